Source: an optimization exercise on an open RTL-to-GDS flow (aim: small area). Production flows keep margins and buffers that such runs may drop.
RTL that was checked went through simulation tests only; none was proved equivalent to the original.
Order is by start time. A run may have started before the one above it ended, and the first run may already hold edits.
The series may have gaps, and a smaller design here may also do less where the tests do not look.
For run 1, only the layout was checked, not whether the RTL still works.
Power and IR drop assume default switching activity.

==> flow/run.sh <==
#!/bin/bash
# synth_recipe.tcl (not shown) runs the flow's synth.tcl, then flattens the netlist and writes it again
# the make line also repeats each setting of config.mk as NAME=value (left out here)
make -C /OpenROAD-flow-scripts/flow DESIGN_CONFIG=/design/flow/config.mk WORK_HOME=/design/flow/orfs CLKGATE_MAP_FILE= SYNTH_SCRIPT=/design/flow/synth_recipe.tcl finish
==> flow/config.mk <==
export PLATFORM = sky130hd
export DESIGN_NAME = execCore
export DESIGN_NICKNAME = execCore
export VERILOG_FILES = /design/flow/design.v
export SDC_FILE = /design/flow/constraint.sdc
export NUM_CORES = 4
export LEC_CHECK = 0
export CAP_MARGIN = 20
export CORE_MARGIN = 2
export CORE_UTILIZATION = 40
export SLEW_MARGIN = 20
==> flow/constraint.sdc <==
create_clock -name core_clock -period 7.0 [get_ports {clk}]
set_input_delay 1.4000 -clock core_clock [delete_from_list [all_inputs] [get_ports {clk}]]
set_output_delay 1.4000 -clock core_clock [all_outputs]
set_load 0.01 [all_outputs]
==> flow/design.v <==
package rv32Pkg;
    typedef logic [32-1:0]         word_t;
    typedef logic [$clog2(32)-1:0] regIdx_t;
    typedef logic [27-1:0]          opVec_t;
    typedef enum logic [4:0] {
        OP_ADD = 5'd0,
        OP_SUB,
        OP_SLL,
        OP_SLT,
        OP_SLTU,
        OP_XOR,
        OP_SRL,
        OP_SRA,
        OP_OR,
        OP_AND,
        OP_ADDI,
        OP_SLTI,
        OP_SLTIU,
        OP_XORI,
        OP_ORI,
        OP_ANDI,
        OP_SLLI,
        OP_SRLI,
        OP_SRAI,
        OP_LUI,
        OP_AUIPC,
        OP_BEQ,
        OP_BNE,
        OP_BLT,
        OP_BGE,
        OP_BLTU,
        OP_BGEU
    } opBit_e;
    typedef struct packed {
        opVec_t  op;
        word_t   imm;
        regIdx_t rs1;
        regIdx_t rs2;
        regIdx_t rd;
        word_t   pc;
    } decoded_t;
    typedef struct packed {
        logic    en;
        regIdx_t rd;
        word_t   data;
    } writeBack_t;
endpackage
`timescale 1ns/100ps
module instrDecoder (
    input  rv32Pkg::word_t    instr,
    input  rv32Pkg::word_t    pc,
    output rv32Pkg::decoded_t dec
);
    logic [6:0]     opcode;
    logic [2:0]     funct3;
    logic [6:0]     funct7;
    rv32Pkg::opVec_t opVec;
    rv32Pkg::word_t  immVal;
    assign opcode = instr[6:0];
    assign funct3 = instr[14:12];
    assign funct7 = instr[31:25];
    always_comb begin
        opVec = '0;
        case (opcode)
            7'b0110011: begin
                case ({funct7, funct3})
                    {7'b0000000, 3'b000}: opVec[rv32Pkg::OP_ADD]  = 1'b1;
                    {7'b0100000,  3'b000}: opVec[rv32Pkg::OP_SUB]  = 1'b1;
                    {7'b0000000, 3'b001}: opVec[rv32Pkg::OP_SLL]  = 1'b1;
                    {7'b0000000, 3'b010}: opVec[rv32Pkg::OP_SLT]  = 1'b1;
                    {7'b0000000, 3'b011}: opVec[rv32Pkg::OP_SLTU] = 1'b1;
                    {7'b0000000, 3'b100}: opVec[rv32Pkg::OP_XOR]  = 1'b1;
                    {7'b0000000, 3'b101}: opVec[rv32Pkg::OP_SRL]  = 1'b1;
                    {7'b0100000,  3'b101}: opVec[rv32Pkg::OP_SRA]  = 1'b1;
                    {7'b0000000, 3'b110}: opVec[rv32Pkg::OP_OR]   = 1'b1;
                    {7'b0000000, 3'b111}: opVec[rv32Pkg::OP_AND]  = 1'b1;
                    default: ;
                endcase
            end
            7'b0010011: begin
                case (funct3)
                    3'b000: opVec[rv32Pkg::OP_ADDI]  = 1'b1;
                    3'b010: opVec[rv32Pkg::OP_SLTI]  = 1'b1;
                    3'b011: opVec[rv32Pkg::OP_SLTIU] = 1'b1;
                    3'b100: opVec[rv32Pkg::OP_XORI]  = 1'b1;
                    3'b110: opVec[rv32Pkg::OP_ORI]   = 1'b1;
                    3'b111: opVec[rv32Pkg::OP_ANDI]  = 1'b1;
                    3'b001: begin
                        if (funct7 == 7'b0000000) begin
                            opVec[rv32Pkg::OP_SLLI] = 1'b1;
                        end
                    end
                    3'b101: begin
                        if (funct7 == 7'b0000000) begin
                            opVec[rv32Pkg::OP_SRLI] = 1'b1;
                        end else if (funct7 == 7'b0100000) begin
                            opVec[rv32Pkg::OP_SRAI] = 1'b1;
                        end
                    end
                    default: ;
                endcase
            end
            7'b0110111:   opVec[rv32Pkg::OP_LUI]   = 1'b1;
            7'b0010111: opVec[rv32Pkg::OP_AUIPC] = 1'b1;
            7'b1100011: begin
                case (funct3)
                    3'b000: opVec[rv32Pkg::OP_BEQ]  = 1'b1;
                    3'b001: opVec[rv32Pkg::OP_BNE]  = 1'b1;
                    3'b100: opVec[rv32Pkg::OP_BLT]  = 1'b1;
                    3'b101: opVec[rv32Pkg::OP_BGE]  = 1'b1;
                    3'b110: opVec[rv32Pkg::OP_BLTU] = 1'b1;
                    3'b111: opVec[rv32Pkg::OP_BGEU] = 1'b1;
                    default: ;
                endcase
            end
            default: ;
        endcase
    end
    always_comb begin
        case (opcode)
            7'b0010011:  immVal = {{20{instr[31]}}, instr[31:20]};
            7'b1100011: immVal = {{19{instr[31]}}, instr[31], instr[7],
                                      instr[30:25], instr[11:8], 1'b0};
            7'b0110111,
            7'b0010111:  immVal = {instr[31:12], 12'b0};
            default:        immVal = '0;
        endcase
    end
    always_comb begin
        dec.op  = opVec;
        dec.imm = immVal;
        dec.rs1 = instr[19:15];
        dec.rs2 = instr[24:20];
        dec.rd  = instr[11:7];
        dec.pc  = pc;
    end
endmodule
`timescale 1ns/100ps
module regFile (
    input  logic                clk,
    input  logic                rst,
    input  rv32Pkg::regIdx_t    rs1,
    input  rv32Pkg::regIdx_t    rs2,
    input  rv32Pkg::writeBack_t wb,
    output rv32Pkg::word_t      rs1Data,
    output rv32Pkg::word_t      rs2Data
);
    rv32Pkg::word_t regs [1:32-1];
    always_ff @(posedge clk) begin
        if (rst) begin
            for (int i = 1; i < 32; i++) begin
                regs[i] <= '0;
            end
        end else if (wb.en && (wb.rd != '0)) begin
            regs[wb.rd] <= wb.data;
        end
    end
    function automatic rv32Pkg::word_t readPort(input rv32Pkg::regIdx_t idx);
        rv32Pkg::word_t val;
        if (idx == '0) begin
            val = '0;
        end else if (wb.en && (wb.rd == idx)) begin
            val = wb.data;
        end else begin
            val = regs[idx];
        end
        readPort = val;
    endfunction
    assign rs1Data = readPort(rs1);
    assign rs2Data = readPort(rs2);
endmodule
`timescale 1ns/100ps
module aluUnit (
    input  logic                clk,
    input  logic                rst,
    input  logic                instValid,
    input  rv32Pkg::decoded_t   dec,
    input  rv32Pkg::word_t      rs1Data,
    input  rv32Pkg::word_t      rs2Data,
    output rv32Pkg::writeBack_t wb,
    output logic                resultValid,
    output rv32Pkg::word_t      result,
    output rv32Pkg::regIdx_t    resultRd,
    output logic                branchValid,
    output logic                branchTaken,
    output rv32Pkg::word_t      branchTarget,
    output logic                illegal
);
    logic               useImm;
    logic               isAlu;
    logic               isBranch;
    rv32Pkg::word_t     opB;
    logic [4:0]         shamt;
    logic signed [32:0] diffS;
    logic [32:0]        diffU;
    logic               ltS;
    logic               ltU;
    logic               eq;
    rv32Pkg::word_t     aluRes;
    logic               taken;
    assign useImm   = |dec.op[rv32Pkg::OP_SRAI:rv32Pkg::OP_ADDI];
    assign isAlu    = |dec.op[rv32Pkg::OP_AUIPC:rv32Pkg::OP_ADD];
    assign isBranch = |dec.op[rv32Pkg::OP_BGEU:rv32Pkg::OP_BEQ];
    assign opB   = useImm ? dec.imm : rs2Data;
    assign shamt = opB[4:0];
    assign diffS = $signed({rs1Data[31], rs1Data}) - $signed({opB[31], opB});
    assign diffU = {1'b0, rs1Data} - {1'b0, opB};
    assign ltS   = diffS[32];
    assign ltU   = diffU[32];
    assign eq    = (rs1Data == opB);
    always_comb begin
        case (1'b1)
            dec.op[rv32Pkg::OP_ADD],
            dec.op[rv32Pkg::OP_ADDI]:  aluRes = rs1Data + opB;
            dec.op[rv32Pkg::OP_SUB]:   aluRes = diffU[31:0];
            dec.op[rv32Pkg::OP_SLL],
            dec.op[rv32Pkg::OP_SLLI]:  aluRes = rs1Data << shamt;
            dec.op[rv32Pkg::OP_SLT],
            dec.op[rv32Pkg::OP_SLTI]:  aluRes = {31'b0, ltS};
            dec.op[rv32Pkg::OP_SLTU],
            dec.op[rv32Pkg::OP_SLTIU]: aluRes = {31'b0, ltU};
            dec.op[rv32Pkg::OP_XOR],
            dec.op[rv32Pkg::OP_XORI]:  aluRes = rs1Data ^ opB;
            dec.op[rv32Pkg::OP_SRL],
            dec.op[rv32Pkg::OP_SRLI]:  aluRes = rs1Data >> shamt;
            dec.op[rv32Pkg::OP_SRA],
            dec.op[rv32Pkg::OP_SRAI]:  aluRes = $unsigned($signed(rs1Data) >>> shamt);
            dec.op[rv32Pkg::OP_OR],
            dec.op[rv32Pkg::OP_ORI]:   aluRes = rs1Data | opB;
            dec.op[rv32Pkg::OP_AND],
            dec.op[rv32Pkg::OP_ANDI]:  aluRes = rs1Data & opB;
            dec.op[rv32Pkg::OP_LUI]:   aluRes = dec.imm;
            dec.op[rv32Pkg::OP_AUIPC]: aluRes = dec.pc + dec.imm;
            default:                   aluRes = '0;
        endcase
    end
    always_comb begin
        case (1'b1)
            dec.op[rv32Pkg::OP_BEQ]:  taken = eq;
            dec.op[rv32Pkg::OP_BNE]:  taken = !eq;
            dec.op[rv32Pkg::OP_BLT]:  taken = ltS;
            dec.op[rv32Pkg::OP_BGE]:  taken = !ltS;
            dec.op[rv32Pkg::OP_BLTU]: taken = ltU;
            dec.op[rv32Pkg::OP_BGEU]: taken = !ltU;
            default:                  taken = 1'b0;
        endcase
    end
    always_ff @(posedge clk) begin
        if (rst) begin
            resultValid <= 1'b0;
            branchValid <= 1'b0;
            illegal     <= 1'b0;
        end else begin
            resultValid <= instValid && isAlu;
            branchValid <= instValid && isBranch;
            illegal     <= instValid && !isAlu && !isBranch;
        end
    end
    always_ff @(posedge clk) begin
        result       <= aluRes;
        resultRd     <= dec.rd;
        branchTaken  <= taken;
        branchTarget <= dec.pc + dec.imm;
    end
    assign wb.en   = resultValid;
    assign wb.rd   = resultRd;
    assign wb.data = result;
endmodule
`timescale 1ns/100ps
module execCore (
    input  logic             clk,
    input  logic             rst,
    input  logic             instValid,
    input  rv32Pkg::word_t   instr,
    input  rv32Pkg::word_t   pc,
    output logic             resultValid,
    output rv32Pkg::word_t   result,
    output rv32Pkg::regIdx_t resultRd,
    output logic             branchValid,
    output logic             branchTaken,
    output rv32Pkg::word_t   branchTarget,
    output logic             illegal
);
    rv32Pkg::decoded_t   dec;
    rv32Pkg::writeBack_t wb;
    rv32Pkg::word_t      rs1Data;
    rv32Pkg::word_t      rs2Data;
    instrDecoder iDecoder (
        .instr (instr),
        .pc    (pc),
        .dec   (dec)
    );
    regFile iRegFile (
        .clk     (clk),
        .rst     (rst),
        .rs1     (dec.rs1),
        .rs2     (dec.rs2),
        .wb      (wb),
        .rs1Data (rs1Data),
        .rs2Data (rs2Data)
    );
    aluUnit iAlu (
        .clk          (clk),
        .rst          (rst),
        .instValid    (instValid),
        .dec          (dec),
        .rs1Data      (rs1Data),
        .rs2Data      (rs2Data),
        .wb           (wb),
        .resultValid  (resultValid),
        .result       (result),
        .resultRd     (resultRd),
        .branchValid  (branchValid),
        .branchTaken  (branchTaken),
        .branchTarget (branchTarget),
        .illegal      (illegal)
    );
endmodule
==> results of run 1 <==
-- kinds of logic after synthesis --
family	share of synthesized area (%)
AOI/OAI and AO/OA	9.85
buffers and inverters	3.91
xor gates and xnor gates	0.526
DFF	47.2
muxes	21.0
other	0.00550
and+or+nand+nor	15.1
adders and majority gates	2.44
-- area by class of cell --
class	count	area, um^2
tap	2218	2780
sequential	1097	32200
clock inverter	87	827
inverter	116	438
timing repair buffer	664	5770
clock buffer	141	3080
multi-input combinational	3918	33600
antenna	3	7.51
fill	15100	90700
-- flip-flops by register name, summed over array words and instances, names as in the netlist --
signal,count
iAlu.resultRd,5
iAlu.illegal,1
iAlu.branchTarget,32
iRegFile.regs,1024
iAlu.branchTaken,1
iAlu.resultValid,1
iAlu.result,32
iAlu.branchValid,1
-- path summary, 6_finish.rpt --
| check | startpoint | to | slack [ns] | cells after the start |
|---|---|---|---|---|
| hold / removal | iAlu.result[15]$_DFF_P_ | iRegFile.regs[0][15]$_DFFE_PP_ | 0.67 | 0 |
| setup reg to reg | iRegFile.regs[0][0]$_DFFE_PP_ | iAlu.result[28]$_DFF_P_ | 1.13 | 22 |
| hold reg to reg | iAlu.result[15]$_DFF_P_ | iRegFile.regs[0][15]$_DFFE_PP_ | 0.67 | 0 |
| setup / recovery | instr[24] | iAlu.result[28]$_DFF_P_ | 0.35 | 24 |
-- cell usage in the layout (no fill, tap or decap), drive strengths merged, types with 73 or more instances in the layout --
cell type / netlist / final
nand2: 237 / 237
nor2: 282 / 282
clkbuf: 373 / 142
buf: 145 / 534
inv: 113 / 120
and2: 861 / 861
o21ai: 172 / 172
clkdlybuf4s50: 0 / 129
ha: 128 / 128
nor3: 201 / 201
nand3: 73 / 73
a21oi: 229 / 229
a22oi: 103 / 103
mux2i: 320 / 320
edfxtp: 1024 / 1024
mux4: 473 / 473
dfxtp: 73 / 73
-- power groups by stage --
stage          sequential [uW]  combinational, uW  clock [uW]
6_report                  7530               4110        6480
5_1_grt                   7560               4280        6740
4_1_cts                   7530               3980        6500
3_5_place_dp              7670               3970           0
3_3_place_gp              7650               3970           0
2_1_floorplan             7640               2230           0
-- layer usage --
metal / track usage [%] / vias to the layer above / share of wire [%]
li1: - / 22100 / -
met1: 41.9 / 27000 / 37
met2: 50.3 / 3684 / 45
met3: 7.41 / 725 / 12
met4: 15.8 / 4 / 5.6
met5: 0 / - / 0.012
-- worst reg2reg max path: stages, from the launching register on --
cell,delay [ns]
edfxtp_1,0.44
mux4_2,0.54
a22o_1,0.21
a221oi_1,0.41
buf_4,0.23
nand3_1,0.21
a221oi_4,0.32
inv_2,0.08
ha_1,0.24
fa_1,0.45
a21o_1,0.17
a21oi_1,0.25
nor2b_1,0.08
o21a_1,0.19
o41ai_1,0.28
buf_4,0.18
o21a_1,0.21
o21ai_0,0.24
nand4_1,0.17
nand3_1,0.18
a21boi_0,0.32
a221oi_1,0.15
o32a_1,0.19
-- stage by stage --
step                area [um^2]  worst slack (ns)  hold WS [ns]  std cells  total power (uW)
global route              78700             0.126         0.638       8242             18600
floorplan                 68400           -0.0132         0.499       5649              9870
global placement          74800           -0.0879         0.666       8011             11600
CTS                       78700             0.562         0.659       8239             18000
detailed placement        74800            -0.217         0.673       8011             11600
finish                    78700             0.352         0.665       8244             18100
==> notes.md, run 1 <==
The area of the die is 174000 um^2. The area share of the largest cell type after synthesis is between 40% and 50%. In this run the worst path has a maximum fanout of 22. The number of flip-flops and latches in the synthesized netlist came out at between 1000 and 1500. The number of remaining DRC errors is 0. The first global-routing pass estimated 400 mm of wire.

In this run the core area contains 151 standard-cell rows. The share of flip-flops with an asynchronous set or reset came out at 0%. Dividing the detail-routed via count by the number of cells gives around 6.5. The number of hold violations in the final report is 0. On the final layout, the worst clock skew is around 0.045 ns. The type of element launching the critical path is an input port. In this run the post-CTS setup repair buffer count came out at 0. Among all stages on the critical path, the largest delay is contributed by a221oi_1. The core footprint is 169000 um^2.

The analysis attributes to net switching a power of 5590 uW. The remaining number of nets flagged by the antenna check after routing is 0. In this run, post-CTS repair resized a total of 0 instances. The number of buffer and inverter instances along the worst setup path came out at 5. The initial cell density of the core came out at between 40% and 50%. The maximum clock frequency is 150 MHz. The total via count in the routed design came out at 53400.

Across the run, the number of max-cap violations was 0. The post-route core utilization is 46.5%. The total clock buffers created by CTS is 120. The quantity of hold-fixing buffers added after cts is 0. The largest total area in the synthesized netlist belongs to edfxtp_1.

In this run the tool buffered the top-level ports with between 100 and 150 buffer cells. Setup repair after global routing left no endpoint under its margin. The final critical path time including I/O delays and setup is 6.65 ns. The required time of the worst setup path came out at about 7.7 ns. The signed area change from the synthesized netlist to the final layout is 15.4%. The fraction of power consumed by combinational cells came out at 22.7%.

Sorting the synthesized cells by area gives the leading types as edfxtp_1 (45%), mux4_2 (16%), and2_1 (7.9%). Dividing total power by cell area gives a power density of between 200 and 250 nW/um^2. The final layout contains around 6100 nets. The final worst-path cycle share came out at 95.0%. The slew at the pin closest to its max-slew limit is around 1.2 ns. The count of H-tree levels built during CTS came out at 3. The clock latency on the worst-skew pair came out at 0.80 ns. The initial antenna violation count is 14. The tree is rooted in a clkbuf_16. The largest incremental delay on the critical path came out at 0.52 ns. Yosys mapped a number of flops with a built-in enable equal to 1024.

The worst setup path is of the input port to register kind. The total count of max-transition violations in the final report was 0. The via count of the first global-routing pass is 52600. The internal portion of the total power is 12500 uW. The synthesized instance count is 5618. The switching share of power is 30.8%.

The signal arrival time at the worst endpoint came out at about 7.3 ns. The count of boundary I/O pins came out at 140. The most common cell in the synthesized netlist is edfxtp_1. The largest vdd supply drop is 0.193 mV. The worst pin sits at a relative slew slack of between 15 and 20%. The last weighted congestion value of the routability-driven placer came out at approximately 1.0. The buffer levels on the longest clock path is 3.

The part of the power in the clock network is 35.8%. The TritonCTS clock tree is done. The sequential cell area fraction in the yosys report is 47.2%. The number of setup violations in the final report is 0.

In the synthesized netlist the dominant register cell turns out to be edfxtp_1. The detail-routed net length per standard cell came out at around 34 um. The clock slew at the register clock pins of the worst setup and hold paths is 0.07 ns. The first-pass iteration count of the detailed router came out at 6. The part of the power in registers came out at 41.6%. The HPWL after detailed placement is 195 mm. The overall fraction of global-route tracks in use came out at 32.1%. The kind of cell with the highest combined delay along the critical path is compound AO/OA/AOI/OAI gates.

The count of unique library cells instantiated by Yosys came out at 93. The number of clock sinks is 1097. The path class of the tightest hold or removal check is register to register. In this run, the number of DRC markers left after iteration 0 of detailed routing was 8279. In the final timing run, aggregate negative setup slack is 0 ns.

In this run the horizontal extent of the chip is 417 um. The run finished with no timing, DRC or antenna violations. STA classifies the critical path endpoint as a register. The warning count from the yosys run came out at 3. The post-detailed-routing wire length came out at 284 mm.

A synthesized cell averages 12.1 um^2. The leakage power came out at ~0.030 uW. The remaining global-route overflow is 0.

The proportion of layout cells with a drive suffix above 1 is ~22%. The largest net degree at the start of global routing came out at 74. Walking the worst path, the cells encountered are clkdlybuf4s50_1 -> buf_12 -> nand2b_1 -> nor2_1 -> a221oi_1 -> buf_4 -> nand3_1 -> a221oi_4 -> inv_2 -> ha_1 -> fa_1 -> a21o_1 -> a21oi_1 -> nor2b_1 -> o21a_1 -> o41ai_1 -> buf_4 -> o21a_1 -> o21ai_0 -> nand4_1 -> nand3_1 -> a21boi_0 -> a221oi_1 -> o32a_1. By count the netlist is led by edfxtp_1 (1024), and2_1 (860), mux4_2 (472).

The area of the mapped netlist is 68200 um^2. From bottom edge to top edge, the die measures 417 um.
==> run 2, diff against run 1 <==
==> flow/design.v (replaced) <==
package rv32Pkg;
    typedef logic [32-1:0]         word_t;
    typedef logic [$clog2(32)-1:0] regIdx_t;
endpackage
`timescale 1ns/100ps
module instrDecoder (
    input  rv32Pkg::word_t instr,
    output logic           isAlu,
    output logic           isBranch
);
    logic [6:0] opcode;
    logic [2:0] funct3;
    logic [6:0] funct7;
    logic       f7Base;
    logic       f7Alt;
    assign opcode = instr[6:0];
    assign funct3 = instr[14:12];
    assign funct7 = instr[31:25];
    assign f7Base = (funct7 == 7'b0000000);
    assign f7Alt  = (funct7 == 7'b0100000);
    always_comb begin
        isAlu    = 1'b0;
        isBranch = 1'b0;
        case (opcode)
            7'b0110011:
                isAlu = f7Base || (f7Alt && (funct3 == 3'b000 || funct3 == 3'b101));
            7'b0010011:
                case (funct3)
                    3'b001:  isAlu = f7Base;
                    3'b101:  isAlu = f7Base || f7Alt;
                    default: isAlu = 1'b1;
                endcase
            7'b0110111,
            7'b0010111:  isAlu = 1'b1;
            7'b1100011: isBranch = (funct3[2:1] != 2'b01);
            default: ;
        endcase
    end
endmodule
`timescale 1ns/100ps
module rfAoi3 (
    input  logic [2:0] sel,
    input  logic [2:0] d,
    output logic       qn
);
    assign qn = !(|(sel & d));
endmodule
module rfJoin (
    input  logic [10:0] qn,
    output logic        q_n
);
    assign q_n = &qn;
endmodule
module rfReadBit (
    input  logic [32:0] sel,
    input  logic [32:0] d,
    output logic        q_n
);
    logic [10:0] qn;
    for (genvar g = 0; g < 11; g++) begin : gGrp
        rfAoi3 iAoi (
            .sel (sel[3*g+2:3*g]),
            .d   (d[3*g+2:3*g]),
            .qn  (qn[g])
        );
    end
    rfJoin iJoin (
        .qn  (qn),
        .q_n (q_n)
    );
endmodule
module selAnd3 (
    input  logic lo,
    input  logic hi,
    input  logic en,
    output logic sel
);
    assign sel = lo && hi && en;
endmodule
`timescale 1ns/100ps
module gpNode (
    input  logic gh,
    input  logic ph,
    input  logic gl,
    input  logic pl,
    output logic go,
    output logic po
);
    assign go = gh || (ph && gl);
    assign po = ph && pl;
endmodule
module gNode (
    input  logic gh,
    input  logic ph,
    input  logic gl,
    output logic go
);
    assign go = gh || (ph && gl);
endmodule
module prefixCarry #(
    parameter int W = 32
) (
    input  logic [W-1:0] g,
    input  logic [W-1:0] p,
    input  logic         cin,
    output logic [W:0]   c
);
    localparam int L = $clog2(W);
    logic [W-1:0] gs [0:L];
    logic [W-1:0] ps [0:L];
    gNode iCin (.gh(g[0]), .ph(p[0]), .gl(cin), .go(gs[0][0]));
    assign gs[0][W-1:1] = g[W-1:1];
    assign ps[0]        = p;
    for (genvar k = 1; k <= L; k++) begin : gLvl
        for (genvar i = 0; i < W; i++) begin : gBit
            localparam int J = ((i >> (k-1)) << (k-1)) - 1;
            if ((i >> (k-1)) % 2 == 1) begin : gN
                if (k == L || ((i >> k) % 2 == 0 && (i >> k) == 0)) begin : gG
                    gNode iN (
                        .gh (gs[k-1][i]),
                        .ph (ps[k-1][i]),
                        .gl (gs[k-1][J]),
                        .go (gs[k][i])
                    );
                    assign ps[k][i] = 1'b0;
                end else begin : gGP
                    gpNode iN (
                        .gh (gs[k-1][i]),
                        .ph (ps[k-1][i]),
                        .gl (gs[k-1][J]),
                        .pl (ps[k-1][J]),
                        .go (gs[k][i]),
                        .po (ps[k][i])
                    );
                end
            end else begin : gPass
                assign gs[k][i] = gs[k-1][i];
                assign ps[k][i] = ps[k-1][i];
            end
        end
    end
    assign c[0]   = cin;
    assign c[W:1] = gs[L];
endmodule
module and4 (
    input  logic [3:0] a,
    output logic       y
);
    assign y = &a;
endmodule
module aoSel4 (
    input  logic [3:0] sel,
    input  logic [3:0] d,
    output logic       q
);
    assign q = |(sel & d);
endmodule
module aoSel6 (
    input  logic [5:0] sel,
    input  logic [5:0] d,
    output logic       q
);
    assign q = |(sel & d);
endmodule
module shifter (
    input  logic [31:0] a_n,
    input  logic [4:0]  amt,
    input  logic        left,
    input  logic        arith,
    output logic [31:0] q
);
    logic [31:0] in;
    logic        fill;
    logic [3:0]  s0;
    logic [3:0]  s1;
    logic [34:0] x0;
    logic [31:0] x1;
    logic [43:0] x1e;
    logic [31:0] x2;
    always_comb begin
        for (int i = 0; i < 32; i++) begin
            in[i] = !(left ? a_n[31-i] : a_n[i]);
        end
    end
    assign fill = arith && !left && !a_n[31];
    always_comb begin
        for (int k = 0; k < 4; k++) begin
            s0[k] = (amt[1:0] == k);
            s1[k] = (amt[3:2] == k);
        end
    end
    assign x0 = {{3{fill}}, in};
    for (genvar i = 0; i < 32; i++) begin : gL0
        aoSel4 iS (.sel(s0), .d(x0[i+3:i]), .q(x1[i]));
    end
    assign x1e = {{12{fill}}, x1};
    for (genvar i = 0; i < 32; i++) begin : gL1
        aoSel4 iS (.sel(s1), .d({x1e[i+12], x1e[i+8], x1e[i+4], x1e[i]}), .q(x2[i]));
    end
    always_comb begin
        for (int i = 0; i < 32; i++) begin
            q[i] = amt[4] ? ((i < 16) ? x2[i+16] : fill) : x2[i];
        end
    end
endmodule
module branchTarget (
    input  logic [31:0] pc,
    input  logic [12:1] imm,
    output logic [31:0] t
);
    logic [11:0] g;
    logic [11:0] p;
    logic [12:0] c;
    logic [18:0] hi;
    logic [18:0] allOne;
    logic [18:0] allZero;
    logic        up;
    logic        down;
    assign g = pc[12:1] & imm;
    assign p = pc[12:1] ^ imm;
    prefixCarry #(.W(12)) iCarry (
        .g   (g),
        .p   (p),
        .cin (1'b0),
        .c   (c)
    );
    assign t[0]    = pc[0];
    assign t[12:1] = p ^ c[11:0];
    assign hi   = pc[31:13];
    assign up   = c[12] && !imm[12];
    assign down = !c[12] && imm[12];
    always_comb begin
        allOne[0]  = 1'b1;
        allZero[0] = 1'b1;
        for (int i = 1; i < 19; i++) begin
            allOne[i]  = allOne[i-1] && hi[i-1];
            allZero[i] = allZero[i-1] && !hi[i-1];
        end
    end
    assign t[31:13] = hi ^ ((allOne & {19{up}}) | (allZero & {19{down}}));
endmodule
module aluUnit (
    input  rv32Pkg::word_t instr,
    input  rv32Pkg::word_t pc,
    input  rv32Pkg::word_t opA_n,
    input  rv32Pkg::word_t opB_n,
    output rv32Pkg::word_t res,
    output logic           taken
);
    rv32Pkg::word_t opA;
    rv32Pkg::word_t opB;
    logic [2:0]     funct3;
    logic           isU;
    logic           isBr;
    logic           isAlu;
    logic           sub;
    rv32Pkg::word_t target;
    rv32Pkg::word_t bx;
    rv32Pkg::word_t p;
    rv32Pkg::word_t g;
    logic [32:0]    c;
    rv32Pkg::word_t sum;
    logic           ltU;
    logic           ltS;
    logic           eq;
    rv32Pkg::word_t shOut;
    rv32Pkg::word_t shRev;
    logic [5:0]     sel;
    logic           selLt;
    assign opA    = ~opA_n;
    assign opB    = ~opB_n;
    assign funct3 = instr[14:12];
    assign isU    = instr[2];
    assign isBr   = instr[6];
    assign isAlu  = !instr[6] && !instr[2];
    assign sub = !isU && (isBr || (!funct3[2] && (funct3[1] || (instr[5] && instr[30]))));
    assign bx  = opB ^ {32{sub}};
    assign p   = opA ^ bx;
    assign g   = opA & bx;
    prefixCarry #(.W(32)) iCarry (
        .g   (g),
        .p   (p),
        .cin (sub),
        .c   (c)
    );
    assign sum = p ^ c[31:0];
    assign ltU = !c[32];
    assign ltS = ltU ^ opA[31] ^ opB[31];
    logic [7:0] eq8;
    logic [1:0] eq2;
    for (genvar i = 0; i < 8; i++) begin : gEq8
        and4 iA (.a(p[4*i+3:4*i]), .y(eq8[i]));
    end
    for (genvar i = 0; i < 2; i++) begin : gEq2
        and4 iA (.a(eq8[4*i+3:4*i]), .y(eq2[i]));
    end
    assign eq = &eq2;
    always_comb begin
        case (funct3[2:1])
            2'b00:   taken = eq;
            2'b10:   taken = ltS;
            default: taken = ltU;
        endcase
        taken = taken ^ funct3[0];
    end
    shifter iShift (
        .a_n   (opA_n),
        .amt   (opB[4:0]),
        .left  (!funct3[2]),
        .arith (instr[30]),
        .q     (shOut)
    );
    always_comb begin
        for (int i = 0; i < 32; i++) begin
            shRev[i] = shOut[31-i];
        end
    end
    branchTarget iTarget (
        .pc  (pc),
        .imm ({instr[31], instr[7], instr[30:25], instr[11:8]}),
        .t   (target)
    );
    assign sel[0] = isU || (isAlu && funct3 == 3'b000);
    assign sel[1] = isAlu && (funct3 == 3'b100 || funct3 == 3'b110);
    assign sel[2] = isAlu && funct3[2:1] == 2'b11;
    assign sel[3] = isAlu && funct3 == 3'b001;
    assign sel[4] = isAlu && funct3 == 3'b101;
    assign sel[5] = isBr;
    assign selLt  = isAlu && funct3[2:1] == 2'b01;
    for (genvar i = 0; i < 32; i++) begin : gRes
        logic r;
        aoSel6 iR (
            .sel (sel),
            .d   ({target[i], shOut[i], shRev[i], g[i], p[i], sum[i]}),
            .q   (r)
        );
        if (i == 0) begin : gLt
            assign res[i] = r || (selLt && (funct3[0] ? ltU : ltS));
        end else begin : gBit
            assign res[i] = r;
        end
    end
endmodule
`timescale 1ns/100ps
module execCore (
    input  logic             clk,
    input  logic             rst,
    input  logic             instValid,
    input  rv32Pkg::word_t   instr,
    input  rv32Pkg::word_t   pc,
    output logic             resultValid,
    output rv32Pkg::word_t   result,
    output rv32Pkg::regIdx_t resultRd,
    output logic             branchValid,
    output logic             branchTaken,
    output rv32Pkg::word_t   branchTarget,
    output logic             illegal
);
    logic                isAlu;
    logic                isBranch;
    rv32Pkg::regIdx_t    rs1;
    rv32Pkg::regIdx_t    rs2;
    rv32Pkg::regIdx_t    rd;
    logic                useRs1;
    logic                useRs2;
    logic                usePc;
    rv32Pkg::word_t      imm;
    rv32Pkg::word_t      opA_n;
    rv32Pkg::word_t      opB_n;
    rv32Pkg::word_t      res;
    logic                taken;
    rv32Pkg::word_t      outData;
    rv32Pkg::word_t      regs [1:32-1];
    rv32Pkg::word_t      wd;
    logic [32-1:1] pend;
    logic [32-1:1] we;
    logic [32-1:1] sel1L;
    logic [32-1:1] sel1H;
    logic [32-1:1] sel2L;
    logic [32-1:1] sel2H;
    logic                byp1;
    logic                byp2;
    assign rs1 = instr[19:15];
    assign rs2 = instr[24:20];
    assign rd  = instr[11:7];
    instrDecoder iDecoder (
        .instr    (instr),
        .isAlu    (isAlu),
        .isBranch (isBranch)
    );
    assign useRs1 = !instr[2];
    assign usePc  = instr[2] && !instr[5];
    assign useRs2 = instr[5] && !instr[2];
    assign imm    = instr[2] ? {instr[31:12], 12'b0} : {{20{instr[31]}}, instr[31:20]};
    assign wd = outData & {32{~rst}};
    logic [3:0]          lo1;
    logic [3:0]          lo2;
    logic [7:0]          hi1;
    logic [7:0]          hi2;
    logic [32-1:1] en1;
    logic [32-1:1] en2;
    always_comb begin
        for (int k = 0; k < 4; k++) begin
            lo1[k] = (rs1[1:0] == k);
            lo2[k] = (rs2[1:0] == k);
        end
        for (int k = 0; k < 8; k++) begin
            hi1[k] = (rs1[4:2] == k);
            hi2[k] = (rs2[4:2] == k);
        end
    end
    always_comb begin
        for (int i = 1; i < 32; i++) begin
            pend[i] = resultValid && (resultRd == i);
            we[i]   = rst || pend[i];
            en1[i]  = useRs1 && !pend[i];
            en2[i]  = useRs2 && !pend[i];
        end
    end
    for (genvar i = 1; i < 32; i++) begin : gSel
        selAnd3 iSel1L (.lo(lo1[i%4]), .hi(hi1[i/4]), .en(en1[i]), .sel(sel1L[i]));
        selAnd3 iSel1H (.lo(lo1[i%4]), .hi(hi1[i/4]), .en(en1[i]), .sel(sel1H[i]));
        selAnd3 iSel2L (.lo(lo2[i%4]), .hi(hi2[i/4]), .en(en2[i]), .sel(sel2L[i]));
        selAnd3 iSel2H (.lo(lo2[i%4]), .hi(hi2[i/4]), .en(en2[i]), .sel(sel2H[i]));
    end
    assign byp1 = useRs1 && resultValid && (rs1 == resultRd) && (rs1 != '0);
    assign byp2 = useRs2 && resultValid && (rs2 == resultRd) && (rs2 != '0);
    always_ff @(posedge clk) begin
        for (int i = 1; i < 32; i++) begin
            if (we[i]) begin
                regs[i] <= wd;
            end
        end
    end
    for (genvar b = 0; b < 32; b++) begin : gRead
        logic [32-1:1] col;
        for (genvar r = 1; r < 32; r++) begin : gCol
            assign col[r] = regs[r][b];
        end
        rfReadBit iRd1 (
            .sel ({byp1, usePc, (b < 16) ? sel1L : sel1H}),
            .d   ({outData[b], pc[b], col}),
            .q_n (opA_n[b])
        );
        rfReadBit iRd2 (
            .sel ({byp2, !useRs2, (b < 16) ? sel2L : sel2H}),
            .d   ({outData[b], imm[b], col}),
            .q_n (opB_n[b])
        );
    end
    aluUnit iAlu (
        .instr (instr),
        .pc    (pc),
        .opA_n (opA_n),
        .opB_n (opB_n),
        .res   (res),
        .taken (taken)
    );
    always_ff @(posedge clk) begin
        if (rst) begin
            resultValid <= 1'b0;
            branchValid <= 1'b0;
            illegal     <= 1'b0;
        end else begin
            resultValid <= instValid && isAlu;
            branchValid <= instValid && isBranch;
            illegal     <= instValid && !isAlu && !isBranch;
        end
    end
    always_ff @(posedge clk) begin
        outData     <= res;
        resultRd    <= rd;
        branchTaken <= taken;
    end
    assign result       = outData;
    assign branchTarget = outData;
endmodule
==> flow/flow/run.sh (new file) <==
#!/bin/bash
# Standard ORFS layout (standard.sh, standard synthesis unchanged) with:
#  - port buffers from a plain buf_2 rather than the library's delay buffer
#  - CTS without dummy balancing loads

# Each make run's full output goes to its own log file in the work folder.
set -euo pipefail
cd "$(dirname "$0")/.."
CTS="-sink_clustering_enable -repair_clock_nets -dont_use_dummy_load"
CTS="$CTS -sink_clustering_size ${CTS_SIZE:-30} -sink_clustering_max_diameter ${CTS_DIAM:-80}"
CTS="$CTS -buf_list {sky130_fd_sc_hd__clkbuf_8 sky130_fd_sc_hd__clkbuf_16}"
bash standard.sh \
    "BUFFER_PORTS_ARGS=-buffer_cell sky130_fd_sc_hd__buf_2" \
    "CTS_ARGS=$CTS" \
    finish > flow_make.log 2>&1
==> flow/standard.sh (new file) <==
#!/bin/bash
# synth_recipe.tcl (not shown) runs the flow's synth.tcl, then flattens the netlist and writes it again
# the make line also repeats each setting of config.mk as NAME=value (left out here)
make -C /OpenROAD-flow-scripts/flow DESIGN_CONFIG=/design/flow/config.mk WORK_HOME=/design/flow/orfs CLKGATE_MAP_FILE= SYNTH_SCRIPT=/design/flow/synth_recipe.tcl "${@:-finish}"
--- a/flow/config.mk
+++ b/flow/config.mk
@@ -9,3 +9,6 @@
 export CORE_MARGIN = 2
-export CORE_UTILIZATION = 40
+export CORE_UTILIZATION = 55
+export GPL_TIMING_DRIVEN = 0
+export SETUP_SLACK_MARGIN = 0.15
 export SLEW_MARGIN = 20
+export SYNTH_HIERARCHICAL = 1
removed: flow/run.sh
==> run 2 against run 1 <==
  * Still clean on timing, DRC and antenna
  * Design area shrank 32%
  * Sequential power rose by 16%
  * Clock skew up 0.078 ns
  * Via count shrank 27%
  * Largest power group unchanged
  * Highest routed layer unchanged
==> notes.md, run 2 <==
The run finished with no timing, DRC or antenna violations. The half-perimeter wire length of the detailed placement result came out at 128 mm (-35%). The number of flip-flops and latches in the synthesized netlist is 1033 (-5.8%). The largest registers in the layout are regs: 992 flops, outData: 32 flops, resultRd: 5 flops.

The most instantiated flip-flop cell in the synthesis netlist is edfxtp_1. Of all cell types, the one taking the most synthesized area is edfxtp_1. The count of boundary I/O pins is 140 (unchanged). The proportion of layout cells with a drive suffix above 1 came out at 16.4% (-5.7 points). The buffer levels on the longest clock path is 3 (unchanged).

The setup slack at placement came out at -1.30 ns (-1.08 ns). The total via count in the routed design came out at 39100 (-27%). The worst slew margin relative to its limit was 12.9% (-6.4 points). The global-route wire length before repair was 262 mm (-34%). The warning count from the yosys run came to 22 (+19). In the layout the commonest cells are edfxtp_1 (992), a222oi_1 (704), a22oi_1 (227), buf_2 (147), nand4_1 (133). The total count of max-transition violations in the final report is 0 (unchanged). Counting flops per register, the top entry is regs. The required time of the worst setup path came out at 7.46 ns (-0.20 ns).

The share of flip-flops with an asynchronous set or reset is 0% (unchanged). The count of maximum capacitance violations came out at 0 (unchanged). The most common cell in the synthesized netlist is edfxtp_1. The largest vdd supply drop came out at 0.255 mV (+32%). The via count of the first global-routing pass is 36200 (-31%). The final sum of negative setup slack came out at 0 ns (unchanged). The count of H-tree levels built during CTS is 2 (-1). The detail-routed net length per standard cell came out at 39.3 um (+14%).

The maximum clock frequency came out at 147 MHz (-2.5%). Setup repair after global routing could not meet its margin everywhere. The quantity of hold-fixing buffers added after cts is 0 (unchanged). By count the netlist is led by edfxtp_1 (992), a222oi_1 (704), a22oi_1 (228).

The net switching power is 4560 uW (-18%). Leaving out fill and tap cells, the most frequent cell in the layout is edfxtp_1. The final standard cell area without fillers came to 53400 um^2 (-32%). The count of flip-flops with a built-in enable after synthesis is 992 (-3.1%).

The power density over the cells is 281 nW/um^2 (+22%). The die span in x came to 303 um (-27%). The count of unique library cells instantiated by Yosys came out at 64 (-31%).

The post-detailed-routing wire length is 188 mm (-34%). The leakage power came to 0.0198 uW (-34%). The number of remaining DRC errors came out at 0 (unchanged). The number of clock sinks came out at 1033 (-5.8%). Traced cell by cell, the critical path runs through buf_2 -> nand2b_1 -> clkbuf_2 -> clkbuf_8 -> buf_12 -> nor2_1 -> and3_1 -> a222oi_1 -> nand4_1 -> nor3_4 -> inv_2 -> xnor2_1 -> ha_1 -> a21o_1 -> a21o_1 -> a21o_1 -> a21o_1 -> a21o_4 -> a21o_2 -> o311a_1 -> a211o_1. The internal power summed over all cells came out at 10500 uW (-17%). The post-synthesis average cell area came to 14.5 um^2 (+19%). The area share of the largest cell type after synthesis was 60.8% (+16 points). The net total in the final layout is 3733 (-39%). The remaining number of nets flagged by the antenna check after routing is 0 (unchanged). The clock latency on the worst-skew pair came out at 0.69 ns (-0.11 ns). The floorplan row count is 109 (-28%). The cell with the most instances on the worst path is a21o_1. The number of I/O port buffers came out at 135 (-2.9%). By area the synthesized netlist is led by edfxtp_1 (61%), a222oi_1 (14%), a22oi_1 (3.5%).

STA classifies the critical path startpoint as an input port. The area of the mapped netlist is 49000 um^2 (-28%). The instance area at placement is 52000 um^2 (-30%).

The path class of the tightest hold or removal check is register to register. The remaining global-route overflow came out at 0 (unchanged). The number of buffer and inverter instances along the worst setup path was 5 (unchanged). The initial antenna violation count came out at 2 (-12). The part of the power in the clock network came out at 20.1% (-16 points). The slew at the pin closest to its max-slew limit is 1.30 ns (+0.100 ns).

The count of routing violations after the opening detailed-route iteration was 11000 (+32%). The area of the die is 91500 um^2 (-47%). Compared with the post-synthesis result, the final layout area differs by 8.99%.

The initial cell density of the core came out at 55.5% (+15 points). TritonCTS built the clock tree. The synthesized instance count came out at 3378 (-40%). The largest net degree at the start of global routing came out at 39 (-47%). The core footprint is 88400 um^2 (-48%).

The final worst-path cycle share is 97.4% (+2.4 points). The last weighted congestion value of the routability-driven placer came to 0.962 (-8.2%). The via density per instance is 8.16 (+26%).

The total clock buffers created by CTS came out at 47 (-61%). The worst-case setup margin in the final layout is 0.183 ns (-0.168 ns). The library cell contributing the largest single delay on the critical path is a222oi_1. The family of cells with the greatest summed delay on the critical path is compound AO/OA/AOI/OAI gates. The number of setup violations in the final report came out at 0 (unchanged). The number of hold violations in the final report came out at 0 (unchanged). The type of element capturing the critical path is a register. The final critical path time including I/O delays and setup is 6.82 ns (+0.168 ns).

The first-pass iteration count of the detailed router is 12 (+6). The part of the power in registers is 58.4% (+17 points). The signal arrival time at the worst endpoint is 7.27 ns (-0.04 ns).

The number of flip-flops in the largest register came to 992 (-3.1%). The overall fraction of global-route tracks in use came out at 40.2% (+8.1 points). The switching share of power came to 30.4% (-0.41 points).

The sequential cell area fraction in the yosys report came to 62.5% (+15 points). The largest incremental delay on the critical path came out at 0.63 ns (+0.11 ns). The clock slew at the register clock pins of the worst setup and hold paths came out at 0.11 ns (+0.04 ns). The fraction of power consumed by combinational cells came out at 21.5% (-1.2 points).

The maximum fanout count along the critical path is 25 (+14%). The clock root buffer master is clkbuf_16. The worst setup path is of the input port to register kind. The vertical die dimension is 303 um (-27%). The clock skew after layout came to 0.123 ns (+0.0785 ns).
==> run 2: what timing repair did <==
action                                  in CTS  in global routing
endpoints found under the setup margin      30                 26
resized for setup                           21                 34
pin swaps                                    0                 12
gates cloned                                 0                  0
setup buffers                                0                  2
==> run 2: logic make-up after synthesis <==
logic type / Yosys count / share of synthesized area, %
and+or+nand+nor: 868 / 10.5
AOI/OAI and AO/OA: 1073 / 20.0
DFF: 1033 / 62.5
adders and majority gates: 46 / 1.17
xor gates and xnor gates: 106 / 2.26
buffers and inverters: 200 / 2.47
muxes: 51 / 1.08
other: 1 / 0.00765
==> run 2: routing by layer <==
metal	vias up	track usage (%)	share of wire [%]
met5	-	0	0.0069
met4	2	17.5	5.3
met3	484	11.5	16
met2	3651	61.8	44
met1	19300	53.6	34
li1	15700	-	-
==> run 2: worst paths after layout <==
kind / slack (ns) / end / cells after the start / startpoint
max: 0.18 / branchTaken$_DFF_P_ / 21 / instr[2]
min: 0.71 / regs[26][15]$_DFFE_PP_ / 1 / outData[15]$_DFF_P_
max reg2reg: 0.40 / branchTaken$_DFF_P_ / 17 / resultRd[1]$_DFF_P_
min reg2reg: 0.71 / regs[26][15]$_DFFE_PP_ / 1 / outData[15]$_DFF_P_
==> run 2: stage by stage <==
step,power [uW],utilization [%],instances,hold WS [ns]
finish,15000,60.4,4785,0.714
global placement,11700,57.9,4679,1.08
global route,15500,60.4,4783,0.699
detailed placement,12000,58.9,4734,0.779
floorplan,10500,-,3379,0.914
CTS,14900,60.3,4781,0.678
==> run 2: cell type report <==
| class | instances | area [um^2] |
|---|---|---|
| clock buffer | 47 | 1180 |
| antenna | 2 | 5.00 |
| timing repair buffer | 192 | 1370 |
| tap | 1165 | 1460 |
| fill | 6739 | 35000 |
| buffer | 138 | 1000 |
| inverter | 62 | 236 |
| multi-input combinational | 2146 | 17600 |
| sequential | 1033 | 30600 |
==> run 2: modules after synthesis (local to each module, per instance), a selection <==
module        cell area (um^2)  cells inside
and4                      8.76             1
aoSel6                    27.5             4
aoSel4                    18.8             3
aluUnit                   1790           198
gNode                     7.51             1
instrDecoder               109            17
shifter                    842            99
rfAoi3                    10.0             1
execCore                 32400          1366
rfJoin                    27.5             4
selAnd3                   6.26             1
gpNode                    13.8             2
branchTarget               818           102
==> run 2: power by group through the flow <==
stage / logic, uW / clock network [uW] / registers [uW]
global placement: 2900 / 0 / 8800
detailed placement: 3100 / 0 / 8860
CTS: 3120 / 3030 / 8720
finish: 3230 / 3020 / 8770
floorplan: 1810 / 0 / 8650
global route: 3390 / 3230 / 8840
==> run 2: worst reg2reg max path, stage by stage, from the launching register on <==
cell,delay [ns]
dfxtp_1,0.78
nand2_1,0.58
nor2_4,0.25
nor2_1,0.07
and3_1,0.53
a222oi_1,0.51
nand4_1,0.39
nor3_4,0.59
inv_1,0.12
ha_1,0.37
a21o_1,0.21
a21o_1,0.19
a21o_1,0.23
a21o_1,0.31
a21o_4,0.35
a21o_2,0.33
o311a_1,0.40
a211o_1,0.26
==> run 3, diff against run 2 <==
--- a/flow/flow/run.sh
+++ b/flow/flow/run.sh
@@ -9,3 +9,3 @@
 CTS="-sink_clustering_enable -repair_clock_nets -dont_use_dummy_load"
-CTS="$CTS -sink_clustering_size ${CTS_SIZE:-30} -sink_clustering_max_diameter ${CTS_DIAM:-80}"
+CTS="$CTS -sink_clustering_size ${CTS_SIZE:-30} -sink_clustering_max_diameter ${CTS_DIAM:-70}"
 CTS="$CTS -buf_list {sky130_fd_sc_hd__clkbuf_8 sky130_fd_sc_hd__clkbuf_16}"
--- a/flow/config.mk
+++ b/flow/config.mk
@@ -11,3 +11,3 @@
 export GPL_TIMING_DRIVEN = 0
-export SETUP_SLACK_MARGIN = 0.15
+export SETUP_SLACK_MARGIN = 0.35
 export SLEW_MARGIN = 20
==> run 3 against run 2 <==
  * Still clean
  * Design area grew 0.49%
  * Register-to-register slack gained 0.19 ns
  * Non-clock buffer count rose by 1
  * Sequential power barely moved
  * Global-route usage increased by 0.090 points
  * Critical path type unchanged
  * Critical endpoint is now outData[5]$_DFF_P_
  * Largest cell class unchanged
  * Largest power group unchanged
==> notes.md, run 3 <==
The flow ran to the end and the layout has no timing, DRC or antenna violations. The buffer levels on the longest clock path came out at 3 (unchanged). The synthesized instance count was 3378 (unchanged).

The part of the power in the clock network came to 21.5% (+1.4 points). The clock slew at the register clock pins of the worst setup and hold paths came out at 0.12 ns (about the same). The via density per instance is 8.14 (-0.31%). The final worst-path cycle share came out at 96.8% (-0.54 points).

The post-detailed-routing wire length was 188 mm (about the same). The count of flip-flops with a built-in enable after synthesis is 992 (unchanged). The launch instance of the worst register-to-register path is resultValid$_SDFF_PP0_.

The worst slew margin relative to its limit was 16.3% (+3.3 points). The half-perimeter wire length of the detailed placement result is 128 mm (unchanged). The clock latency on the worst-skew pair came out at 0.72 ns (+0.03 ns). The slew at the pin closest to its max-slew limit is 1.25 ns (-0.0499 ns). The library cell used most frequently in the layout, excluding fill and tap cells, is edfxtp_1. The net switching power came out at 4630 uW (+1.4%).

The number of setup violations in the final report is 0 (unchanged). The last weighted congestion value of the routability-driven placer came out at 0.962 (unchanged). The total count of max-transition violations in the final report is 0 (unchanged). The area of the die came out at 91500 um^2 (unchanged). The launching element of the worst setup path is instr[24]. The power density over the cells is 285 nW/um^2 (+1.4%).

The final sum of negative setup slack is 0 ns (unchanged). Counting flops per register, the top entry is regs. The total clock buffers created by CTS is 56 (+19%).

The remaining global-route overflow is 0 (unchanged). The most common cell in the synthesized netlist is edfxtp_1. The leakage power is 0.0199 uW (+0.56%). The part of the power in registers is 57.3% (-1.1 points). The largest vdd supply drop came out at 0.290 mV (+14%). The signal arrival time at the worst endpoint was 7.34 ns (+0.07 ns).

The number of clock sinks came out at 1033 (unchanged). The area of the mapped netlist is 49000 um^2 (unchanged). The area share of the largest cell type after synthesis is 60.8% (unchanged). The first-pass iteration count of the detailed router came to 13 (+1). The count of routing violations after the opening detailed-route iteration is 11100 (+1.1%). The setup slack of the worst register-to-register path came to 0.59 ns (+0.19 ns). The maximum fanout count along the critical path is 32 (+28%).

The post-synthesis average cell area came to 14.5 um^2 (unchanged). In the layout the commonest cells are edfxtp_1 (992), a222oi_1 (704), a22oi_1 (227), buf_2 (148), nand4_1 (133). The maximum clock frequency is 148 MHz (+0.56%). The via count of the first global-routing pass was 36200 (-0.041%). The cell type contributing the most total cell area after synthesis is edfxtp_1. The count of H-tree levels built during CTS came out at 2 (unchanged). The sequential cell area fraction in the yosys report is 62.5% (unchanged). The final instance count without filler cells came out at 4793 (+0.17%).

The category of the critical setup timing path is input port to register. The endpoint of the lowest-slack register-to-register path is branchTaken$_DFF_P_. The number of placed instances, taps included is 4734 (unchanged).

The initial antenna violation count came out at 5 (+3). The share of flip-flops with an asynchronous set or reset came out at 0% (unchanged). In the post-synthesis netlist, the biggest area contributors are edfxtp_1 (61%), a222oi_1 (14%), a22oi_1 (3.5%).

The total power after layout came to 15300 uW (+1.9%). The die span in x came out at 303 um (unchanged). The floorplan row count is 109 (unchanged). The internal power summed over all cells is 10700 uW (+2.1%). The TritonCTS clock tree is done. The number of hold violations in the final report came out at 0 (unchanged). The critical path ends at outData[5]$_DFF_P_.

The overall fraction of global-route tracks in use is 40.3% (+0.090 points). The count of maximum capacitance violations came out at 0 (unchanged). The proportion of layout cells with a drive suffix above 1 came out at 17.0% (+0.53 points). The number of remaining DRC errors came out at 0 (unchanged). In the final layout, the registers with the most flip-flops are regs: 992 flops, outData: 32 flops, resultRd: 5 flops. The number of flip-flops and latches in the synthesized netlist is 1033 (unchanged).

The final critical path time including I/O delays and setup is 6.78 ns (-0.0380 ns). The count of fill cells added during filler insertion is 6726 (-0.19%). The count of unique library cells instantiated by Yosys was 64 (unchanged). The clock skew after layout is 0.131 ns (+0.00794 ns). Setup repair after global routing left no endpoint under its margin. The type of element capturing the critical path is a register. The initial cell density of the core is 55.5% (unchanged).

The antenna diode instance count came out at 0 (-2). The global-route wire length before repair came out at 263 mm (+0.22%). The vertical die dimension is 303 um (unchanged). The detail-routed net length per standard cell came out at 39.3 um (about the same). The warning count from the yosys run came out at 22 (unchanged). The number of flip-flops in the largest register is 992 (unchanged). The commonest cells after synthesis are edfxtp_1 (992), a222oi_1 (704), a22oi_1 (228).

The min-delay analysis places its worst path in the category register to register. The signed area change from the synthesized netlist to the final layout came out at 9.52%. The fraction of power consumed by combinational cells is 21.2% (-0.3 points). The net total in the final layout came to 3743 (+0.27%). The core footprint came out at 88400 um^2 (unchanged). The number of I/O port buffers came out at 135 (unchanged).

The switching share of power is 30.3% (-0.14 points). The clock root buffer master is clkbuf_16. The most instantiated flip-flop cell in the synthesis netlist is edfxtp_1.

The remaining number of nets flagged by the antenna check after routing came out at 0 (unchanged). The required time of the worst setup path came to 7.57 ns (+0.11 ns). The worst setup path is launched from an input port. The number of cells on the worst reg-to-reg path was 17 (unchanged). The count of boundary I/O pins is 140 (unchanged). The total via count in the routed design came to 39000 (-0.15%). The largest net degree at the start of global routing was 39 (unchanged).
==> run 3: cells by family (layout without fill, tap and decap cells) <==
| group | after synthesis | count (layout) | share of synthesized area, % |
|---|---|---|---|
| AOI/OAI and AO/OA | 1073 | 1073 | 20.0 |
| xor gates and xnor gates | 106 | 106 | 2.26 |
| adders and majority gates | 46 | 46 | 1.17 |
| buffers and inverters | 200 | 449 | 2.47 |
| DFF | 1033 | 1033 | 62.5 |
| muxes | 51 | 51 | 1.08 |
| other | 1 | 2 | 0.00765 |
| and+or+nand+nor | 868 | 868 | 10.5 |
==> run 3: final cells by class <==
type | count | area, um^2 | share of cell area, %
Buffer | 138 | 1000 | 1.87
Clock buffer | 56 | 1400 | 2.61
Inverter | 62 | 236 | 0.441
Multi-Input combinational cell | 2146 | 17600 | 32.8
Sequential cell | 1033 | 30600 | 57.0
Tap cell | 1165 | 1460 | 2.72
Timing Repair Buffer | 193 | 1380 | 2.58
==> run 3: layer usage <==
layer | wire [um] | track usage (%)
met1 | 64200 | 53.8
met2 | 82600 | 61.9
met5 | 122 | 0.621
met4 | 10600 | 17.3
met3 | 30900 | 11.6
==> run 3: how the worst min path moves through the flow <==
stage	start	endpoint	slack (ns)	depth (start not counted)
after floorplan	outData[0]$_DFF_P_	regs[10][0]$_DFFE_PP_	0.91	1
after global placement	regs[26][13]$_DFFE_PP_	outData[13]$_DFF_P_	1.08	8
after detailed placement	outData[13]$_DFF_P_	regs[31][13]$_DFFE_PP_	0.78	1
after CTS	outData[15]$_DFF_P_	regs[26][15]$_DFFE_PP_	0.69	1
after global routing	outData[15]$_DFF_P_	regs[26][15]$_DFFE_PP_	0.70	1
final	outData[15]$_DFF_P_	regs[26][15]$_DFFE_PP_	0.71	1
==> run 3: critical path, cell delays in order <==
cell and delay, ns:
buf_2 0.16, clkbuf_1 0.54, nand2_1 0.11, nor2_1 0.57
and3_1 0.92, a222oi_1 0.21, nand3_1 0.18, nor3_4 0.07
inv_1 0.32, nor2b_4 0.72, a22oi_1 0.19, nand2_1 0.19
a22oi_1 0.11, nand2_1 0.14, inv_1 0.04, o21ai_0 0.93
a22oi_1 0.22, nand3_1 0.18, buf_4 0.11
==> run 3: power groups by stage <==
stage / logic [uW] / clock network [uW] / registers (uW)
6_report: 3240 / 3290 / 8770
3_3_place_gp: 2900 / 0 / 8800
5_1_grt: 3400 / 3510 / 8850
3_5_place_dp: 3100 / 0 / 8860
4_1_cts: 3130 / 3300 / 8720
2_1_floorplan: 1810 / 0 / 8650
==> run 3: Yosys stat by module, one instance, submodules excluded, a selection <==
module | copies in the design | area, um^2 | cells inside
and4 | 10 | 8.76 | 1
gpNode | 58 | 13.8 | 2
rfJoin | 64 | 27.5 | 4
aluUnit | 1 | 1790 | 198
instrDecoder | 1 | 109 | 17
shifter | 1 | 842 | 99
execCore | 1 | 32400 | 1366
aoSel4 | 64 | 18.8 | 3
selAnd3 | 124 | 6.26 | 1
rfAoi3 | 704 | 10.0 | 1
branchTarget | 1 | 818 | 102
gNode | 44 | 7.51 | 1
==> run 3: timing repair <==
item / in CTS / in global routing
setup buffers: 0 / 3
endpoints found under the hold margin: 0 / 0
pin swaps: 8 / 13
gates resized for setup: 35 / 39
setup endpoints to repair: 33 / 23
hold buffers: 0 / 0
gates cloned: 0 / 0
==> run 3: per-stage QoR <==
stage	hold slack, ns	setup WS, ns	cell area, um^2	util (%)
2_1_floorplan	0.914	0.433	49000	-
5_1_grt	0.701	0.361	53700	60.7
4_1_cts	0.686	0.380	53500	60.6
3_5_place_dp	0.779	-1.30	52000	58.9
6_report	0.707	0.221	53700	60.7
3_3_place_gp	1.08	-3.61	51200	57.9
==> run 4, diff against run 3 <==
==> flow/flow/run.sh (replaced) <==
#!/bin/bash
# Standard ORFS layout (standard.sh, standard synthesis unchanged) with:
#  - port buffers from a plain buf_1 rather than the library's delay buffer
#  - CTS without dummy balancing loads

# Each make run's full output goes to its own log file in the work folder.
set -euo pipefail
cd "$(dirname "$0")/.."
CTS="-sink_clustering_enable -repair_clock_nets -dont_use_dummy_load"
CTS="$CTS -sink_clustering_size ${CTS_SIZE:-30} -sink_clustering_max_diameter ${CTS_DIAM:-75}"
CTS="$CTS -buf_list {sky130_fd_sc_hd__clkbuf_8 sky130_fd_sc_hd__clkbuf_16}"
bash standard.sh \
    "BUFFER_PORTS_ARGS=-buffer_cell sky130_fd_sc_hd__buf_1" \
    "CTS_ARGS=$CTS" \
    finish > flow_make.log 2>&1
--- a/flow/config.mk
+++ b/flow/config.mk
@@ -9,5 +9,5 @@
 export CORE_MARGIN = 2
-export CORE_UTILIZATION = 55
+export CORE_UTILIZATION = 65
 export GPL_TIMING_DRIVEN = 0
-export SETUP_SLACK_MARGIN = 0.35
+export SETUP_SLACK_MARGIN = 0.25
 export SLEW_MARGIN = 20
==> run 4 against run 3 <==
  * First-iteration DRC count increased by 28%
  * Synthesized cell count unchanged
  * Die area decreased by 15%
  * Count of clock-buffer cells in the layout decreased by 8
  * Critical endpoint is now branchTaken$_DFF_P_
  * Largest power group unchanged
==> notes.md, run 4 <==
The die span in x is 279 um (-7.9%). The type of element launching the critical path is an input port. The warning count from the yosys run is 22 (unchanged). The leakage power is 0.0195 uW (-2.1%). The proportion of layout cells with a drive suffix above 1 came out at 13.3% (-3.6 points). Yosys attributes the largest share of cell area to edfxtp_1 (61%), a222oi_1 (14%), a22oi_1 (3.5%). The biggest area contributor in the post-synthesis netlist is edfxtp_1. The final critical path time including I/O delays and setup came to 6.86 ns (+0.0833 ns). The maximum clock frequency is 146 MHz (-1.2%). TritonCTS built the clock tree. The worst hold path depth is 1 (unchanged).

The last weighted congestion value of the routability-driven placer is 0.972 (+1.1%). The share of flip-flops with an asynchronous set or reset came out at 0% (unchanged). The run finished with no timing, DRC or antenna violations. The global-route wire length before repair came out at 265 mm (+0.75%). The sequential cell area fraction in the yosys report was 62.5% (unchanged). The buffer levels on the longest clock path is 3 (unchanged). The worst hold margin is 0.738 ns (+0.0307 ns). The slew at the pin closest to its max-slew limit is 1.20 ns (-0.0548 ns).

The post-route core utilization is 71.3% (+11 points). The first-pass iteration count of the detailed router came out at 15 (+2). The clock latency on the worst-skew pair is 0.69 ns (-0.03 ns). The final instance count without filler cells is 4600 (-4.0%). The net total in the final layout came out at 3742 (-0.027%). The setup slack of the worst register-to-register path came out at 0.43 ns (-0.16 ns). In the layout the commonest cells are edfxtp_1 (992), a222oi_1 (704), a22oi_1 (228), nand4_1 (133), buf_1 (132). The launch instance of the worst register-to-register path is resultRd[0]$_DFF_P_.

The number of hold violations in the final report came to 0 (unchanged). The most instantiated flip-flop cell in the synthesis netlist is edfxtp_1. The total via count in the routed design is 40500 (+3.8%). The remaining global-route overflow came out at 0 (unchanged).

The power density over the cells came out at 284 nW/um^2 (-0.29%). The endpoint of the lowest-slack register-to-register path is branchTaken$_DFF_P_. The number of remaining DRC errors came out at 0 (unchanged). The register with the most flip-flops in the final layout is regs. The worst slew margin relative to its limit came out at 20.2% (+4.0 points). The count of maximum capacitance violations came out at 0 (unchanged).

The number of clock sinks came out at 1033 (unchanged). The post-synthesis average cell area was 14.5 um^2 (unchanged). The count of flip-flops with a built-in enable after synthesis came to 992 (unchanged). The worst-case setup margin in the final layout came out at 0.138 ns (-0.0832 ns).

The via count of the first global-routing pass was 38000 (+5.2%). The count of routing violations after the opening detailed-route iteration is 14100 (+28%). The combined flip-flop and latch cell area came out at 30600 um^2 (unchanged). The category of the critical setup timing path is input port to register.

The count of fill cells added during filler insertion was 4807 (-29%). The total count of max-transition violations in the final report is 0 (unchanged). The setup slack at placement is -1.48 ns (-0.181 ns). The number of I/O port buffers came to 135 (unchanged).

The via density per instance is 8.80 (+8.2%). The vertical die dimension is 279 um (-7.9%). The floorplan row count is 100 (-8.3%). The required time of the worst setup path is 7.45 ns (-0.12 ns). The signal arrival time at the worst endpoint is 7.31 ns (-0.03 ns). Setup repair after global routing left no endpoint under its margin. The total clock buffers created by CTS came out at 48 (-14%). The area share of the largest cell type after synthesis is 60.8% (unchanged).

The hold-critical path endpoint is regs[13][3]$_DFFE_PP_. The worst hold path belongs to the class register to register. The critical path goes through clkbuf_1 -> nor2_1 -> and3_1 -> a222oi_1 -> nand4_1 -> nor3_2 -> inv_1 -> ha_1 -> and2_1 -> and2_1 -> a21o_2 -> a21o_4 -> a21o_2 -> o311a_1 -> a211o_1. The most common cell in the synthesized netlist is edfxtp_1. The core footprint came out at 74600 um^2 (-16%). The total power after layout was 15100 uW (-1.2%). The clock slew at the register clock pins of the worst setup and hold paths was 0.11 ns (about the same).

The number of setup violations in the final report is 0 (unchanged). The number of placed instances, taps included came out at 4546 (-4.0%). The half-perimeter wire length of the detailed placement result came out at 124 mm (-2.7%). The largest individual stage delay along the critical path comes from the cell nor3_2.

The multi-input combinational cell area came out at 17600 um^2 (-0.14%). The overall fraction of global-route tracks in use came out at 47.5% (+7.2 points). The launch point of the worst hold path is outData[3]$_DFF_P_. Ranked by instance count, the synthesized netlist is headed by edfxtp_1 (992), a222oi_1 (704), a22oi_1 (228). The number of cells on the worst reg-to-reg path came to 17 (unchanged).

The initial cell density of the core was 65.7% (+10 points). The number of flip-flops and latches in the synthesized netlist came out at 1033 (unchanged). The quantity of hold-fixing buffers added after cts came out at 0 (unchanged). The remaining number of nets flagged by the antenna check after routing is 0 (unchanged). The maximum fanout count along the critical path is 17 (-47%).

The initial antenna violation count is 4 (-1). The detail-routed net length per standard cell is 40.9 um (+4.2%). The largest vdd supply drop is 0.301 mV (+4.0%). The clock root buffer master is clkbuf_16. The most common library cell in the layout ignoring fill and taps is edfxtp_1. The count of H-tree levels built during CTS is 2 (unchanged). From synthesis to final layout, the design area changed by 8.49%. The clock skew after layout is 0.134 ns (+0.00356 ns). The final worst-path cycle share came out at 98.0% (+1.2 points). In the final layout, the registers with the most flip-flops are regs: 992 flops, outData: 32 flops, resultRd: 5 flops. The post-detailed-routing wire length came out at 188 mm (about the same).

The area of the mapped netlist is 49000 um^2 (unchanged). The largest incremental delay on the critical path came out at 0.90 ns (-0.03 ns). The largest net degree at the start of global routing came out at 33 (-15%). The area of the die is 77600 um^2 (-15%).

The count of unique library cells instantiated by Yosys came to 64 (unchanged). The count of boundary I/O pins came out at 140 (unchanged). The number of flip-flops in the largest register is 992 (unchanged). The type of element capturing the critical path is a register. The synthesized instance count came to 3378 (unchanged).
## run 4: critical path: cells and delay by family
| kind | cells | cell delay, ns |
|---|---|---|
| AO/OA/AOI/OAI | 6 | 2.02 |
| adder cells (fa/ha/maj) | 1 | 0.41 |
| buffers and inverters | 2 | 0.77 |
| AND/OR/NAND/NOR | 6 | 2.65 |
## run 4: layer usage
metal | vias to the layer above | track usage (%) | wire, um
met5 | - | 0 | 18
met4 | 2 | 27.1 | 15200
met3 | 1052 | 17.9 | 35500
met2 | 4790 | 70.2 | 79700
met1 | 19000 | 60.6 | 57900
li1 | 15700 | - | -
## run 4: kinds of logic after synthesis
logic type      share of synthesized area [%]
buf+inv                                  2.47
xor+xnor                                 2.26
fa+ha+maj                                1.17
compound gates                           20.0
simple gates                             10.5
other cells                           0.00765
mux                                      1.08
flops                                    62.5
## run 4: per-module statistics from Yosys (local to each module, per instance), excerpt
module / cell area [um^2] / cells / copies in the design
execCore: 32400 / 1366 / 1
rfJoin: 27.5 / 4 / 64
aoSel6: 27.5 / 4 / 32
shifter: 842 / 99 / 1
selAnd3: 6.26 / 1 / 124
aoSel4: 18.8 / 3 / 64
instrDecoder: 109 / 17 / 1
branchTarget: 818 / 102 / 1
## run 4: cell type report
| class | instances | area share (%) |
|---|---|---|
| Antenna cell | 4 | 0.0188 |
| Buffer | 138 | 1.89 |
| Clock buffer | 48 | 2.26 |
| Inverter | 62 | 0.438 |
| Multi-Input combinational cell | 2146 | 33.0 |
| Sequential cell | 1033 | 57.6 |
| Tap cell | 969 | 2.28 |
| Timing Repair Buffer | 200 | 2.53 |
## run 4: repair_timing
action,in CTS,in global routing
hold endpoints to repair,0,0
pin swaps,2,12
setup buffers,0,2
setup endpoints to repair,33,22
gates resized for setup,30,42
## run 4: worst max path at each step
| stage | from | endpoint | slack (ns) |
|---|---|---|---|
| floorplan | instr[2] | outData[31]$_DFF_P_ | 0.43 |
| global placement | instr[2] | outData[27]$_DFF_P_ | -4.06 |
| detailed placement | instr[2] | branchTaken$_DFF_P_ | -1.48 |
| CTS | instr[5] | branchTaken$_DFF_P_ | 0.25 |
| global route | instr[17] | branchTaken$_DFF_P_ | 0.27 |
| finish | instr[17] | branchTaken$_DFF_P_ | 0.14 |
## run 4: metrics by stage
stage / setup TNS [ns] / instance area [um^2]
after global routing: 0 / 53200
after global placement: -113.29 / 50700
final: 0 / 53200
after floorplan: 0 / 49000
after detailed placement: -28.46 / 51700
after CTS: 0 / 53000
## run 4: where the power goes
group / switching (uW) / internal, uW / leakage [uW] / total (uW)
sequential: 705 / 8120 / 0.0105 / 8820
combinational: 2120 / 1110 / 0.00841 / 3230
clock: 1830 / 1230 / 0.000592 / 3050
total: 4650 / 10500 / 0.0195 / 15100
==> run 5, diff against run 4 <==
--- a/flow/design.v
+++ b/flow/design.v
@@ -399,4 +399,3 @@
     logic [7:0]          hi2;
-    logic [32-1:1] en1;
-    logic [32-1:1] en2;
+    logic [32-1:1] free;
     always_comb begin
@@ -407,4 +406,4 @@
         for (int k = 0; k < 8; k++) begin
-            hi1[k] = (rs1[4:2] == k);
-            hi2[k] = (rs2[4:2] == k);
+            hi1[k] = useRs1 && (rs1[4:2] == k);
+            hi2[k] = useRs2 && (rs2[4:2] == k);
         end
@@ -415,4 +414,3 @@
             we[i]   = rst || pend[i];
-            en1[i]  = useRs1 && !pend[i];
-            en2[i]  = useRs2 && !pend[i];
+            free[i] = !pend[i];
         end
@@ -420,6 +418,6 @@
     for (genvar i = 1; i < 32; i++) begin : gSel
-        selAnd3 iSel1L (.lo(lo1[i%4]), .hi(hi1[i/4]), .en(en1[i]), .sel(sel1L[i]));
-        selAnd3 iSel1H (.lo(lo1[i%4]), .hi(hi1[i/4]), .en(en1[i]), .sel(sel1H[i]));
-        selAnd3 iSel2L (.lo(lo2[i%4]), .hi(hi2[i/4]), .en(en2[i]), .sel(sel2L[i]));
-        selAnd3 iSel2H (.lo(lo2[i%4]), .hi(hi2[i/4]), .en(en2[i]), .sel(sel2H[i]));
+        selAnd3 iSel1L (.lo(lo1[i%4]), .hi(hi1[i/4]), .en(free[i]), .sel(sel1L[i]));
+        selAnd3 iSel1H (.lo(lo1[i%4]), .hi(hi1[i/4]), .en(free[i]), .sel(sel1H[i]));
+        selAnd3 iSel2L (.lo(lo2[i%4]), .hi(hi2[i/4]), .en(free[i]), .sel(sel2L[i]));
+        selAnd3 iSel2H (.lo(lo2[i%4]), .hi(hi2[i/4]), .en(free[i]), .sel(sel2H[i]));
     end
==> flow/flow/run.sh (replaced) <==
#!/bin/bash
# Standard ORFS layout (standard.sh, standard synthesis unchanged) with:
#  - port buffers from a plain buf_2 rather than the library's delay buffer
#  - CTS without dummy balancing loads, clusters of at most 30 sinks / 80 um
#  - resizing not restricted to cells of the same footprint, so timing repair
#    can upsize a weak gate instead of leaving the path short of its margin
# The make run's full output goes to flow_make.log in the work folder.
set -euo pipefail
cd "$(dirname "$0")/.."
CTS="-sink_clustering_enable -repair_clock_nets -dont_use_dummy_load"
CTS="$CTS -sink_clustering_size 30 -sink_clustering_max_diameter 80"
CTS="$CTS -buf_list {sky130_fd_sc_hd__clkbuf_8 sky130_fd_sc_hd__clkbuf_16}"
bash standard.sh \
    "BUFFER_PORTS_ARGS=-buffer_cell sky130_fd_sc_hd__buf_2" \
    "CTS_ARGS=$CTS" \
    "MATCH_CELL_FOOTPRINT=0" \
    finish > flow_make.log 2>&1
--- a/flow/config.mk
+++ b/flow/config.mk
@@ -9,5 +9,5 @@
 export CORE_MARGIN = 2
-export CORE_UTILIZATION = 65
+export CORE_UTILIZATION = 55
 export GPL_TIMING_DRIVEN = 0
-export SETUP_SLACK_MARGIN = 0.25
+export SETUP_SLACK_MARGIN = 0.3
 export SLEW_MARGIN = 20
==> run 5 against run 4 <==
  * Routed wire length decreased by 0.21%
  * First-iteration DRC count fell by 15%
  * Die area is 17% higher
  * Area after synthesis is 0.54% lower
  * Global-route usage is 7.4 points lower
  * Sequential power decreased by 0.7%
  * Cell count grew 3.5%
  * Via count fell by 4.1%
  * Clock power rose by 3%
  * Setup slack improved by 0.068 ns
  * Synthesized cell count fell by 1.9%
  * Critical path type unchanged
  * Critical endpoint unchanged
==> notes.md, run 5 <==
The total clock buffers created by CTS came out at 50 (+4.2%). The most instantiated flip-flop cell in the synthesis netlist is edfxtp_1. The largest incremental delay on the critical path is 0.65 ns (-0.25 ns). The part of the power in the clock network is 20.6% (+0.4 points). The worst-case setup margin in the final layout came to 0.206 ns (+0.0678 ns). The sequential cell area fraction in the yosys report is 62.8% (+0.34 points). By instance count, the cell type seen most on the critical path is a21o_1. The signal arrival time at the worst endpoint came out at 7.31 ns (about the same). The number of flip-flops in the largest register is 992 (unchanged). The number of remaining DRC errors came to 0 (unchanged). The warning count from the yosys run came out at 22 (unchanged). From synthesis to final layout, the design area changed by 11.1%. The maximum clock frequency came out at 147 MHz (+1.0%).

The vertical die dimension is 302 um (+8.3%). The floorplan row count is 109 (+9.0%). The internal power summed over all cells is 10600 uW (+1.0%).

The number of placed instances, taps included came out at 4700 (+3.4%). TritonCTS built the clock tree. The family of cells with the greatest summed delay on the critical path is compound AO/OA/AOI/OAI gates. Setup repair after global routing could not meet its margin everywhere. The overall fraction of global-route tracks in use is 40.1% (-7.4 points). The clock skew after layout is 0.0980 ns (-0.0364 ns). The library cells used most frequently in the layout, excluding fill and tap cells, are edfxtp_1 (992), a222oi_1 (704), a22oi_1 (228), buf_2 (143), nand2_1 (138).

The critical path goes through buf_2 -> nor2b_1 -> nand2_2 -> nor2_1 -> and3_2 -> a222oi_1 -> nand3_1 -> nor3_2 -> inv_1 -> xnor2_1 -> ha_1 -> a21o_1 -> a21o_1 -> a21o_1 -> a21o_1 -> a21o_4 -> a21o_2 -> o311a_1 -> a211o_1. The final critical path time including I/O delays and setup was 6.79 ns (-0.0678 ns). The buffer levels on the longest clock path is 3 (unchanged). The largest vdd supply drop was 0.363 mV (+21%). The power density over the cells came to 280 nW/um^2 (-1.4%). The leakage power came to 0.0199 uW (+2.5%). In this run the worst hold path is classified as register to register.

The remaining number of nets flagged by the antenna check after routing was 0 (unchanged). The library cell contributing the largest single delay on the critical path is and3_2. The clock latency on the worst-skew pair is 0.68 ns (about the same). The global-route wire length before repair came out at 261 mm (-1.4%). The count of boundary I/O pins came out at 140 (unchanged).

The area of the die is 91000 um^2 (+17%). The first-pass iteration count of the detailed router came to 15 (unchanged). The post-synthesis average cell area is 14.7 um^2 (+1.4%).

The setup slack at placement came out at -1.21 ns (+0.265 ns). The die span in x is 302 um (+8.3%). The post-detailed-routing wire length is 188 mm (-0.21%). The remaining global-route overflow is 0 (unchanged). regs holds more flip-flops than any other register.

The total count of max-transition violations in the final report came to 0 (unchanged). The count of flip-flops with a built-in enable after synthesis is 992 (unchanged). The maximum fanout count along the critical path is 17 (unchanged). The proportion of layout cells with a drive suffix above 1 is 18.2% (+4.8 points). The detail-routed net length per standard cell is 39.5 um (-3.5%). The largest net degree at the start of global routing is 39 (+18%). The worst setup path is launched from an input port. The initial cell density of the core came out at 55.3% (-10 points). The final instance count without filler cells came out at 4759 (+3.5%). The total power after layout came out at 15200 uW (+0.45%). The core footprint is 88100 um^2 (+18%). The quantity of hold-fixing buffers added after cts came to 0 (unchanged). The area of the mapped netlist is 48800 um^2 (-0.54%). The slew at the pin closest to its max-slew limit came out at 1.15 ns (-0.0448 ns). The total setup buffers inserted after CTS is 0 (unchanged). The last weighted congestion value of the routability-driven placer was 0.994 (+2.3%).

The synthesized instance count is 3315 (-1.9%). The initial antenna violation count is 6 (+2). The final worst-path cycle share is 97.1% (-0.97 points). The count of maximum capacitance violations came out at 0 (unchanged). The via density per instance is 8.16 (-7.3%). In the final layout, the registers with the most flip-flops are regs: 992 flops, outData: 32 flops, resultRd: 5 flops. The commonest cells after synthesis are edfxtp_1 (992), a222oi_1 (704), a22oi_1 (228).

The fraction of power consumed by combinational cells came out at 21.7% (+0.3 points). The number of setup violations in the final report came out at 0 (unchanged). The via count of the first global-routing pass is 36400 (-4.3%). The worst setup path is of the input port to register kind. The net switching power was 4620 uW (-0.80%). The net total in the final layout is 3701 (-1.1%). The switching share of power is 30.4% (-0.39 points). The share of flip-flops with an asynchronous set or reset is 0% (unchanged).

The half-perimeter wire length of the detailed placement result was 129 mm (+4.0%). The flow ran to the end and the layout has no timing, DRC or antenna violations. The most common cell in the synthesized netlist is edfxtp_1. The number of flip-flops and latches in the synthesized netlist came to 1033 (unchanged). By area the synthesized netlist is led by edfxtp_1 (61%), a222oi_1 (14%), a22oi_1 (3.5%). The count of fill cells added during filler insertion is 6644 (+38%).

The worst setup path is captured at a register. The number of buffer and inverter instances along the worst setup path came out at 2 (unchanged). The required time of the worst setup path came out at 7.51 ns (+0.06 ns).

The worst hold margin is 0.725 ns (-0.0125 ns). The count of H-tree levels built during CTS came out at 2 (unchanged). The total via count in the routed design was 38800 (-4.1%).

The cell type contributing the most total cell area after synthesis is edfxtp_1. The number of hold violations in the final report is 0 (unchanged). The clock slew at the register clock pins of the worst setup and hold paths is 0.12 ns (about the same). The number of clock sinks is 1033 (unchanged).

The worst slew margin relative to its limit is 22.4% (+2.2 points). The number of I/O port buffers is 133 (-1.5%). The most common library cell in the layout ignoring fill and taps is edfxtp_1. The count of unique library cells instantiated by Yosys came out at 64 (unchanged).

Clock tree synthesis selected as its root buffer the cell clkbuf_16. The count of routing violations after the opening detailed-route iteration came out at 12000 (-15%). The part of the power in registers came out at 57.7% (-0.7 points). The area share of the largest cell type after synthesis is 61.1% (+0.33 points).
run 5: changes by cell type in the layout (fill, tap and decap cells not counted), sizes merged, moves of 4 or more:
cell	delta
nor2	-86
nand2b	+32
nor3b	-6
buf	+16
diode	+4
or2	-32
xor2	-5
nor3	+5
nand2	+29
xnor2	+5
run 5: Yosys stat by module, one instance, submodules excluded, excerpt:
module | cell area (um^2) | cells | times used | flip-flops and latches
and4 | 8.76 | 1 | 10 | 0
gpNode | 13.8 | 2 | 58 | 0
shifter | 842 | 99 | 1 | 0
aluUnit | 1790 | 198 | 1 | 0
instrDecoder | 109 | 17 | 1 | 0
execCore | 32100 | 1303 | 1 | 1033
aoSel4 | 18.8 | 3 | 64 | 0
branchTarget | 818 | 102 | 1 | 0
rfAoi3 | 10.0 | 1 | 704 | 0
aoSel6 | 27.5 | 4 | 32 | 0
selAnd3 | 6.26 | 1 | 124 | 0
rfJoin | 27.5 | 4 | 64 | 0
gNode | 7.51 | 1 | 44 | 0
run 5: final cells by class:
cell class	instances	area [um^2]	share of cell area (%)
Sequential cell	1033	30600	56.5
Multi-Input combinational cell	2091	17500	32.2
Timing Repair Buffer	220	2190	4.05
Tap cell	1165	1460	2.69
Clock buffer	50	1250	2.31
Buffer	129	947	1.75
Inverter	63	236	0.437
Antenna cell	8	20.0	0.0370
run 5: worst paths after layout:
check | startpoint | end | slack, ns | cells after the start
setup / recovery | instr[5] | branchTaken$_DFF_P_ | 0.21 | 19
setup reg to reg | resultRd[0]$_DFF_P_ | branchTaken$_DFF_P_ | 0.37 | 18
hold reg to reg | outData[21]$_DFF_P_ | regs[27][21]$_DFFE_PP_ | 0.73 | 1
hold / removal | outData[21]$_DFF_P_ | regs[27][21]$_DFFE_PP_ | 0.73 | 1
run 5: stage by stage:
| stage | cell area, um^2 | utilization [%] | setup TNS (ns) |
|---|---|---|---|
| after floorplan | 48800 | - | 0 |
| after global placement | 50900 | 57.8 | -103.52 |
| after detailed placement | 52700 | 59.8 | -24.46 |
| after CTS | 54000 | 61.3 | 0 |
| after global routing | 54100 | 61.5 | 0 |
| final | 54200 | 61.5 | 0 |
run 5: power by group through the flow:
stage	Sequential, uW	Combinational [uW]	Clock, uW
floorplan	8650	1790	0
global placement	8800	2890	0
detailed placement	8850	3160	0
CTS	8710	3180	3140
global route	8830	3430	3330
finish	8760	3290	3130
run 5: logic make-up (layout without fill, tap and decap cells):
| family | count (synthesis) | count (layout) | share of synthesized area (%) |
|---|---|---|---|
| flip-flops | 1033 | 1033 | 62.8 |
| adder cells (fa/ha/maj) | 46 | 46 | 1.18 |
| buffers and inverters | 192 | 462 | 2.42 |
| multiplexers | 51 | 51 | 1.09 |
| other | 1 | 10 | 0.00769 |
| AO/OA/AOI/OAI | 1073 | 1073 | 20.1 |
| XOR/XNOR | 106 | 106 | 2.27 |
| AND/OR/NAND/NOR | 813 | 813 | 10.1 |
run 5: repair_timing:
action | CTS | global route
pin swaps | 0 | 3
resized for setup | 45 | 37
setup endpoints to repair | 31 | 20
run 5: per-layer routing:
layer  up-vias  track usage [%]  wire (um)
li1      15600                -          -
met1     19000             52.6      63700
met2      3691             62.3      83300
met3       590             11.9      29600
met4         8             17.5      11100
met5         -             1.60        222

-- static timing again, ports no longer ideal --
No port has a modelled driver above. Below, the same layouts with a new extraction and two added sets of constraints. Step 1 assumes that a clkbuf_16 drives the clock port and a buf_2 every other input. Step 2 times the ports against the registers' clock, not the clock port: input delays grow and output delays shrink by t, the midpoint of the rising clock arrivals with the driver on. a / b / c = ideal / step 1 / step 2; a / b = the first two.
| run | shift t [ns] | setup WS [ns] | hold slack, ns |
|---|---|---|---|
| run 1 | 0.857 | 0.352 / 0.410 / -0.448 | 0.665 / 0.665 / 0.665 |
| run 2 | 0.706 | 0.183 / 0.229 / -0.476 | 0.714 / 0.714 / 0.714 |
| run 3 | 0.721 | 0.221 / 0.263 / -0.458 | 0.707 / 0.707 / 0.707 |
| run 4 | 0.691 | 0.138 / 0.177 / -0.514 | 0.738 / 0.738 / 0.738 |
| run 5 | 0.705 | 0.206 / 0.254 / -0.451 | 0.725 / 0.725 / 0.725 |
Met with ideal ports but missed after step 2: setup timing in every run listed. The setup slack of run 1, which loses most, moves by +0.058 ns with the drivers and by -0.800 ns with both steps.
